This design comes from an exercise in tuning for small area and a short achievable clock period on the open sky130 flow, not from production work.
Only simulation tests tie the RTL to the original design; equivalence was not proved.
The runs stand in the order in which they began. Some may have run side by side, so a run need not build on the results above it, and the first need not be the original design.
The series may have gaps, and a smaller design here may also do less where the tests do not look.
Power is estimated from default activity; no workload was simulated.

File: flow/run.sh
#!/bin/bash
# synth_recipe.tcl (not shown) runs the flow's synth.tcl, then flattens the netlist and writes it again
# the make line also repeats each setting of config.mk as NAME=value (left out here)
make -C /OpenROAD-flow-scripts/flow DESIGN_CONFIG=/design/flow/config.mk WORK_HOME=/design/flow/orfs CLKGATE_MAP_FILE= SYNTH_SCRIPT=/design/flow/synth_recipe.tcl finish
File: flow/config.mk
export PLATFORM = sky130hd
export DESIGN_NAME = rvDatapath
export DESIGN_NICKNAME = rvDatapath
export VERILOG_FILES = /design/flow/design.v
export SDC_FILE = /design/flow/constraint.sdc
export NUM_CORES = 4
export LEC_CHECK = 0
export CAP_MARGIN = 20
export CELL_PAD_IN_SITES_DETAIL_PLACEMENT = 1
export CELL_PAD_IN_SITES_GLOBAL_PLACEMENT = 2
export CORE_MARGIN = 2
export CORE_UTILIZATION = 30
export PLACE_DENSITY = 0.4
export SETUP_SLACK_MARGIN = 0.3
export SLEW_MARGIN = 20
File: flow/constraint.sdc
create_clock -name core_clock -period 12.5 [get_ports {clk}]
set_input_delay 2.5000 -clock core_clock [delete_from_list [all_inputs] [get_ports {clk}]]
set_output_delay 2.5000 -clock core_clock [all_outputs]
set_load 0.01 [all_outputs]
File: flow/design.v
`default_nettype none
package rvCorePkg;
  localparam int XLEN       = 32;   
  localparam int REG_ADDR_W = 5;    
  localparam logic [2:0] ALU_AND = 3'b000;
  localparam logic [2:0] ALU_OR  = 3'b001;
  localparam logic [2:0] ALU_ADD = 3'b010;
  localparam logic [2:0] ALU_SUB = 3'b110;
  localparam logic [2:0] ALU_SLT = 3'b111;
  localparam int OPC_STORE_BIT = 5;
  typedef union packed {
    struct packed {
      logic [11:0]           imm12;    
      logic [REG_ADDR_W-1:0] rs1;
      logic [2:0]            funct3;
      logic [REG_ADDR_W-1:0] rd;
      logic [6:0]            opcode;
    } iView;
    struct packed {
      logic [6:0]            immHi;    
      logic [REG_ADDR_W-1:0] rs2;
      logic [REG_ADDR_W-1:0] rs1;
      logic [2:0]            funct3;
      logic [4:0]            immLo;    
      logic [6:0]            opcode;
    } sView;
    struct packed {
      logic                  sign;     
      logic [5:0]            imm10to5;
      logic [REG_ADDR_W-1:0] rs2;
      logic [REG_ADDR_W-1:0] rs1;
      logic [2:0]            funct3;
      logic [3:0]            imm4to1;
      logic                  imm11;    
      logic [6:0]            opcode;
    } bView;
    struct packed {
      logic                  sign;     
      logic [9:0]            imm10to1;
      logic                  imm11;
      logic [7:0]            imm19to12;
      logic [REG_ADDR_W-1:0] rd;
      logic [6:0]            opcode;
    } jView;
  } insnWordT;
endpackage
`default_nettype wire
`timescale 1ns/1ps
`default_nettype none
import rvCorePkg::*;
module aluUnit (
  input  logic [rvCorePkg::XLEN-1:0] a,
  input  logic [rvCorePkg::XLEN-1:0] b,
  input  logic [2:0]                 aluOp,
  output logic [rvCorePkg::XLEN-1:0] result,
  output logic                       zero
);
  logic            subtract;   
  logic [XLEN-1:0] bOperand;   
  logic [XLEN-1:0] sum;        
  logic            signsDiffer;
  logic            lessThan;
  assign subtract = aluOp[2];
  assign bOperand = subtract ? ~b : b;
  assign sum      = a + bOperand + {{(XLEN-1){1'b0}}, subtract};
  assign signsDiffer = a[XLEN-1] ^ b[XLEN-1];
  assign lessThan    = signsDiffer ? a[XLEN-1] : sum[XLEN-1];
  always_comb begin
    case (aluOp)
      ALU_AND: result = a & b;
      ALU_OR:  result = a | b;
      ALU_ADD: result = sum;
      ALU_SUB: result = sum;   
      ALU_SLT: result = {{(XLEN-1){1'b0}}, lessThan};
      default: result = '0;    
    endcase
  end
  assign zero = ~|result;
endmodule
`default_nettype wire
`timescale 1ns/1ps
`default_nettype none
import rvCorePkg::*;
module immGen (
  input  rvCorePkg::insnWordT        ins,
  output logic [rvCorePkg::XLEN-1:0] immOut,
  output logic [rvCorePkg::XLEN-1:0] branchOff,
  output logic [rvCorePkg::XLEN-1:0] jumpOff
);
  logic [XLEN-1:0] iImm;      
  logic [XLEN-1:0] sImm;      
  logic            isStore;
  assign iImm = {{(XLEN-12){ins.iView.imm12[11]}}, ins.iView.imm12};
  assign sImm = {{(XLEN-12){ins.sView.immHi[6]}},
                 ins.sView.immHi,
                 ins.sView.immLo};
  assign isStore = ins.iView.opcode[OPC_STORE_BIT];
  assign immOut  = isStore ? sImm : iImm;
  assign branchOff = {{(XLEN-13){ins.bView.sign}},
                      ins.bView.sign,
                      ins.bView.imm11,       
                      ins.bView.imm10to5,
                      ins.bView.imm4to1,
                      1'b0};
  assign jumpOff = {{(XLEN-21){ins.jView.sign}},
                    ins.jView.sign,
                    ins.jView.imm19to12,
                    ins.jView.imm11,         
                    ins.jView.imm10to1,
                    1'b0};
endmodule
`default_nettype wire
`timescale 1ns/1ps
`default_nettype none
import rvCorePkg::*;
module regFile (
  input  logic                       clk,
  input  logic                       rst,
  input  logic                       regWrite,
  input  rvCorePkg::insnWordT        ins,
  input  logic [rvCorePkg::XLEN-1:0] wd,
  output logic [rvCorePkg::XLEN-1:0] rd1,
  output logic [rvCorePkg::XLEN-1:0] rd2
);
  localparam int NUM_REGS = 1 << REG_ADDR_W;
  logic [XLEN-1:0]       regs [NUM_REGS];
  logic [REG_ADDR_W-1:0] rs1Idx;
  logic [REG_ADDR_W-1:0] rs2Idx;
  logic [REG_ADDR_W-1:0] rdIdx;
  assign rs1Idx = ins.iView.rs1;
  assign rs2Idx = ins.sView.rs2;
  assign rdIdx  = ins.iView.rd;
  assign rd1 = regs[rs1Idx];
  assign rd2 = regs[rs2Idx];
  always_ff @(posedge clk) begin
    if (rst) begin
      for (int i = 0; i < NUM_REGS; i++) begin
        regs[i] <= '0;
      end
    end else if (regWrite && rdIdx != '0) begin   
      regs[rdIdx] <= wd;
    end
  end
endmodule
`default_nettype wire
`timescale 1ns/1ps
`default_nettype none
import rvCorePkg::*;
module fetchUnit #(
  parameter logic [rvCorePkg::XLEN-1:0] RESET_PC = '0
) (
  input  logic                       clk,
  input  logic                       rst,
  input  logic                       branch,
  input  logic                       jump,
  input  logic                       zero,
  input  logic [rvCorePkg::XLEN-1:0] branchOff,
  input  logic [rvCorePkg::XLEN-1:0] jumpOff,
  output logic [rvCorePkg::XLEN-1:0] pc
);
  logic            takeBranch;
  logic [XLEN-1:0] pcOffset;    
  logic [XLEN-1:0] nextPc;
  assign takeBranch = branch && zero;
  always_comb begin
    if (jump) begin
      pcOffset = jumpOff;
    end else if (takeBranch) begin
      pcOffset = branchOff;
    end else begin
      pcOffset = XLEN'(4);   
    end
  end
  assign nextPc = pc + pcOffset;
  always_ff @(posedge clk) begin
    if (rst) begin
      pc <= RESET_PC;
    end else begin
      pc <= nextPc;
    end
  end
endmodule
`default_nettype wire
`timescale 1ns/1ps
`default_nettype none
import rvCorePkg::*;
module dataMem #(
  parameter int MEM_WORDS = 64
) (
  input  logic                       clk,
  input  logic                       rst,
  input  logic                       memRead,
  input  logic                       memWrite,
  input  logic [rvCorePkg::XLEN-1:0] addr,
  input  logic [rvCorePkg::XLEN-1:0] wd,
  output logic [rvCorePkg::XLEN-1:0] memOut
);
  localparam int IDX_W = $clog2(MEM_WORDS);
  logic [XLEN-1:0]  mem [MEM_WORDS];
  logic [IDX_W-1:0] wordIdx;
  assign wordIdx = IDX_W'((addr >> 2) % MEM_WORDS);
  assign memOut = memRead ? mem[wordIdx] : '0;
  always_ff @(posedge clk) begin
    if (rst) begin
      for (int i = 0; i < MEM_WORDS; i++) begin
        mem[i] <= '0;
      end
    end else if (memWrite) begin
      mem[wordIdx] <= wd;
    end
  end
endmodule
`default_nettype wire
`timescale 1ns/1ps
`default_nettype none
import rvCorePkg::*;
module rvDatapath #(
  parameter int                         MEM_WORDS = 64,
  parameter logic [rvCorePkg::XLEN-1:0] RESET_PC  = '0
) (
  input  logic                       clk,
  input  logic                       rst,
  input  logic [rvCorePkg::XLEN-1:0] ins,
  input  logic [2:0]                 aluOp,
  input  logic                       aluSrc,     
  input  logic                       memRead,
  input  logic                       memWrite,
  input  logic                       memToReg,   
  input  logic                       regWrite,
  input  logic                       branch,
  input  logic                       jump,
  output logic [rvCorePkg::XLEN-1:0] pc,
  output logic [rvCorePkg::XLEN-1:0] aluResult,
  output logic                       zero,
  output logic [rvCorePkg::XLEN-1:0] wbData
);
  logic [XLEN-1:0] rd1;
  logic [XLEN-1:0] rd2;
  logic [XLEN-1:0] immOut;
  logic [XLEN-1:0] branchOff;
  logic [XLEN-1:0] jumpOff;
  logic [XLEN-1:0] aluB;      
  logic [XLEN-1:0] memOut;
  rvCorePkg::insnWordT insW;      
  assign insW = ins;
  fetchUnit #(.RESET_PC(RESET_PC)) fetch_i (
    .clk       (clk),
    .rst       (rst),
    .branch    (branch),
    .jump      (jump),
    .zero      (zero),
    .branchOff (branchOff),
    .jumpOff   (jumpOff),
    .pc        (pc)
  );
  regFile regs_i (
    .clk      (clk),
    .rst      (rst),
    .regWrite (regWrite),
    .ins      (insW),
    .wd       (wbData),   
    .rd1      (rd1),
    .rd2      (rd2)
  );
  immGen imm_i (
    .ins       (insW),
    .immOut    (immOut),
    .branchOff (branchOff),
    .jumpOff   (jumpOff)
  );
  assign aluB = aluSrc ? immOut : rd2;
  aluUnit alu_i (
    .a      (rd1),
    .b      (aluB),
    .aluOp  (aluOp),
    .result (aluResult),
    .zero   (zero)
  );
  dataMem #(.MEM_WORDS(MEM_WORDS)) dmem_i (
    .clk      (clk),
    .rst      (rst),
    .memRead  (memRead),
    .memWrite (memWrite),
    .addr     (aluResult),
    .wd       (rd2),
    .memOut   (memOut)
  );
  assign wbData = memToReg ? memOut : aluResult;
endmodule
`default_nettype wire
==> run_results.csv, run 1 <==
group,metric,value,unit
outcome,outcome,"no timing/DRC/antenna violations",
setup_path,critical-path-slowest-cell,"mux4_2",
power,vdd.ir_drop.worst,0.000125,V
clock_network,clk-insertion-delay-late,1.05,ns
synthesis,yosys-mux-area-fraction,0.108,
floorplan,floorplan.initialDensity,0.301,
placement,post_place_worst_slack,-0.559,ns
power,powerDensity,179,mW/mm^2
power,design_power_total,32.7,mW
timing,rsz_0062_raised_after_global_routing,"yes",
timing,setup_viol,0,
placement,dp.cells,19200,
clock_network,clockBufferDepth,4,
synthesis,number_of_enable_type_register_cells_in_the_synthesized_netlist,3072,
flow_run,cap_viol_max_count,0,
synthesis,synthXorXnorAreaFrac,0.00344,
final_layout,final.fill_count,51400,
detailed_routing,via_count,115000,
clock_network,num_clock_sinks,3103,
final_layout,post_route_cells_drive_above_1_share,0.233,
final_layout,combined_area_of_the_multi_input_logic_cells,0.0518,mm^2
synthesis,largest_family_of_logic_cells_by_synthesized_area,"simple AND/OR/NAND/NOR gates",
clock_network,cts_root_buffer,"clkbuf_16",
synthesis,synth_simple_gate_area_frac,0.146,
final_layout,sequential_cell_area_in_the_final_layout,0.0929,mm^2
timing,final.setup.tns,0,ns
floorplan,floorplan.die_area,0.498,mm^2
detailed_routing,remaining_drc_errors,0,
placement,dp_hpwl,542000,um
detailed_routing,avgRoutedWirePerCell,41.1,um
synthesis,seq_area_frac_synth,0.628,
power,leakagePower,66.9,nW
floorplan,die_height,706,um
timing,drv_slew,0,
setup_path,cp_common_cell,"buf_4",
placement,placed_cell_area,0.169,mm^2
synthesis,synthAdderAreaFrac,0.00715,
setup_path,cp.arrival,9.70,ns
synthesis,ys_dominant_reg_cell,"edfxtp_1",
setup_path,worst_ep_required_time,10.00,ns
synthesis,synth_compound_area_frac,0.0711,
detailed_routing,drt-total-wl,822000,um
timing,achievable-frequency,0.0819,GHz
setup_path,critical_path_class,"in2out",
global_route,grt_util_all_layers,0.322,
global_route,grt_max_degree,57,
synthesis,synth.most_common_cell,"nor2_1",
clock_network,tritoncts.num_buffers,392,
setup_path,worst-path-max-fanout,55,
final_layout,final_design_area_no_fill,0.183,mm^2
detailed_routing,detailedRoute.firstPassIterationCount,5,
clock_network,cts_tree,"done",
timing,worst_margin_slew,1.23,ns
timing,timing.final.crit_share,0.976,
synthesis,synth_top_cell_by_area,"edfxtp_1",
timing,fin_worst_skew,0.0811,ns
floorplan,num_rows,257,
timing,final.setup.worst_slack,0.297,ns
floorplan,floorplan.io_pins,141,
synthesis,yosysUniqueCellTypes,94,
global_route,grt_pass1_vias,116000,
placement,count_of_buffers_inserted_at_the_top_level_ports,133,
global_route,overflow,0,
synthesis,synth_top_area_frac,0.624,
clock_network,h-tree-depth,5,
final_layout,finish.net_count,13300,
final_layout,finalCoreUtilization,0.372,
min_path,worst_hold_path_type,"reg2reg",
floorplan,design.core.area,0.490,mm^2
synthesis,postSynth.asyncResetShare,0,
synthesis,synth_area,0.148,mm^2
timing,fin_hold_ws,0.605,ns
timing,number_of_endpoints_with_negative_hold_slack_in_the_final_report,0,
final_layout,area.growth.synth_to_final,23.5,%
detailed_routing,routed_via_density,5.74,
final_layout,final-instance-count-excl-fill,20000,
placement,gp_congestion,0.862,
setup_path,worstSetupStartpointType,"input port",
timing,slew_headroom,0.179,
detailed_routing,drtAntennaViolNets,0,
setup_path,sort_of_element_at_the_end_of_the_critical_path,"output port",
timing,finalWorstPathRequiredPeriod,12.20,ns
synthesis,seq_cells_post_synth,3103,
synthesis,synth.top_cells.by_count,"3,309 x nor2_1, 3,072 x edfxtp_1, 1,058 x nand2_1",
clock_network,postCtsHoldBufs,0,
synthesis,post_synth_inst_count,12200,
synthesis,netlist_top_cells_area,"edfxtp_1 62%, nor2_1 8.4%, mux4_2 7.4%",
synthesis,synth.yosys.warnings,4,
detailed_routing,drtIter0Drc,12200,
clock_network,clkSlewWorstSetupHoldPaths,0.05,ns
synthesis,syn_avg_cell_area,12.1,um^2
global_route,grt_antenna_before_repair,52,
setup_path,timing.critical_path.slowest_cell_delay,0.56,ns
global_route,grt_first_pass_wirelength,1090000,um
floorplan,die_width,706,um
layout make-up:
cell class,instances,area share
tap,6475,0.0444
sequential,3103,0.509
inverter,88,0.00199
clock buffer,488,0.0567
multi-input combinational,7823,0.284
antenna,16,0.000219
timing repair buffer,1773,0.0918
clock inverter,232,0.0124
sequential cells by signal (all words and copies together), names as in the netlist:
name         count
regs_i.regs   1024
fetch_i.pc      31
dmem_i.mem    2048
power breakdown:
group	leakage (nW)	switching, mW	internal (mW)
Combinational	28.8	6.17	2.98
Clock	6.16	4.92	6.62
Sequential	32.0	0.159	11.9
worst max-delay path, delay by kind of cell:
family	cells	cell delay, ns
mux	3	0.95
compound gates	4	1.14
buf+inv	16	3.34
fa+ha+maj	1	0.31
simple gates	5	1.01
xor+xnor	1	0.15
repair_timing:
action,4_1_cts,5_1_grt
endpoints found under the setup margin,32,25
gates cloned,3,0
pin swaps,10,12
gates resized for setup,66,44
endpoints found under the hold margin,0,0
setup buffers,17,5
path summary, 6_finish.rpt:
kind | from | to | slack (ns) | cells after the start
hold / removal | fetch_i.pc[1]$_SDFF_PP0_ | fetch_i.pc[1]$_SDFF_PP0_ | 0.61 | 2
setup reg to reg | regs_i.regs[0][0]$_SDFFCE_PN0P_ | fetch_i.pc[31]$_SDFF_PP0_ | 2.85 | 41
setup / recovery | ins[22] | wbData[23] | 0.30 | 30
hold reg to reg | fetch_i.pc[1]$_SDFF_PP0_ | fetch_i.pc[1]$_SDFF_PP0_ | 0.61 | 2
cell families (layout without fill, tap and decap cells):
group                    after synthesis  count (layout)
AO/OA/AOI/OAI                       1449            1449
adder cells (fa/ha/maj)               88              88
flip-flops                          3103            3103
AND/OR/NAND/NOR                     5218            5218
multiplexers                         977             977
other                                  1              49
buffers and inverters               1292            2581
XOR/XNOR                              58              58
layout by cell type (no fill, tap or decap), drive strengths merged, types with 37 or more instances in the layout:
master,instances
inv,96
clkbuf,488
mux2,86
or3,38
mux4,488
o21ai,182
edfxtp,3072
o22a,40
clkinv,180
nor2b,60
a31oi,120
clkdlybuf4s50,118
o221ai,78
bufinv,37
nand2,1058
nand3,239
and4,63
and3,67
a2bb2oi,40
a32oi,48
nor2,3310
a21oi,134
xnor2,50
buf,1650
a211oi,92
nor3,134
mux2i,403
o31a,38
a22oi,105
nand2b,111
a311oi,68
o22ai,166
ha,62
metal layers:
metal,global-route usage,up-vias,part of all wire
li1,-,46700,-
met1,0.411,62700,0.41
met2,0.550,4268,0.49
met3,0.0422,1151,0.056
met4,0.133,6,0.050
met5,0,-,0.000038
==> run 2, diff against run 1 <==
--- a/flow/design.v
+++ b/flow/design.v
@@ -128,18 +128,21 @@
   logic [REG_ADDR_W-1:0] rs2Idx;
   logic [REG_ADDR_W-1:0] rdIdx;
+  logic [XLEN-1:0]       wdGated;   
   assign rs1Idx = ins.iView.rs1;
   assign rs2Idx = ins.sView.rs2;
   assign rdIdx  = ins.iView.rd;
+  assign wdGated = wd & {XLEN{~rst}};
+  assign regs[0] = '0;
+  for (genvar i = 1; i < NUM_REGS; i++) begin : g_reg
+    logic wrEn;
+    assign wrEn = rst | (regWrite && rdIdx == REG_ADDR_W'(i));
+    always_ff @(posedge clk) begin
+      if (wrEn) begin
+        regs[i] <= wdGated;
+      end
+    end
+  end
   assign rd1 = regs[rs1Idx];
   assign rd2 = regs[rs2Idx];
-  always_ff @(posedge clk) begin
-    if (rst) begin
-      for (int i = 0; i < NUM_REGS; i++) begin
-        regs[i] <= '0;
-      end
-    end else if (regWrite && rdIdx != '0) begin   
-      regs[rdIdx] <= wd;
-    end
-  end
 endmodule
 `default_nettype wire
@@ -199,13 +202,15 @@
   logic [XLEN-1:0]  mem [MEM_WORDS];
   logic [IDX_W-1:0] wordIdx;
-  assign wordIdx = IDX_W'((addr >> 2) % MEM_WORDS);
+  logic [XLEN-1:0]  wdGated;   
+  assign wordIdx = addr[IDX_W+1:2];
   assign memOut = memRead ? mem[wordIdx] : '0;
-  always_ff @(posedge clk) begin
-    if (rst) begin
-      for (int i = 0; i < MEM_WORDS; i++) begin
-        mem[i] <= '0;
+  assign wdGated = wd & {XLEN{~rst}};
+  for (genvar i = 0; i < MEM_WORDS; i++) begin : g_word
+    logic wrEn;
+    assign wrEn = rst | (memWrite && wordIdx == IDX_W'(i));
+    always_ff @(posedge clk) begin
+      if (wrEn) begin
+        mem[i] <= wdGated;
       end
-    end else if (memWrite) begin
-      mem[wordIdx] <= wd;
     end
   end
==> run_results.csv, run 2 <==
group,metric,value,unit
detailed_routing,via_count,96000,
floorplan,floorplan.initialDensity,0.302,
setup_path,worstRegToRegCells,47,
detailed_routing,detailedRoute.firstPassIterationCount,6,
power,switching_share,0.309,
global_route,grt_pass1_vias,95400,
power,powerDensity,191,mW/mm^2
outcome,outcome,"no timing/DRC/antenna violations",
power,power.switching,9.73,mW
synthesis,synth_compound_area_frac,0.133,
floorplan,die_height,649,um
setup_path,critical_path_buf_inv_count,17,
synthesis,number_of_enable_type_register_cells_in_the_synthesized_netlist,3040,
final_layout,final_cell_mix,"3,040 x edfxtp_1, 1,638 x buf_4, 1,203 x a22oi_1",
setup_path,reg2reg_setup_slack,2.16,ns
synthesis,synth.top_cells.by_count,"3,040 x edfxtp_1, 1,228 x a22oi_1, 506 x nand2_1",
synthesis,synthXorXnorAreaFrac,0.00457,
floorplan,num_rows,236,
placement,gp_congestion,0.902,
final_layout,finalCoreUtilization,0.399,
clock_network,tritoncts.num_buffers,370,
clock_network,cts_root_buffer,"clkbuf_16",
placement,count_of_buffers_inserted_at_the_top_level_ports,133,
floorplan,die_width,649,um
detailed_routing,remaining_drc_errors,0,
power,clkPwrFrac,0.345,
setup_path,critical-path-slowest-cell,"nor3_4",
synthesis,seq_area_frac_synth,0.737,
final_layout,max_flop_register,"dmem_i.mem",
timing,number_of_endpoints_with_negative_hold_slack_in_the_final_report,0,
final_layout,reg.largest.list,"dmem_i.mem: 2048 flops, regs_i.regs: 992 flops, fetch_i.pc: 31 flops",
min_path,worst_hold_startpoint,"fetch_i.pc[1]$_SDFF_PP0_",
placement,dp.cells,15000,
power,sequential_fraction_of_design_power,0.433,
flow_run,cap_viol_max_count,0,
clock_network,num_clock_sinks,3071,
synthesis,yosys-mux-area-fraction,0.00312,
setup_path,crit_family,"buffers and inverters",
floorplan,floorplan.io_pins,141,
global_route,grt_first_pass_wirelength,975000,um
clock_network,clockBufferDepth,4,
final_layout,final-instance-count-excl-fill,15800,
synthesis,post_synth_inst_count,8106,
timing,rsz_0062_raised_after_global_routing,"yes",
final_layout,largest_register_ffs,2048,
timing,timing.final.crit_share,0.975,
synthesis,ys_dominant_reg_cell,"edfxtp_1",
min_path,holdPathStages,2,
timing,slew_headroom,0.136,
timing,finalWorstPathRequiredPeriod,12.19,ns
setup_path,worstSetupStartpointType,"input port",
synthesis,netlist_top_cells_area,"edfxtp_1 73%, a22oi_1 7.4%, and3_1 2.2%",
power,combPwrFrac,0.222,
synthesis,synth.most_common_cell,"edfxtp_1",
setup_path,sort_of_element_at_the_end_of_the_critical_path,"output port",
synthesis,synth_area,0.125,mm^2
synthesis,seq_cells_post_synth,3071,
detailed_routing,avgRoutedWirePerCell,47.8,um
final_layout,area.growth.synth_to_final,32.3,%
global_route,grt_max_degree,65,
clock_network,clkSlewWorstSetupHoldPaths,0.06,ns
power,vdd.ir_drop.worst,0.000126,V
floorplan,design.core.area,0.413,mm^2
global_route,grt_util_all_layers,0.352,
clock_network,postCtsHoldBufs,0,
setup_path,worst-path-max-fanout,8,
setup_path,worst_r2r_startpoint,"regs_i.regs[14][0]$_DFFE_PP_",
min_path,worst_hold_path_type,"reg2reg",
timing,fin_worst_skew,0.0892,ns
setup_path,timing.critical_path.slowest_cell_delay,0.72,ns
setup_path,critical_path_class,"in2out",
floorplan,floorplan.die_area,0.421,mm^2
timing,achievable-frequency,0.0820,GHz
timing,setup_viol,0,
setup_path,worst_ep_required_time,10.00,ns
final_layout,final_common_cell,"edfxtp_1",
global_route,overflow,0,
synthesis,synthAdderAreaFrac,0.00898,
min_path,hold_path_end,"fetch_i.pc[1]$_SDFF_PP0_",
setup_path,reg2reg_to,"fetch_i.pc[31]$_SDFF_PP0_",
setup_path,cp.arrival,9.69,ns
synthesis,postSynth.asyncResetShare,0,
final_layout,post_route_cells_drive_above_1_share,0.307,
clock_network,clk-insertion-delay-late,1.03,ns
synthesis,synth_simple_gate_area_frac,0.0918,
synthesis,synth.yosys.warnings,6,
placement,dp_hpwl,510000,um
synthesis,largest_family_of_logic_cells_by_synthesized_area,"compound AO/OA/AOI/OAI gates",
synthesis,yosysUniqueCellTypes,117,
setup_path,cp_common_cell,"buf_4",
clock_network,h-tree-depth,5,
final_layout,finish.net_count,10200,
timing,worst_margin_slew,1.30,ns
global_route,grt_antenna_before_repair,45,
detailed_routing,drtAntennaViolNets,0,
detailed_routing,routed_via_density,6.06,
synthesis,syn_avg_cell_area,15.4,um^2
detailed_routing,drtIter0Drc,11900,
detailed_routing,drt-total-wl,758000,um
power,power_report.internal_total,21.8,mW
timing,drv_slew,0,
synthesis,synth_top_area_frac,0.732,
clock_network,cts_tree,"done",
synthesis,synth_top_cell_by_area,"edfxtp_1",
power,leakagePower,61.9,nW
run 2: how the worst max path moves through the flow:
stage               depth (start not counted)                   endpoint     from  slack, ns
floorplan                                  43  fetch_i.pc[31]$_SDFF_PP0_  ins[21]       0.88
global placement                           48  fetch_i.pc[31]$_SDFF_PP0_  ins[24]      -2.26
detailed placement                         48  fetch_i.pc[31]$_SDFF_PP0_  ins[24]      -1.98
CTS                                        33                  wbData[6]  ins[20]       0.20
global route                               50  fetch_i.pc[31]$_SDFF_PP0_  ins[24]       0.13
finish                                     38                 wbData[11]  ins[24]       0.31
run 2: metrics by stage:
step | setup TNS (ns) | hold slack, ns | setup WS [ns] | cell area (um^2) | power, mW
floorplan | 0 | 0.629 | 0.877 | 125000 | 15.5
global placement | -67.11 | 0.598 | -2.26 | 149000 | 20.2
detailed placement | -57.93 | 0.607 | -1.98 | 149000 | 20.3
CTS | 0 | 0.626 | 0.199 | 163000 | 31.4
global route | 0 | 0.654 | 0.133 | 165000 | 32.2
finish | 0 | 0.625 | 0.310 | 165000 | 31.5
run 2: worst reg2reg max path, delay by kind of cell (launching register included):
kind                     cells  cell delay, ns
buffers and inverters       12            1.98
AND/OR/NAND/NOR             15            3.60
adder cells (fa/ha/maj)      2            0.61
XOR/XNOR                     1            0.07
AO/OA/AOI/OAI               16            3.36
multiplexers                 1            0.20
flip-flops                   1            0.44
run 2: logic make-up (layout without fill, tap and decap cells):
group	count (synthesis)	count (layout)
DFF	3071	3071
AOI/OAI and AO/OA	2125	2125
and+or+nand+nor	2105	2106
buffers and inverters	610	2857
adders and majority gates	93	93
xor gates and xnor gates	65	65
muxes	36	36
other	1	20
run 2: layout make-up:
class                   instances  area (um^2)
well taps                    5474         6850
clock buffers                 449         9640
fillers                     41400       249000
inverters                      54          225
diodes                         19         47.5
repair buffers               2135        20000
clock inverters               219         2190
multi-input cells            4426        34000
flip-flops and latches       3071        91900
run 2: layer usage:
layer	GRT usage	part of all wire	vias to the layer above
li1	-	-	37700
met1	0.445	0.40	52400
met2	0.602	0.49	4592
met3	0.0457	0.059	1343
met4	0.156	0.054	14
met5	0	0.00012	-
run 2: repair_timing:
| action | in CTS | in global routing |
|---|---|---|
| pin swaps | 93 | 119 |
| cloned | 7 | 3 |
| gates resized for setup | 412 | 245 |
| setup buffers | 60 | 77 |
| setup endpoints to repair | 46 | 38 |
run 2: power groups by stage:
stage                     clock (mW)  sequential (mW)  combinational (mW)
after floorplan                    0             13.6                1.88
after global placement             0             13.8                6.46
after detailed placement           0             13.8                6.50
after CTS                       11.0             13.6                6.78
after global routing            11.4             13.7                7.12
final                           10.9             13.6                7.00
==> run 3, diff against run 2 <==
--- a/flow/design.v
+++ b/flow/design.v
@@ -76,5 +76,18 @@
     endcase
   end
-  assign zero = ~|result;
+  logic addZero;
+  logic subZero;
+  assign addZero = ((a ^ b) == {a[XLEN-2:0] | b[XLEN-2:0], 1'b0});
+  assign subZero = (a == b);
+  always_comb begin
+    case (aluOp)
+      ALU_AND: zero = ~|(a & b);
+      ALU_OR:  zero = ~|(a | b);
+      ALU_ADD: zero = addZero;
+      ALU_SUB: zero = subZero;
+      ALU_SLT: zero = ~lessThan;
+      default: zero = 1'b1;
+    endcase
+  end
 endmodule
 `default_nettype wire
@@ -163,17 +176,15 @@
 );
   logic            takeBranch;
+  logic            takeOff;     
   logic [XLEN-1:0] pcOffset;    
+  logic [XLEN-1:0] pcSeq;       
+  logic [XLEN-1:0] pcTarget;    
   logic [XLEN-1:0] nextPc;
   assign takeBranch = branch && zero;
-  always_comb begin
-    if (jump) begin
-      pcOffset = jumpOff;
-    end else if (takeBranch) begin
-      pcOffset = branchOff;
-    end else begin
-      pcOffset = XLEN'(4);   
-    end
-  end
-  assign nextPc = pc + pcOffset;
+  assign takeOff    = jump || takeBranch;
+  assign pcOffset = jump ? jumpOff : branchOff;
+  assign pcSeq    = pc + XLEN'(4);
+  assign pcTarget = pc + pcOffset;
+  assign nextPc = takeOff ? pcTarget : pcSeq;
   always_ff @(posedge clk) begin
     if (rst) begin
@@ -195,21 +206,80 @@
   input  logic                       memRead,
   input  logic                       memWrite,
-  input  logic [rvCorePkg::XLEN-1:0] addr,
+  input  logic [rvCorePkg::XLEN-1:0] aluA,     
+  input  logic [rvCorePkg::XLEN-1:0] aluB,     
+  input  logic [2:0]                 aluOp,
   input  logic [rvCorePkg::XLEN-1:0] wd,
   output logic [rvCorePkg::XLEN-1:0] memOut
 );
   localparam int IDX_W = $clog2(MEM_WORDS);
-  logic [XLEN-1:0]  mem [MEM_WORDS];
-  logic [IDX_W-1:0] wordIdx;
-  logic [XLEN-1:0]  wdGated;   
-  assign wordIdx = addr[IDX_W+1:2];
-  assign memOut = memRead ? mem[wordIdx] : '0;
+  localparam int HI    = IDX_W + 1;   
+  logic [XLEN-1:0] mem [MEM_WORDS];
+  logic [XLEN-1:0] wdGated;   
+  logic          subtract;
+  logic          arith;
+  logic [HI:0]   bOp;
+  logic [HI:0]   p;
+  logic [HI:0]   g;
+  logic [HI:0]   o;
+  logic          c2;
+  logic [HI:2]   r;           
+  logic [HI:2]   t00;         
+  logic [HI:2]   t01;
+  logic [HI:2]   t10;
+  logic [HI:2]   t11;
+  assign subtract = aluOp[2];
+  assign arith    = (aluOp == ALU_ADD) || (aluOp == ALU_SUB);
+  assign bOp      = subtract ? ~aluB[HI:0] : aluB[HI:0];
+  assign p        = aluA[HI:0] ^ bOp;
+  assign g        = aluA[HI:0] & bOp;
+  assign o        = aluA[HI:0] | bOp;
+  assign c2       = g[1] | (p[1] & (g[0] | (p[0] & subtract)));
+  always_comb begin
+    case (aluOp)
+      ALU_AND: r = aluA[HI:2] & aluB[HI:2];
+      ALU_OR:  r = aluA[HI:2] | aluB[HI:2];
+      default: r = '0;   
+    endcase
+  end
+  for (genvar i = 2; i <= HI; i++) begin : g_bit
+    logic cin0;   
+    logic cin1;   
+    if (i == 2) begin : g_low
+      assign cin0 = c2;
+      assign cin1 = c2;
+    end else begin : g_up
+      assign cin0 = o[i-1];
+      assign cin1 = g[i-1];
+    end
+    assign t00[i] = arith ? ~(p[i] ^ cin0) : ~r[i];
+    assign t01[i] = arith ? ~(p[i] ^ cin1) : ~r[i];
+    assign t10[i] = arith ?  (p[i] ^ cin0) :  r[i];
+    assign t11[i] = arith ?  (p[i] ^ cin1) :  r[i];
+  end
+  logic [MEM_WORDS-1:0] hit;     
+  for (genvar k = 0; k < MEM_WORDS; k++) begin : g_hit
+    localparam logic [HI:0] KK = {IDX_W'(k), 2'b00};
+    logic [HI:2] agree;
+    for (genvar i = 2; i <= HI; i++) begin : g_agree
+      if (KK[i] && KK[i-1])       assign agree[i] = t11[i];
+      else if (KK[i])             assign agree[i] = t10[i];
+      else if (KK[i-1])           assign agree[i] = t01[i];
+      else                        assign agree[i] = t00[i];
+    end
+    assign hit[k] = &agree;
+  end
+  always_comb begin
+    memOut = '0;
+    for (int k = 0; k < MEM_WORDS; k++) begin
+      memOut = memOut | (mem[k] & {XLEN{memRead & hit[k]}});
+    end
+  end
   assign wdGated = wd & {XLEN{~rst}};
-  for (genvar i = 0; i < MEM_WORDS; i++) begin : g_word
+  for (genvar k = 0; k < MEM_WORDS; k++) begin : g_word
     logic wrEn;
-    assign wrEn = rst | (memWrite && wordIdx == IDX_W'(i));
+    assign wrEn = rst | (memWrite & hit[k]);
     always_ff @(posedge clk) begin
       if (wrEn) begin
-        mem[i] <= wdGated;
+        mem[k] <= wdGated;
       end
     end
@@ -287,5 +357,7 @@
     .memRead  (memRead),
     .memWrite (memWrite),
-    .addr     (aluResult),
+    .aluA     (rd1),
+    .aluB     (aluB),
+    .aluOp    (aluOp),
     .wd       (rd2),
     .memOut   (memOut)
==> flow/flow/run.sh (new file) <==
#!/bin/bash
# Standard layout with three changes, set through the ORFS variables the
# standard scripts read:
# - plain buf_4 port buffers in place of the delay buffers picked by default
# - clock tree from clkbuf_8 with no dummy loads, sinks clustered by 16
set -euo pipefail
export BUFFER_PORTS_ARGS="-buffer_cell sky130_fd_sc_hd__buf_4"
export CTS_ARGS="-sink_clustering_enable -repair_clock_nets -dont_use_dummy_load -buf_list sky130_fd_sc_hd__clkbuf_8 -sink_clustering_size 16 -sink_clustering_max_diameter 50"
bash standard.sh finish > make_finish.log 2>&1
==> flow/standard.sh (new file) <==
#!/bin/bash
# synth_recipe.tcl (not shown) runs the flow's synth.tcl, then flattens the netlist and writes it again
# the make line also repeats each setting of config.mk as NAME=value (left out here)
make -C /OpenROAD-flow-scripts/flow DESIGN_CONFIG=/design/flow/config.mk WORK_HOME=/design/flow/orfs CLKGATE_MAP_FILE= SYNTH_SCRIPT=/design/flow/synth_recipe.tcl "${@:-finish}"
==> flow/config.mk (replaced) <==
export PLATFORM = sky130hd
export DESIGN_NAME = rvDatapath
export DESIGN_NICKNAME = rvDatapath
export VERILOG_FILES = /design/flow/design.v
export SDC_FILE = /design/flow/constraint.sdc
export NUM_CORES = 4
export LEC_CHECK = 0
export CAP_MARGIN = 10
export CELL_PAD_IN_SITES_DETAIL_PLACEMENT = 1
export CELL_PAD_IN_SITES_GLOBAL_PLACEMENT = 2
export CORE_MARGIN = 2
export CORE_UTILIZATION = 35
export GPL_TIMING_DRIVEN = 0
export PLACE_DENSITY = 0.45
export SETUP_SLACK_MARGIN = 0.5
export SLEW_MARGIN = 10
removed: flow/run.sh
==> run_results.csv, run 3 <==
group,metric,value,unit
timing,slew_headroom,0.0976,
timing,setup_viol,0,
synthesis,post_synth_inst_count,7774,
clock_network,h-tree-depth,5,
final_layout,final_cell_mix,"3,040 x edfxtp_1, 1,181 x a22oi_1, 482 x clkbuf_8",
placement,dp_hpwl,528000,um
synthesis,postSynth.asyncResetShare,0,
timing,worst_margin_slew,1.35,ns
global_route,grt_util_all_layers,0.416,
clock_network,clkSlewWorstSetupHoldPaths,0.04,ns
power,leakagePower,53.2,nW
floorplan,die_height,598,um
final_layout,final.fill_count,34000,
outcome,outcome,"no timing/DRC/antenna violations",
synthesis,syn_avg_cell_area,15.9,um^2
clock_network,cts_tree,"done",
floorplan,design.core.area,0.352,mm^2
power,vdd.ir_drop.worst,0.0000906,V
synthesis,synth_top_cell_by_area,"edfxtp_1",
global_route,grt_antenna_before_repair,89,
global_route,grt_first_pass_wirelength,960000,um
setup_path,critical-path-slowest-cell,"nor4_4",
synthesis,netlist_top_cells_area,"edfxtp_1 74%, a22oi_1 7.2%, a221oi_1 2.3%",
floorplan,floorplan.die_area,0.358,mm^2
timing,number_of_endpoints_with_negative_hold_slack_in_the_final_report,0,
placement,dp.cells,13000,
setup_path,timing.critical_path.slowest_cell_delay,0.66,ns
global_route,overflow,0,
timing,timing.final.crit_share,0.977,
setup_path,cp.arrival,9.71,ns
detailed_routing,drt-total-wl,761000,um
timing,rsz_0062_raised_after_global_routing,"yes",
floorplan,floorplan.io_pins,141,
detailed_routing,via_count,93900,
global_route,grt_max_degree,43,
clock_network,tritoncts.num_buffers,406,
final_layout,final-instance-count-excl-fill,13600,
final_layout,post_route_cells_drive_above_1_share,0.232,
detailed_routing,avgRoutedWirePerCell,55.8,um
clock_network,clk-insertion-delay-late,1.21,ns
clock_network,postCtsHoldBufs,0,
synthesis,ys_dominant_reg_cell,"edfxtp_1",
clock_network,num_clock_sinks,3071,
final_layout,reg.largest.list,"dmem_i.mem: 2048 flops, regs_i.regs: 992 flops, fetch_i.pc: 31 flops",
placement,gp_congestion,0.927,
synthesis,synth.yosys.warnings,6,
detailed_routing,remaining_drc_errors,0,
setup_path,critical_path_buf_inv_count,9,
floorplan,floorplan.initialDensity,0.351,
synthesis,synth.top_cells.by_count,"3,040 x edfxtp_1, 1,188 x a22oi_1, 373 x clkbuf_1",
final_layout,final_common_cell,"edfxtp_1",
synthesis,number_of_enable_type_register_cells_in_the_synthesized_netlist,3040,
timing,finalWorstPathRequiredPeriod,12.21,ns
final_layout,max_flop_register,"dmem_i.mem",
setup_path,worst_ep_required_time,10.00,ns
flow_run,cap_viol_max_count,0,
floorplan,die_width,598,um
final_layout,largest_register_ffs,2048,
setup_path,crit_family,"simple AND/OR/NAND/NOR gates",
detailed_routing,detailedRoute.firstPassIterationCount,9,
synthesis,synth_area,0.124,mm^2
placement,count_of_buffers_inserted_at_the_top_level_ports,126,
detailed_routing,routed_via_density,6.88,
synthesis,seq_area_frac_synth,0.743,
clock_network,clockBufferDepth,4,
final_layout,finalCoreUtilization,0.431,
setup_path,sort_of_element_at_the_end_of_the_critical_path,"output port",
clock_network,cts_root_buffer,"clkbuf_8",
final_layout,finish.net_count,9009,
setup_path,worst-path-max-fanout,10,
timing,drv_slew,0,
synthesis,seq_cells_post_synth,3071,
power,powerDensity,162,mW/mm^2
detailed_routing,drtAntennaViolNets,0,
global_route,grt_pass1_vias,88500,
timing,fin_worst_skew,0.127,ns
floorplan,num_rows,218,
final_layout,area.growth.synth_to_final,22.6,%
detailed_routing,drtIter0Drc,16400,
min_path,worst_hold_path_type,"reg2reg",
synthesis,synth_top_area_frac,0.738,
synthesis,synth.most_common_cell,"edfxtp_1",
setup_path,critical_path_class,"in2out",
synthesis,yosysUniqueCellTypes,88,
setup_path,worstSetupStartpointType,"input port",
timing,achievable-frequency,0.0819,GHz
[run 3: cell count changes after synthesis, sizes merged, moves of 79 or more]
| cell | before | now |
|---|---|---|
| a2111oi | 137 | 6 |
| a221oi | 96 | 324 |
| a22o | 121 | 298 |
| and3 | 448 | 21 |
| buf | 237 | 99 |
| inv | 53 | 132 |
| nand2 | 507 | 307 |
| nand3 | 245 | 161 |
[run 3: cell type report]
class	instances	area [um^2]	share of cell area
multi-input cells	4098	33200	0.219
diodes	93	233	0.00153
plain buffers	472	4120	0.0271
repair buffers	646	10200	0.0672
well taps	4730	5920	0.0390
flip-flops and latches	3071	91900	0.606
inverters	133	499	0.00329
clock buffers	406	5590	0.0369
[run 3: path summary, 6_finish.rpt]
path	from	endpoint	slack, ns	depth (start not counted)
setup / recovery	ins[16]	wbData[2]	0.29	25
setup reg to reg	regs_i.regs[21][0]$_DFFE_PP_	regs_i.regs[28][9]$_DFFE_PP_	4.49	24
hold reg to reg	fetch_i.pc[1]$_SDFFE_PP0N_	fetch_i.pc[1]$_SDFFE_PP0N_	0.55	2
hold / removal	fetch_i.pc[1]$_SDFFE_PP0N_	fetch_i.pc[1]$_SDFFE_PP0N_	0.55	2
[run 3: per-stage QoR]
step	power (mW)	hold WS [ns]	setup slack (ns)	instance area (um^2)	setup TNS, ns
floorplan	14.9	0.547	1.93	124000	0
global placement	17.2	0.528	-8.98	131000	-
detailed placement	17.6	0.538	-5.33	140000	-3076.59
CTS	24.3	0.549	0.470	150000	0
global route	25.0	0.607	0.474	151000	0
finish	24.6	0.546	0.289	152000	0
[run 3: cell families after synthesis]
logic type | share of synthesized area
and+or+nand+nor | 0.0591
adders and majority gates | 0.0143
DFF | 0.743
muxes | 0.00476
other | 0.0000303
buffers and inverters | 0.0191
xor gates and xnor gates | 0.0103
AOI/OAI and AO/OA | 0.149
[run 3: repair_timing]
action,4_1_cts,5_1_grt
gates cloned,0,1
endpoints found under the setup margin,1053,34
gates resized for setup,975,159
pin swaps,100,66
hold endpoints to repair,0,0
setup buffers,68,69
[run 3: power breakdown]
part           internal, mW  leakage, nW  switching, mW  total (mW)
clock                  2.85         2.92           3.77        6.62
combinational          1.38         18.8           3.25        4.62
sequential             12.8         31.5          0.498        13.3
[run 3: layer usage]
metal / vias to the layer above / GRT usage / routed length [um]
li1: 34400 / - / -
met1: 50300 / 0.508 / 275000
met2: 7124 / 0.655 / 345000
met3: 2030 / 0.0929 / 74300
met4: 32 / 0.295 / 65700
met5: - / 0 / 329
[run 3: worst register-to-register path, cell delays in order, from the launching register on]
cell,delay (ns)
edfxtp_1,0.42
and2_1,0.18
o2bb2a_1,0.23
o22ai_1,0.16
nor4_4,0.60
a41oi_2,0.30
mux2_4,0.35
inv_2,0.11
fa_2,0.43
xnor2_2,0.21
o32ai_4,0.15
buf_12,0.24
buf_4,0.16
nor3_2,0.38
nand2_2,0.24
nor2_4,0.38
clkbuf_8,0.37
clkbuf_4,0.53
a22oi_1,0.26
nand4_1,0.45
nor3_1,0.18
a2bb2oi_4,0.23
buf_4,0.22
nor2b_2,0.81
buf_8,0.27
==> run 4, diff against run 3 <==
--- a/flow/design.v
+++ b/flow/design.v
@@ -63,5 +63,30 @@
   assign subtract = aluOp[2];
   assign bOperand = subtract ? ~b : b;
-  assign sum      = a + bOperand + {{(XLEN-1){1'b0}}, subtract};
+  logic [XLEN-1:0] pBit;
+  logic [XLEN-1:0] gPre [6];
+  logic [XLEN-1:0] pPre [6];
+  logic [XLEN-1:0] carry;
+  assign pBit    = a ^ bOperand;
+  assign gPre[0] = (a & bOperand) | {{(XLEN-1){1'b0}}, pBit[0] & subtract};
+  assign pPre[0] = pBit;
+  for (genvar l = 0; l < 5; l++) begin : g_lvl
+    for (genvar i = 0; i < XLEN; i++) begin : g_bit
+      if (i >= (1 << l)) begin : g_op
+        prefixNode u_node (
+          .gHi  (gPre[l][i]),
+          .pHi  (pPre[l][i]),
+          .gLo  (gPre[l][i - (1 << l)]),
+          .pLo  (pPre[l][i - (1 << l)]),
+          .gOut (gPre[l+1][i]),
+          .pOut (pPre[l+1][i])
+        );
+      end else begin : g_pass
+        assign gPre[l+1][i] = gPre[l][i];
+        assign pPre[l+1][i] = pPre[l][i];
+      end
+    end
+  end
+  assign carry = {gPre[5][XLEN-2:0], subtract};
+  assign sum   = pBit ^ carry;
   assign signsDiffer = a[XLEN-1] ^ b[XLEN-1];
   assign lessThan    = signsDiffer ? a[XLEN-1] : sum[XLEN-1];
@@ -91,4 +116,15 @@
   end
 endmodule
+module prefixNode (
+  input  logic gHi,
+  input  logic pHi,
+  input  logic gLo,
+  input  logic pLo,
+  output logic gOut,
+  output logic pOut
+);
+  assign gOut = gHi | (pHi & gLo);
+  assign pOut = pHi & pLo;
+endmodule
 `default_nettype wire
 `timescale 1ns/1ps
@@ -156,6 +192,33 @@
     end
   end
-  assign rd1 = regs[rs1Idx];
-  assign rd2 = regs[rs2Idx];
+  logic [NUM_REGS-1:0] sel1;
+  logic [NUM_REGS-1:0] sel2;
+  assign sel1 = NUM_REGS'(1) << rs1Idx;
+  assign sel2 = NUM_REGS'(1) << rs2Idx;
+  for (genvar b = 0; b < XLEN; b++) begin : g_rd
+    logic [NUM_REGS-1:0] col;    
+    logic [3:0]          part1;
+    logic [3:0]          part2;
+    for (genvar i = 0; i < NUM_REGS; i++) begin : g_col
+      assign col[i] = regs[i][b];
+    end
+    selOr #(.N(7)) u1_0 (.d(col[7:1]), .s(sel1[7:1]), .y(part1[0]));
+    selOr #(.N(7)) u2_0 (.d(col[7:1]), .s(sel2[7:1]), .y(part2[0]));
+    for (genvar g = 1; g < 4; g++) begin : g_grp
+      selOr #(.N(8)) u1 (.d(col[8*g+7:8*g]), .s(sel1[8*g+7:8*g]), .y(part1[g]));
+      selOr #(.N(8)) u2 (.d(col[8*g+7:8*g]), .s(sel2[8*g+7:8*g]), .y(part2[g]));
+    end
+    assign rd1[b] = |part1;
+    assign rd2[b] = |part2;
+  end
+endmodule
+module selOr #(
+  parameter int N = 8
+) (
+  input  logic [N-1:0] d,
+  input  logic [N-1:0] s,
+  output logic         y
+);
+  assign y = |(d & s);
 endmodule
 `default_nettype wire
@@ -216,44 +279,64 @@
   logic [XLEN-1:0] mem [MEM_WORDS];
   logic [XLEN-1:0] wdGated;   
-  logic          subtract;
-  logic          arith;
-  logic [HI:0]   bOp;
-  logic [HI:0]   p;
-  logic [HI:0]   g;
-  logic [HI:0]   o;
-  logic          c2;
-  logic [HI:2]   r;           
-  logic [HI:2]   t00;         
-  logic [HI:2]   t01;
-  logic [HI:2]   t10;
-  logic [HI:2]   t11;
-  assign subtract = aluOp[2];
-  assign arith    = (aluOp == ALU_ADD) || (aluOp == ALU_SUB);
-  assign bOp      = subtract ? ~aluB[HI:0] : aluB[HI:0];
-  assign p        = aluA[HI:0] ^ bOp;
-  assign g        = aluA[HI:0] & bOp;
-  assign o        = aluA[HI:0] | bOp;
-  assign c2       = g[1] | (p[1] & (g[0] | (p[0] & subtract)));
-  always_comb begin
-    case (aluOp)
-      ALU_AND: r = aluA[HI:2] & aluB[HI:2];
-      ALU_OR:  r = aluA[HI:2] | aluB[HI:2];
-      default: r = '0;   
-    endcase
-  end
+  logic          isAdd;
+  logic          isSub;
+  logic          isAnd;
+  logic          isOr;
+  logic [HI:0]   u;           
+  logic [HI:0]   v;           
+  logic [HI:2]   q;           
+  logic [HI:2]   e1 [2];      
+  logic [HI:2]   e0 [2];      
+  logic [HI:2]   lg0;         
+  logic [HI:2]   lg1;         
+  assign isAdd = (aluOp == ALU_ADD);
+  assign isSub = (aluOp == ALU_SUB);
+  assign isAnd = (aluOp == ALU_AND);
+  assign isOr  = (aluOp == ALU_OR);
+  assign u     = aluA[HI:0];
+  assign v     = aluB[HI:0];
+  assign q     = u[HI:2] ^ v[HI:2];
+  logic addC2;
+  logic addN2;
+  logic subC2;
+  logic subN2;
+  assign addC2 = ((isAdd & u[1]) & v[1]) | (((isAdd & u[1]) | (isAdd & v[1])) & (u[0] & v[0]));
+  assign addN2 = ((isAdd & ~u[1]) & ~v[1]) | (((isAdd & ~u[1]) | (isAdd & ~v[1])) & (~u[0] | ~v[0]));
+  assign subC2 = ((isSub & u[1]) & ~v[1]) | (((isSub & u[1]) | (isSub & ~v[1])) & (u[0] | ~v[0]));
+  assign subN2 = ((isSub & ~u[1]) & v[1]) | (((isSub & ~u[1]) | (isSub & v[1])) & (~u[0] & v[0]));
   for (genvar i = 2; i <= HI; i++) begin : g_bit
-    logic cin0;   
-    logic cin1;   
+    logic addC0, addN0, subC0, subN0;
+    logic addC1, addN1, subC1, subN1;
     if (i == 2) begin : g_low
-      assign cin0 = c2;
-      assign cin1 = c2;
+      assign addC0 = addC2;  assign addN0 = addN2;
+      assign subC0 = subC2;  assign subN0 = subN2;
+      assign addC1 = addC2;  assign addN1 = addN2;
+      assign subC1 = subC2;  assign subN1 = subN2;
     end else begin : g_up
-      assign cin0 = o[i-1];
-      assign cin1 = g[i-1];
+      assign addC0 = (isAdd & u[i-1]) | (isAdd & v[i-1]);
+      assign addN0 = (isAdd & ~u[i-1]) & ~v[i-1];
+      assign subC0 = (isSub & u[i-1]) | (isSub & ~v[i-1]);
+      assign subN0 = (isSub & ~u[i-1]) & v[i-1];
+      assign addC1 = (isAdd & u[i-1]) & v[i-1];
+      assign addN1 = (isAdd & ~u[i-1]) | (isAdd & ~v[i-1]);
+      assign subC1 = (isSub & u[i-1]) & ~v[i-1];
+      assign subN1 = (isSub & ~u[i-1]) | (isSub & v[i-1]);
     end
-    assign t00[i] = arith ? ~(p[i] ^ cin0) : ~r[i];
-    assign t01[i] = arith ? ~(p[i] ^ cin1) : ~r[i];
-    assign t10[i] = arith ?  (p[i] ^ cin0) :  r[i];
-    assign t11[i] = arith ?  (p[i] ^ cin1) :  r[i];
+    assign e1[0][i] = addC0 | subN0;
+    assign e0[0][i] = addN0 | subC0;
+    assign e1[1][i] = addC1 | subN1;
+    assign e0[1][i] = addN1 | subC1;
+    assign lg1[i] = (isAnd & u[i] & v[i]) | (isOr & (u[i] | v[i]));
+    assign lg0[i] = ~(isAdd | isSub) & ~lg1[i];
+  end
+  logic [HI:2] t00;
+  logic [HI:2] t01;
+  logic [HI:2] t10;
+  logic [HI:2] t11;
+  for (genvar i = 2; i <= HI; i++) begin : g_agree_bit
+    assign t00[i] = (q[i] ? e1[0][i] : e0[0][i]) | lg0[i];
+    assign t01[i] = (q[i] ? e1[1][i] : e0[1][i]) | lg0[i];
+    assign t10[i] = (q[i] ? e0[0][i] : e1[0][i]) | lg1[i];
+    assign t11[i] = (q[i] ? e0[1][i] : e1[1][i]) | lg1[i];
   end
   logic [MEM_WORDS-1:0] hit;     
@@ -269,9 +352,16 @@
     assign hit[k] = &agree;
   end
-  always_comb begin
-    memOut = '0;
-    for (int k = 0; k < MEM_WORDS; k++) begin
-      memOut = memOut | (mem[k] & {XLEN{memRead & hit[k]}});
+  logic [MEM_WORDS-1:0] rdSel;
+  assign rdSel = hit & {MEM_WORDS{memRead}};
+  for (genvar b = 0; b < XLEN; b++) begin : g_rd
+    logic [MEM_WORDS-1:0]   col;    
+    logic [MEM_WORDS/8-1:0] part;
+    for (genvar k = 0; k < MEM_WORDS; k++) begin : g_col
+      assign col[k] = mem[k][b];
+    end
+    for (genvar g = 0; g < MEM_WORDS / 8; g++) begin : g_grp
+      selOr #(.N(8)) u (.d(col[8*g+7:8*g]), .s(rdSel[8*g+7:8*g]), .y(part[g]));
     end
+    assign memOut[b] = |part;
   end
   assign wdGated = wd & {XLEN{~rst}};
--- a/flow/config.mk
+++ b/flow/config.mk
@@ -15,2 +15,3 @@
 export SETUP_SLACK_MARGIN = 0.5
 export SLEW_MARGIN = 10
+export SYNTH_HIERARCHICAL = 1
==> run_results.csv, run 4 <==
group,metric,value,unit
outcome,outcome,"no timing/DRC/antenna violations",
detailed_routing,remaining_drc_errors,0,
setup_path,timing.critical_path.slowest_cell_delay,0.69,ns
final_layout,max_flop_register,"dmem_i.mem",
placement,post_place_worst_slack,-0.862,ns
global_route,grt_util_all_layers,0.284,
final_layout,largest_register_ffs,2048,
setup_path,worstPathCellList,"buf_4, nand3_1, nor2_4, a22oi_1, nand4_1, or4_1, mux2_4, inv_1, ha_1, and4_4, nor3_1, nand3_2, nor3_2, buf_6, buf_6, buf_6, a22oi_1, nand4_1, nor4_2, buf_4, nand2_1, mux2_4, buf_4",
detailed_routing,drt-total-wl,522000,um
clock_network,cts_tree,"done",
timing,final.setup.worst_slack,0.355,ns
floorplan,floorplan.io_pins,141,
setup_path,crit_family,"simple AND/OR/NAND/NOR gates",
floorplan,floorplan.die_area,0.360,mm^2
global_route,overflow,0,
setup_path,critical-path-slowest-cell,"or4_1",
final_layout,final_common_cell,"edfxtp_1",
final_layout,sequential_cell_area_in_the_final_layout,0.0919,mm^2
global_route,grt_max_degree,54,
power,powerDensity,162,mW/mm^2
detailed_routing,via_count,82500,
setup_path,cp.arrival,9.64,ns
global_route,grt_antenna_before_repair,27,
power,design_power_total,24.2,mW
final_layout,finalCoreUtilization,0.424,
timing,number_of_endpoints_with_negative_hold_slack_in_the_final_report,0,
timing,achievable-frequency,0.0823,GHz
timing,setup_viol,0,
detailed_routing,routed_via_density,6.07,
power,vdd.ir_drop.worst,0.0000937,V
synthesis,synth_area,0.124,mm^2
floorplan,floorplan.initialDensity,0.352,
timing,worst_margin_slew,1.32,ns
floorplan,design.core.area,0.353,mm^2
synthesis,post_synth_inst_count,7518,
detailed_routing,avgRoutedWirePerCell,38.4,um
setup_path,worstSetupStartpointType,"input port",
final_layout,final_cell_mix,"3,040 x edfxtp_1, 1,951 x a22oi_1, 536 x buf_4",
synthesis,syn_avg_cell_area,16.5,um^2
timing,fin_worst_skew,0.174,ns
global_route,grt_first_pass_wirelength,709000,um
setup_path,sort_of_element_at_the_end_of_the_critical_path,"output port",
setup_path,worst-path-max-fanout,13,
detailed_routing,drtIter0Drc,8602,
clock_network,cts_root_buffer,"clkbuf_8",
setup_path,worst_ep_required_time,10.00,ns
setup_path,critical_path_buf_inv_count,7,
timing,slew_headroom,0.119,
timing,timing.final.crit_share,0.972,
clock_network,clk-insertion-delay-late,1.16,ns
final_layout,post_route_cells_drive_above_1_share,0.226,
setup_path,critical_path_class,"in2out",
placement,gp_congestion,0.849,
placement,count_of_buffers_inserted_at_the_top_level_ports,121,
floorplan,die_height,600,um
detailed_routing,detailedRoute.firstPassIterationCount,9,
clock_network,num_clock_sinks,3072,
final_layout,final.fill_count,34200,
detailed_routing,drtAntennaViolNets,0,
power,leakagePower,52.2,nW
clock_network,h-tree-depth,5,
placement,dp_hpwl,381000,um
min_path,worst_hold_path_type,"reg2reg",
timing,rsz_0062_raised_after_global_routing,"yes",
final_layout,finish.net_count,9016,
flow_run,cap_viol_max_count,0,
floorplan,die_width,600,um
final_layout,combined_area_of_the_multi_input_logic_cells,0.0337,mm^2
floorplan,num_rows,218,
timing,finalWorstPathRequiredPeriod,12.14,ns
clock_network,clkSlewWorstSetupHoldPaths,0.06,ns
setup_path,reg2reg_setup_slack,4.86,ns
final_layout,area.growth.synth_to_final,20.3,%
final_layout,reg.largest.list,"dmem_i.mem: 2048 flops, regs_i.regs: 992 flops, fetch_i.pc: 32 flops",
clock_network,clockBufferDepth,4,
timing,drv_slew,0,
global_route,grt_pass1_vias,83200,
clock_network,tritoncts.num_buffers,398,
synthesis,synth.yosys.warnings,18,
run 4: worst paths after layout:
| kind | from | to | depth (start not counted) |
|---|---|---|---|
| worst max-delay path | ins[21] | wbData[7] | 23 |
| worst min-delay path | fetch_i.pc[0]$_SDFFE_PP0N_ | fetch_i.pc[0]$_SDFFE_PP0N_ | 2 |
| worst max register to register | regs_i.regs[19][5]$_DFFE_PP_ | regs_i.regs[31][5]$_DFFE_PP_ | 21 |
| worst min register to register | fetch_i.pc[0]$_SDFFE_PP0N_ | fetch_i.pc[0]$_SDFFE_PP0N_ | 2 |
run 4: worst register-to-register path, delay by kind of cell, from the launching register on:
family / cells / cell delay, ns
flip-flops: 1 / 0.40
AND/OR/NAND/NOR: 10 / 4.43
multiplexers: 2 / 0.75
buffers and inverters: 6 / 1.06
AO/OA/AOI/OAI: 2 / 0.33
adder cells (fa/ha/maj): 1 / 0.27
run 4: per-stage QoR:
stage          hold WS [ns]  area, um^2  TNS [ns]  instances
2_1_floorplan         0.492      124000         0       7519
3_3_place_gp          0.489      131000         -      12400
3_5_place_dp          0.486      143000    -14.68      13100
4_1_cts               0.497      149000         0      13500
5_1_grt               0.535      150000         0      13600
6_report              0.493      150000         0      13600
run 4: what timing repair did:
item / 4_1_cts / 5_1_grt
pin swaps: 30 / 18
resized for setup: 76 / 36
hold buffers: 0 / 0
setup endpoints to repair: 33 / 31
setup buffers: 23 / 19
run 4: final cells by class:
cell class	instances	area share
clock buffers	398	0.0366
flip-flops and latches	3072	0.614
multi-input cells	4164	0.225
inverters	96	0.00241
repair buffers	920	0.0734
plain buffers	187	0.00872
well taps	4730	0.0395
diodes	16	0.000268
run 4: power by group:
part           switching [mW]  internal, mW  total (mW)  leakage (nW)
Combinational            3.07          1.37        4.44          17.8
Sequential              0.474          13.0        13.4          31.6
Clock                    3.54          2.80        6.34          2.86
run 4: per-layer routing:
layer | GRT usage | vias up | wire (um)
met1 | 0.385 | 44400 | 225000
met3 | 0.0353 | 704 | 26900
met2 | 0.470 | 2721 | 250000
met5 | 0 | - | 0
li1 | - | 34700 | -
met4 | 0.0996 | 0 | 20100
==> run 5, diff against run 4 <==
--- a/flow/config.mk
+++ b/flow/config.mk
@@ -13,5 +13,5 @@
 export GPL_TIMING_DRIVEN = 0
 export PLACE_DENSITY = 0.45
-export SETUP_SLACK_MARGIN = 0.5
+export SETUP_SLACK_MARGIN = 2.0
 export SLEW_MARGIN = 10
 export SYNTH_HIERARCHICAL = 1
==> run_results.csv, run 5 <==
group,metric,value,unit
timing,drv_slew,0,
clock_network,cts_tree,"done",
synthesis,synth.yosys.warnings,18,
setup_path,worstSetupStartpointType,"input port",
flow_run,cap_viol_max_count,0,
timing,number_of_endpoints_with_negative_hold_slack_in_the_final_report,0,
floorplan,design.core.area,0.353,mm^2
final_layout,final_common_cell,"edfxtp_1",
global_route,grt_util_all_layers,0.295,
detailed_routing,remaining_drc_errors,0,
floorplan,die_width,600,um
clock_network,clockBufferDepth,4,
min_path,worst_hold_path_type,"reg2reg",
timing,worst_margin_slew,1.29,ns
clock_network,cts_root_buffer,"clkbuf_8",
setup_path,worst-path-max-fanout,14,
setup_path,sort_of_element_at_the_end_of_the_critical_path,"output port",
synthesis,syn_avg_cell_area,16.5,um^2
clock_network,postCtsHoldBufs,0,
floorplan,floorplan.io_pins,141,
final_layout,largest_register_ffs,2048,
detailed_routing,routed_via_density,6.12,
final_layout,area.growth.synth_to_final,26.1,%
clock_network,h-tree-depth,5,
power,vdd.ir_drop.worst,0.0000933,V
detailed_routing,drtIter0Drc,9028,
global_route,grt_pass1_vias,86300,
final_layout,final_cell_mix,"3,040 x edfxtp_1, 1,851 x a22oi_1, 572 x buf_4",
final_layout,max_flop_register,"dmem_i.mem",
power,powerDensity,158,mW/mm^2
global_route,grt_first_pass_wirelength,733000,um
setup_path,timing.critical_path.slowest_cell_delay,0.70,ns
clock_network,clk-insertion-delay-late,1.16,ns
placement,gp_congestion,0.877,
timing,rsz_0062_raised_after_global_routing,"yes",
floorplan,floorplan.initialDensity,0.352,
clock_network,tritoncts.num_buffers,403,
placement,dp_hpwl,380000,um
final_layout,finish.net_count,9264,
final_layout,finalCoreUtilization,0.444,
synthesis,post_synth_inst_count,7518,
outcome,outcome,"no timing/DRC/antenna violations",
detailed_routing,via_count,84600,
detailed_routing,drtAntennaViolNets,0,
detailed_routing,avgRoutedWirePerCell,39.0,um
detailed_routing,detailedRoute.firstPassIterationCount,9,
clock_network,clkSlewWorstSetupHoldPaths,0.04,ns
setup_path,crit_family,"simple AND/OR/NAND/NOR gates",
timing,timing.final.crit_share,0.896,
clock_network,num_clock_sinks,3072,
timing,setup_viol,0,
setup_path,worst_ep_required_time,10.00,ns
global_route,grt_antenna_before_repair,17,
floorplan,die_height,600,um
setup_path,critical_path_buf_inv_count,13,
timing,finalWorstPathRequiredPeriod,11.20,ns
floorplan,num_rows,218,
synthesis,synth_area,0.124,mm^2
final_layout,final-instance-count-excl-fill,13800,
floorplan,floorplan.die_area,0.360,mm^2
setup_path,path_length_in_cells_of_the_critical_path,29,
timing,achievable-frequency,0.0893,GHz
setup_path,worstRegToRegCells,24,
final_layout,final.fill_count,34000,
final_layout,reg.largest.list,"dmem_i.mem: 2048 flops, regs_i.regs: 992 flops, fetch_i.pc: 32 flops",
min_path,holdPathStages,2,
setup_path,critical-path-slowest-cell,"or4_4",
setup_path,cp.arrival,8.70,ns
placement,dp.cells,13000,
final_layout,post_route_cells_drive_above_1_share,0.271,
power,leakagePower,55.1,nW
setup_path,critical_path_class,"in2out",
placement,count_of_buffers_inserted_at_the_top_level_ports,121,
global_route,overflow,0,
detailed_routing,drt-total-wl,540000,um
global_route,grt_max_degree,54,
timing,fin_worst_skew,0.189,ns
timing,slew_headroom,0.140,
run 5: cell count changes in the layout (fill, tap and decap cells not counted), moves of 36 or more:
cell / change
buf_6: -56
nor3_2: -62
buf_12: +97
a22oi_2: +100
buf_4: +36
buf_16: +49
nor3_4: +63
buf_8: +120
a22oi_1: -100
run 5: final timing paths:
| check | end | slack, ns | from |
|---|---|---|---|
| setup / recovery | wbData[14] | 1.30 | ins[23] |
| hold / removal | fetch_i.pc[0]$_SDFFE_PP0N_ | 0.49 | fetch_i.pc[0]$_SDFFE_PP0N_ |
| setup reg to reg | fetch_i.pc[29]$_SDFF_PP0_ | 5.51 | regs_i.regs[16][2]$_DFFE_PP_ |
| hold reg to reg | fetch_i.pc[0]$_SDFFE_PP0N_ | 0.49 | fetch_i.pc[0]$_SDFFE_PP0N_ |
run 5: per-stage QoR:
step           hold WS [ns]  power [mW]  setup slack (ns)  setup TNS, ns  cell area (um^2)
6_report              0.489        24.8              1.30              0            157000
5_1_grt               0.516        25.7              1.26              0            157000
4_1_cts               0.495        24.9              1.39              0            156000
3_5_place_dp          0.481        18.0             -1.20         -16.39            144000
3_3_place_gp          0.477        17.6             -7.44              -            132000
2_1_floorplan         0.492        15.5              2.10              0            125000
run 5: cell type report:
cell class / count / area (um^2) / area share
Clock buffer: 403 / 5550 / 0.0354
Multi-Input combinational cell: 4164 / 35800 / 0.228
Antenna cell: 16 / 40.0 / 0.000255
Buffer: 187 / 1460 / 0.00931
Tap cell: 4730 / 5920 / 0.0377
Timing Repair Buffer: 1163 / 15800 / 0.101
Inverter: 96 / 365 / 0.00233
Sequential cell: 3072 / 91900 / 0.586
run 5: power breakdown:
part	internal (mW)	switching (mW)	leakage, nW	total (mW)
registers	13.0	0.493	31.6	13.4
clock network	2.83	3.58	2.90	6.41
logic	1.70	3.26	20.6	4.96
total	17.5	7.33	55.1	24.8
run 5: repair_timing:
item | 4_1_cts | 5_1_grt
endpoints found under the setup margin | 86 | 35
pin swaps | 233 | 118
setup buffers | 347 | 71
resized for setup | 501 | 111
cloned | 12 | 1
run 5: tightest hold or removal path, delay by kind of cell (launching register included):
family	cells	cell delay, ns
simple gates	1	0.06
flops	1	0.32
compound gates	1	0.05
run 5: routing by layer:
layer  routed length (um)  GRT usage  part of all wire
met1               226000      0.391              0.42
met2               260000      0.491              0.48
met3                29500     0.0410             0.055
met4                24000      0.112             0.044
met5                   59          0           0.00011
==> run 6, diff against run 5 <==
--- a/flow/config.mk
+++ b/flow/config.mk
@@ -10,7 +10,7 @@
 export CELL_PAD_IN_SITES_GLOBAL_PLACEMENT = 2
 export CORE_MARGIN = 2
-export CORE_UTILIZATION = 35
+export CORE_UTILIZATION = 48
 export GPL_TIMING_DRIVEN = 0
-export PLACE_DENSITY = 0.45
+export PLACE_DENSITY = 0.58
 export SETUP_SLACK_MARGIN = 2.0
 export SLEW_MARGIN = 10
==> run_results.csv, run 6 <==
group,metric,value,unit
outcome,outcome,"no timing/DRC/antenna violations",
timing,drv_slew,0,
timing,number_of_endpoints_with_negative_hold_slack_in_the_final_report,0,
synthesis,synth.yosys.warnings,18,
floorplan,die_height,513,um
placement,count_of_buffers_inserted_at_the_top_level_ports,121,
detailed_routing,detailedRoute.firstPassIterationCount,9,
synthesis,syn_avg_cell_area,16.5,um^2
detailed_routing,drt-total-wl,502000,um
detailed_routing,avgRoutedWirePerCell,40.6,um
setup_path,worst_r2r_startpoint,"regs_i.regs[16][5]$_DFFE_PP_",
floorplan,floorplan.die_area,0.263,mm^2
setup_path,worstSetupStartpointType,"input port",
floorplan,floorplan.initialDensity,0.483,
final_layout,final.fill_count,22900,
clock_network,clockBufferDepth,4,
detailed_routing,routed_via_density,7.04,
detailed_routing,via_count,87100,
global_route,overflow,0,
final_layout,largest_register_ffs,2048,
global_route,grt_antenna_before_repair,25,
timing,rsz_0062_raised_after_global_routing,"yes",
placement,placed_cell_area,0.141,mm^2
global_route,grt_util_all_layers,0.365,
synthesis,synth_area,0.124,mm^2
setup_path,worst-path-max-fanout,14,
clock_network,num_clock_sinks,3072,
setup_path,reg2reg_setup_slack,5.73,ns
detailed_routing,remaining_drc_errors,0,
global_route,grt_first_pass_wirelength,677000,um
final_layout,post_route_cells_drive_above_1_share,0.264,
setup_path,worstRegToRegCells,18,
clock_network,h-tree-depth,5,
timing,achievable-frequency,0.0908,GHz
detailed_routing,drtIter0Drc,11700,
timing,slew_headroom,0.0328,
final_layout,final_cell_mix,"3,040 x edfxtp_1, 1,834 x a22oi_1, 610 x buf_4",
placement,dp_hpwl,340000,um
final_layout,reg.largest.list,"dmem_i.mem: 2048 flops, regs_i.regs: 992 flops, fetch_i.pc: 32 flops",
setup_path,timing.critical_path.slowest_cell_delay,0.53,ns
final_layout,final_design_area_no_fill,0.153,mm^2
clock_network,postCtsHoldBufs,0,
timing,timing.final.crit_share,0.881,
floorplan,die_width,513,um
clock_network,tritoncts.num_buffers,335,
power,vdd.ir_drop.worst,0.000125,V
clock_network,clk-insertion-delay-late,1.17,ns
final_layout,final_common_cell,"edfxtp_1",
setup_path,crit_family,"simple AND/OR/NAND/NOR gates",
timing,finalWorstPathRequiredPeriod,11.02,ns
final_layout,finish.net_count,9147,
power,leakagePower,54.0,nW
clock_network,cts_root_buffer,"clkbuf_8",
min_path,holdPathStages,2,
setup_path,worst_ep_required_time,10.00,ns
timing,fin_worst_skew,0.137,ns
timing,fin_hold_ws,0.489,ns
timing,setup_viol,0,
setup_path,critical_path_class,"in2out",
clock_network,clkSlewWorstSetupHoldPaths,0.05,ns
floorplan,design.core.area,0.257,mm^2
min_path,worst_hold_path_type,"reg2reg",
placement,gp_congestion,0.925,
final_layout,area.growth.synth_to_final,22.7,%
setup_path,critical-path-slowest-cell,"or4_4",
global_route,grt_max_degree,54,
setup_path,cp.arrival,8.52,ns
synthesis,post_synth_inst_count,7518,
setup_path,reg2reg_to,"regs_i.regs[19][12]$_DFFE_PP_",
power,powerDensity,158,mW/mm^2
final_layout,finalCoreUtilization,0.593,
final_layout,max_flop_register,"dmem_i.mem",
min_path,worst_hold_startpoint,"fetch_i.pc[0]$_SDFFE_PP0N_",
final_layout,combined_area_of_the_multi_input_logic_cells,0.0357,mm^2
min_path,hold_path_end,"fetch_i.pc[0]$_SDFFE_PP0N_",
global_route,grt_pass1_vias,86700,
floorplan,num_rows,186,
floorplan,floorplan.io_pins,141,
flow_run,cap_viol_max_count,0,
clock_network,cts_tree,"done",
detailed_routing,drtAntennaViolNets,0,
setup_path,sort_of_element_at_the_end_of_the_critical_path,"output port",
setup_path,critical_path_buf_inv_count,10,
final_layout,sequential_cell_area_in_the_final_layout,0.0919,mm^2
timing,worst_margin_slew,1.45,ns
[run 6: stage by stage]
step / power (mW) / setup TNS [ns] / worst slack, ns / std cells
after floorplan: 15.5 / 0 / 2.10 / 7519
after global placement: 17.3 / - / -6.22 / 11000
after detailed placement: 17.8 / -1.85 / -0.847 / 11600
after CTS: 23.8 / 0 / 1.74 / 12200
after global routing: 24.7 / 0 / 1.46 / 12400
final: 24.1 / 0 / 1.48 / 12400
[run 6: power breakdown]
part           internal (mW)  leakage (nW)  total, mW  switching (mW)
combinational           1.66          20.0       4.86            3.20
sequential              13.0          31.6       13.5           0.538
clock                   2.39          2.41       5.78            3.39
[run 6: repair_timing]
item,CTS,global route
cloned,3,5
gates resized for setup,387,214
pin swaps,203,182
endpoints found under the setup margin,58,36
setup buffers,301,147
[run 6: layout make-up]
| type | count | share of cell area |
|---|---|---|
| flip-flops and latches | 3072 | 0.602 |
| multi-input cells | 4164 | 0.234 |
| repair buffers | 1114 | 0.0934 |
| clock buffers | 335 | 0.0302 |
| well taps | 3384 | 0.0277 |
| plain buffers | 187 | 0.00975 |
| inverters | 96 | 0.00238 |
| diodes | 16 | 0.000262 |
[run 6: worst max-delay path by stage]
| stage | startpoint | to | depth (start not counted) |
|---|---|---|---|
| 3_5_place_dp | ins[24] | wbData[16] | 24 |
| 4_1_cts | ins[22] | wbData[1] | 28 |
| 3_3_place_gp | ins[22] | dmem_i.mem[15][17]$_DFFE_PP_ | 14 |
| 6_report | ins[21] | wbData[1] | 27 |
| 2_1_floorplan | ins[24] | wbData[29] | 18 |
| 5_1_grt | ins[23] | wbData[1] | 28 |
[run 6: metal layers]
metal,vias to the layer above,GRT usage,wire length (um)
li1,35000,-,-
met1,45400,0.464,182000
met2,5221,0.604,241000
met3,1430,0.0603,44200
met4,10,0.194,34600
met5,-,0,66
[run 6: tightest hold or removal path: cells and delay by family, from the launching register on]
kind | cells | cell delay, ns
flops | 1 | 0.33
simple gates | 1 | 0.06
compound gates | 1 | 0.05
==> run 7, diff against run 6 <==
--- a/flow/design.v
+++ b/flow/design.v
@@ -209,6 +209,12 @@
       selOr #(.N(8)) u2 (.d(col[8*g+7:8*g]), .s(sel2[8*g+7:8*g]), .y(part2[g]));
     end
-    assign rd1[b] = |part1;
-    assign rd2[b] = |part2;
+    logic [1:0] half1N;
+    logic [1:0] half2N;
+    nor2Cell u1_h0 (.a(part1[0]), .b(part1[1]), .y(half1N[0]));
+    nor2Cell u1_h1 (.a(part1[2]), .b(part1[3]), .y(half1N[1]));
+    nor2Cell u2_h0 (.a(part2[0]), .b(part2[1]), .y(half2N[0]));
+    nor2Cell u2_h1 (.a(part2[2]), .b(part2[3]), .y(half2N[1]));
+    nand2Cell u1_f (.a(half1N[0]), .b(half1N[1]), .y(rd1[b]));
+    nand2Cell u2_f (.a(half2N[0]), .b(half2N[1]), .y(rd2[b]));
   end
 endmodule
@@ -222,4 +228,18 @@
   assign y = |(d & s);
 endmodule
+module nor2Cell (
+  input  logic a,
+  input  logic b,
+  output logic y
+);
+  assign y = ~(a | b);
+endmodule
+module nand2Cell (
+  input  logic a,
+  input  logic b,
+  output logic y
+);
+  assign y = ~(a & b);
+endmodule
 `default_nettype wire
 `timescale 1ns/1ps
@@ -363,5 +383,15 @@
       selOr #(.N(8)) u (.d(col[8*g+7:8*g]), .s(rdSel[8*g+7:8*g]), .y(part[g]));
     end
-    assign memOut[b] = |part;
+    logic [3:0] q4N;
+    logic [1:0] q2;
+    logic       q1N;
+    for (genvar g = 0; g < 4; g++) begin : g_l1
+      nor2Cell u (.a(part[2*g]), .b(part[2*g+1]), .y(q4N[g]));
+    end
+    for (genvar g = 0; g < 2; g++) begin : g_l2
+      nand2Cell u (.a(q4N[2*g]), .b(q4N[2*g+1]), .y(q2[g]));
+    end
+    nor2Cell u_l3 (.a(q2[0]), .b(q2[1]), .y(q1N));
+    assign memOut[b] = ~q1N;
   end
   assign wdGated = wd & {XLEN{~rst}};
--- a/flow/config.mk
+++ b/flow/config.mk
@@ -10,7 +10,7 @@
 export CELL_PAD_IN_SITES_GLOBAL_PLACEMENT = 2
 export CORE_MARGIN = 2
-export CORE_UTILIZATION = 48
+export CORE_UTILIZATION = 35
 export GPL_TIMING_DRIVEN = 0
-export PLACE_DENSITY = 0.58
+export PLACE_DENSITY = 0.45
 export SETUP_SLACK_MARGIN = 2.0
 export SLEW_MARGIN = 10
==> run_results.csv, run 7 <==
group,metric,value,unit
setup_path,critical_path_class,"in2out",
final_layout,final_cell_mix,"3,040 x edfxtp_1, 1,853 x a22oi_1, 594 x buf_4",
outcome,outcome,"no timing/DRC/antenna violations",
timing,timing.final.crit_share,0.862,
power,leakagePower,55.8,nW
global_route,grt_max_degree,54,
min_path,hold_path_end,"fetch_i.pc[0]$_SDFFE_PP0N_",
flow_run,cap_viol_max_count,0,
clock_network,num_clock_sinks,3072,
setup_path,sort_of_element_at_the_end_of_the_critical_path,"output port",
synthesis,syn_avg_cell_area,16.0,um^2
setup_path,worstSetupStartpointType,"input port",
detailed_routing,detailedRoute.firstPassIterationCount,9,
final_layout,max_flop_register,"dmem_i.mem",
synthesis,synth.yosys.warnings,18,
floorplan,floorplan.initialDensity,0.352,
clock_network,clkSlewWorstSetupHoldPaths,0.04,ns
timing,setup_viol,0,
detailed_routing,drtIter0Drc,8208,
min_path,worst_hold_path_type,"reg2reg",
floorplan,die_width,602,um
global_route,grt_pass1_vias,86900,
timing,fin_hold_ws,0.581,ns
timing,achievable-frequency,0.0928,GHz
timing,fin_worst_skew,0.124,ns
clock_network,tritoncts.num_buffers,408,
synthesis,post_synth_inst_count,7807,
floorplan,floorplan.die_area,0.362,mm^2
min_path,holdPathStages,2,
detailed_routing,remaining_drc_errors,0,
min_path,worst_hold_startpoint,"fetch_i.pc[0]$_SDFFE_PP0N_",
final_layout,finish.net_count,9542,
final_layout,final_common_cell,"edfxtp_1",
global_route,grt_first_pass_wirelength,738000,um
global_route,overflow,0,
floorplan,design.core.area,0.356,mm^2
floorplan,num_rows,219,
power,powerDensity,159,mW/mm^2
setup_path,worst_r2r_startpoint,"regs_i.regs[1][6]$_DFFE_PP_",
setup_path,timing.critical_path.slowest_cell_delay,0.48,ns
global_route,grt_util_all_layers,0.294,
detailed_routing,drtAntennaViolNets,0,
setup_path,critical-path-slowest-cell,"a2111o_1",
clock_network,cts_tree,"done",
setup_path,worst-path-max-fanout,11,
final_layout,post_route_cells_drive_above_1_share,0.276,
timing,number_of_endpoints_with_negative_hold_slack_in_the_final_report,0,
setup_path,cp_common_cell,"buf_12",
setup_path,reg2reg_setup_slack,5.64,ns
final_layout,area.growth.synth_to_final,26.1,%
placement,gp_congestion,0.835,
timing,slew_headroom,0.165,
timing,drv_slew,0,
clock_network,clockBufferDepth,4,
detailed_routing,drt-total-wl,549000,um
clock_network,cts_root_buffer,"clkbuf_8",
placement,count_of_buffers_inserted_at_the_top_level_ports,121,
setup_path,worst_ep_required_time,10.00,ns
power,vdd.ir_drop.worst,0.0000898,V
timing,worst_margin_slew,1.25,ns
power,design_power_total,25.0,mW
global_route,grt_antenna_before_repair,29,
setup_path,reg2reg_to,"fetch_i.pc[29]$_SDFF_PP0_",
detailed_routing,avgRoutedWirePerCell,38.8,um
clock_network,h-tree-depth,5,
final_layout,largest_register_ffs,2048,
timing,rsz_0062_raised_after_global_routing,"yes",
setup_path,cp.arrival,8.27,ns
detailed_routing,routed_via_density,6.02,
floorplan,floorplan.io_pins,141,
detailed_routing,via_count,85100,
placement,dp_hpwl,386000,um
setup_path,worstRegToRegCells,29,
final_layout,reg.largest.list,"dmem_i.mem: 2048 flops, regs_i.regs: 992 flops, fetch_i.pc: 32 flops",
floorplan,die_height,602,um
synthesis,synth_area,0.125,mm^2
timing,finalWorstPathRequiredPeriod,10.77,ns
clock_network,clk-insertion-delay-late,1.15,ns
-- run 7: final cells by class --
class	count	area [um^2]
buffer	185	1440
fill	34300	198000
inverter	128	490
multi-input combinational	4423	36800
timing repair buffer	1147	15500
tap	4751	5940
antenna	16	40.0
sequential	3072	91900
clock buffer	408	5620
-- run 7: worst max-delay path by stage --
stage | startpoint | endpoint | slack [ns] | depth (start not counted)
floorplan | ins[24] | wbData[29] | 2.04 | 21
global placement | ins[15] | dmem_i.mem[47][7]$_DFFE_PP_ | -6.66 | 13
detailed placement | ins[24] | wbData[31] | -1.18 | 25
CTS | ins[22] | wbData[1] | 1.89 | 28
global route | ins[22] | wbData[8] | 1.71 | 30
finish | ins[20] | wbData[3] | 1.73 | 29
-- run 7: report_power, final --
part	internal (mW)	switching, mW
Sequential	13.0	0.489
Combinational	1.67	3.44
Clock	2.87	3.59
-- run 7: metrics by stage --
step	instance area, um^2	util	setup TNS [ns]	setup slack [ns]	cells
floorplan	126000	-	0	2.04	7808
global placement	132000	0.372	-	-6.66	12700
CTS	156000	0.437	0	1.89	14000
detailed placement	144000	0.405	-28.46	-1.18	13200
global route	158000	0.443	0	1.71	14100
finish	158000	0.443	0	1.73	14100
-- run 7: repair_timing --
item,4_1_cts,5_1_grt
setup buffers,354,102
gates cloned,3,9
gates resized for setup,587,257
setup endpoints to repair,554,34
hold buffers,0,0
pin swaps,251,224
-- run 7: critical path: cells and delay by family --
family | cells | cell delay, ns
AOI/OAI and AO/OA | 5 | 1.39
muxes | 2 | 0.65
buffers and inverters | 11 | 1.42
and+or+nand+nor | 11 | 2.19
-- run 7: metal layers --
metal / GRT usage / part of all wire
met1: 0.376 / 0.41
met2: 0.498 / 0.49
met3: 0.0372 / 0.051
met4: 0.134 / 0.051
met5: 0 / 0.00010
==> run 8, diff against run 7 <==
--- a/flow/config.mk
+++ b/flow/config.mk
@@ -10,7 +10,7 @@
 export CELL_PAD_IN_SITES_GLOBAL_PLACEMENT = 2
 export CORE_MARGIN = 2
-export CORE_UTILIZATION = 35
+export CORE_UTILIZATION = 48
 export GPL_TIMING_DRIVEN = 0
-export PLACE_DENSITY = 0.45
+export PLACE_DENSITY = 0.58
 export SETUP_SLACK_MARGIN = 2.0
 export SLEW_MARGIN = 10
==> run_results.csv, run 8 <==
group,metric,value,unit
timing,number_of_endpoints_with_negative_hold_slack_in_the_final_report,0,
floorplan,floorplan.initialDensity,0.482,
clock_network,clk-insertion-delay-late,1.16,ns
floorplan,die_height,515,um
setup_path,timing.critical_path.slowest_cell_delay,0.54,ns
global_route,grt_pass1_vias,89200,
setup_path,crit_family,"simple AND/OR/NAND/NOR gates",
timing,timing.final.crit_share,0.877,
clock_network,clockBufferDepth,4,
setup_path,critical_path_class,"in2out",
global_route,grt_first_pass_wirelength,712000,um
setup_path,worstRegToRegCells,25,
clock_network,cts_root_buffer,"clkbuf_8",
detailed_routing,drt-total-wl,532000,um
timing,drv_slew,0,
setup_path,worstSetupStartpoint,"ins[24]",
final_layout,finish.net_count,9395,
power,vdd.ir_drop.worst,0.0000972,V
timing,worst_margin_slew,1.40,ns
global_route,grt_max_degree,54,
final_layout,largest_register_ffs,2048,
setup_path,worst_ep_required_time,10.00,ns
synthesis,synth_area,0.125,mm^2
placement,dp_hpwl,360000,um
final_layout,area.growth.synth_to_final,22.8,%
final_layout,final-instance-count-excl-fill,12600,
final_layout,final_cell_mix,"3,040 x edfxtp_1, 1,876 x a22oi_1, 571 x buf_4",
timing,rsz_0062_raised_after_global_routing,"yes",
detailed_routing,avgRoutedWirePerCell,42.1,um
timing,fin_hold_ws,0.487,ns
synthesis,syn_avg_cell_area,16.0,um^2
clock_network,cts_tree,"done",
floorplan,floorplan.die_area,0.265,mm^2
synthesis,post_synth_inst_count,7807,
min_path,worst_hold_startpoint,"fetch_i.pc[0]$_SDFFE_PP0N_",
timing,achievable-frequency,0.0912,GHz
synthesis,synth.yosys.warnings,18,
min_path,hold_path_end,"fetch_i.pc[0]$_SDFFE_PP0N_",
clock_network,tritoncts.num_buffers,323,
setup_path,cp.arrival,8.46,ns
final_layout,final_common_cell,"edfxtp_1",
flow_run,cap_viol_max_count,0,
setup_path,reg2reg_setup_slack,5.77,ns
timing,finalWorstPathRequiredPeriod,10.96,ns
final_layout,post_route_cells_drive_above_1_share,0.256,
setup_path,sort_of_element_at_the_end_of_the_critical_path,"output port",
timing,slew_headroom,0.0649,
placement,gp_congestion,0.959,
floorplan,die_width,515,um
setup_path,worst_r2r_startpoint,"regs_i.regs[4][23]$_DFFE_PP_",
timing,fin_worst_skew,0.122,ns
power,powerDensity,157,mW/mm^2
detailed_routing,remaining_drc_errors,0,
final_layout,finalCoreUtilization,0.592,
placement,count_of_buffers_inserted_at_the_top_level_ports,121,
detailed_routing,drtIter0Drc,13900,
setup_path,worstSetupStartpointType,"input port",
timing,final.setup.tns,0,ns
outcome,outcome,"no timing/DRC/antenna violations",
clock_network,clkSlewWorstSetupHoldPaths,0.04,ns
detailed_routing,routed_via_density,7.13,
floorplan,num_rows,187,
global_route,grt_antenna_before_repair,31,
final_layout,reg.largest.list,"dmem_i.mem: 2048 flops, regs_i.regs: 992 flops, fetch_i.pc: 32 flops",
clock_network,num_clock_sinks,3072,
floorplan,floorplan.io_pins,141,
global_route,grt_util_all_layers,0.388,
power,leakagePower,54.8,nW
power,design_power_total,24.1,mW
setup_path,critical-path-slowest-cell,"nand4_1",
final_layout,max_flop_register,"dmem_i.mem",
min_path,holdPathStages,2,
min_path,worst_hold_path_type,"reg2reg",
detailed_routing,detailedRoute.firstPassIterationCount,7,
global_route,overflow,0,
timing,setup_viol,0,
setup_path,reg2reg_to,"fetch_i.pc[29]$_SDFF_PP0_",
detailed_routing,via_count,90100,
placement,dp.cells,11900,
setup_path,critical_path_buf_inv_count,13,
detailed_routing,drtAntennaViolNets,0,
setup_path,worst-path-max-fanout,9,
setup_path,cp_common_cell,"buf_12",
clock_network,h-tree-depth,5,
floorplan,design.core.area,0.259,mm^2
run 8: final cells by class:
class                           instances  area (um^2)
Fill cell                           23300       106000
Timing Repair Buffer                 1083        14800
Antenna cell                           15         37.5
Tap cell                             3402         4260
Inverter                              128          485
Sequential cell                      3072        91900
Clock buffer                          323         4450
Buffer                                185         1450
Multi-Input combinational cell       4425        36300
run 8: repair_timing:
action	4_1_cts	5_1_grt
resized for setup	400	261
hold buffers	0	0
pin swaps	176	198
setup buffers	289	122
setup endpoints to repair	85	36
gates cloned	3	11
endpoints found under the hold margin	0	0
run 8: worst max-delay path by stage:
stage | to | slack, ns | depth (start not counted)
floorplan | wbData[29] | 2.04 | 21
global placement | dmem_i.mem[15][3]$_DFFE_PP_ | -5.83 | 14
detailed placement | wbData[26] | -0.73 | 26
CTS | wbData[20] | 2.00 | 28
global route | wbData[16] | 1.58 | 31
finish | wbData[16] | 1.54 | 31
run 8: metrics by stage:
| stage | cell area, um^2 | worst slack, ns |
|---|---|---|
| 2_1_floorplan | 126000 | 2.04 |
| 3_3_place_gp | 131000 | -5.83 |
| 3_5_place_dp | 142000 | -0.733 |
| 4_1_cts | 151000 | 2.00 |
| 5_1_grt | 154000 | 1.58 |
| 6_report | 154000 | 1.54 |
run 8: routing by layer:
layer	track usage	vias up	wire, um
met5	0	-	155
met4	0.226	24	35700
met3	0.0966	1492	62600
met2	0.589	6232	239000
met1	0.508	46800	194000
li1	-	35500	-
run 8: power breakdown:
part | leakage, nW | internal [mW] | switching [mW]
logic | 20.9 | 1.60 | 3.34
clock network | 2.32 | 2.30 | 3.39
registers | 31.6 | 13.0 | 0.522
run 8: worst register-to-register path: cells and delay by family (launching register included):
family                   cells  cell delay [ns]
flip-flops                   1             0.47
XOR/XNOR                     3             0.53
buffers and inverters        2             0.67
multiplexers                 2             0.48
AND/OR/NAND/NOR             10             2.21
AO/OA/AOI/OAI                7             1.77
adder cells (fa/ha/maj)      1             0.37
==> run 9, diff against run 8 <==
--- a/flow/config.mk
+++ b/flow/config.mk
@@ -13,5 +13,5 @@
 export GPL_TIMING_DRIVEN = 0
 export PLACE_DENSITY = 0.58
-export SETUP_SLACK_MARGIN = 2.0
+export SETUP_SLACK_MARGIN = 3.0
 export SLEW_MARGIN = 10
 export SYNTH_HIERARCHICAL = 1
==> run_results.csv, run 9 <==
group,metric,value,unit
clock_network,tritoncts.num_buffers,330,
setup_path,worstSetupStartpointType,"input port",
placement,placed_cell_area,0.142,mm^2
timing,rsz_0062_raised_after_global_routing,"yes",
final_layout,final_common_cell,"edfxtp_1",
timing,timing.final.crit_share,0.871,
power,vdd.ir_drop.worst,0.000111,V
floorplan,floorplan.die_area,0.265,mm^2
final_layout,finish.net_count,9477,
flow_run,cap_viol_max_count,1,
floorplan,floorplan.io_pins,141,
final_layout,max_flop_register,"dmem_i.mem",
placement,gp_congestion,0.913,
min_path,holdPathStages,2,
placement,count_of_buffers_inserted_at_the_top_level_ports,121,
synthesis,synth.yosys.warnings,18,
power,powerDensity,157,mW/mm^2
final_layout,area.growth.synth_to_final,23.6,%
detailed_routing,drt-total-wl,515000,um
global_route,grt_util_all_layers,0.377,
global_route,overflow,0,
timing,slew_headroom,-0.00972,
timing,final.setup.tns,0,ns
final_layout,final_design_area_no_fill,0.155,mm^2
synthesis,syn_avg_cell_area,16.0,um^2
timing,setup_viol,0,
detailed_routing,avgRoutedWirePerCell,40.5,um
clock_network,clockBufferDepth,4,
setup_path,cp.arrival,8.39,ns
setup_path,crit_family,"simple AND/OR/NAND/NOR gates",
final_layout,final.fill_count,23300,
setup_path,path_length_in_cells_of_the_critical_path,27,
power,leakagePower,55.1,nW
timing,final.setup.worst_slack,1.61,ns
clock_network,num_clock_sinks,3072,
global_route,grt_antenna_before_repair,28,
setup_path,sort_of_element_at_the_end_of_the_critical_path,"output port",
final_layout,post_route_cells_drive_above_1_share,0.275,
power,design_power_total,24.3,mW
timing,number_of_endpoints_with_negative_hold_slack_in_the_final_report,0,
global_route,grt_pass1_vias,89000,
timing,achievable-frequency,0.0918,GHz
detailed_routing,drtIter0Drc,13400,
synthesis,synth_area,0.125,mm^2
floorplan,die_width,515,um
detailed_routing,routed_via_density,7.03,
setup_path,critical_path_class,"in2out",
floorplan,design.core.area,0.259,mm^2
floorplan,die_height,515,um
global_route,grt_first_pass_wirelength,696000,um
setup_path,critical-path-slowest-cell,"a222oi_1",
timing,finalWorstPathRequiredPeriod,10.89,ns
placement,dp_hpwl,347000,um
clock_network,cts_tree,"done",
timing,drv_slew,11,
floorplan,num_rows,187,
setup_path,worst-path-max-fanout,18,
outcome,layout.failed_checks,"capacitance limit, slew limit",
detailed_routing,drtAntennaViolNets,0,
setup_path,worstRegToRegCells,29,
outcome,outcome,"failed layout checks",
placement,post_place_worst_slack,-1.28,ns
min_path,worst_hold_path_type,"reg2reg",
final_layout,final_cell_mix,"3,040 x edfxtp_1, 1,842 x a22oi_1, 643 x buf_4",
timing,fin_worst_skew,0.133,ns
detailed_routing,detailedRoute.firstPassIterationCount,9,
clock_network,clkSlewWorstSetupHoldPaths,0.05,ns
final_layout,reg.largest.list,"dmem_i.mem: 2048 flops, regs_i.regs: 992 flops, fetch_i.pc: 32 flops",
placement,dp.cells,11800,
clock_network,h-tree-depth,5,
detailed_routing,remaining_drc_errors,0,
final_layout,largest_register_ffs,2048,
setup_path,worst_ep_required_time,10.00,ns
clock_network,cts_root_buffer,"clkbuf_8",
timing,worst_margin_slew,1.51,ns
setup_path,critical_path_buf_inv_count,10,
floorplan,floorplan.initialDensity,0.482,
global_route,grt_max_degree,54,
detailed_routing,via_count,89400,
synthesis,post_synth_inst_count,7807,
final_layout,final-instance-count-excl-fill,12700,
setup_path,timing.critical_path.slowest_cell_delay,0.43,ns
clock_network,clk-insertion-delay-late,1.04,ns
run 9: what timing repair did:
action / CTS / global route
resized for setup: 533 / 353
setup buffers: 398 / 119
gates cloned: 10 / 4
pin swaps: 268 / 247
setup endpoints to repair: 1058 / 64
hold buffers: 0 / 0
run 9: through the flow:
stage	utilization	hold WS, ns
final	0.596	0.490
after global routing	0.596	0.533
after CTS	0.586	0.496
after detailed placement	0.546	0.489
after global placement	0.507	0.465
after floorplan	-	0.491
run 9: layer usage:
layer | up-vias | GRT usage | wire [um] | share of wire
met2 | 5782 | 0.567 | 230000 | 0.45
met1 | 46600 | 0.507 | 195000 | 0.38
li1 | 35700 | - | - | -
met4 | 12 | 0.190 | 28400 | 0.055
met5 | - | 0 | 80 | 0.00016
met3 | 1216 | 0.101 | 60300 | 0.12
run 9: report_power, final:
group	total (mW)	switching, mW	internal, mW
combinational	5.09	3.41	1.68
sequential	13.5	0.526	13.0
clock	5.72	3.37	2.35
total	24.3	7.31	17.0
run 9: final timing paths:
check,end,startpoint,slack [ns]
setup / recovery,wbData[27],ins[22],1.61
hold / removal,fetch_i.pc[0]$_SDFFE_PP0N_,fetch_i.pc[0]$_SDFFE_PP0N_,0.49
setup reg to reg,fetch_i.pc[29]$_SDFF_PP0_,regs_i.regs[1][2]$_DFFE_PP_,5.21
hold reg to reg,fetch_i.pc[0]$_SDFFE_PP0N_,fetch_i.pc[0]$_SDFFE_PP0N_,0.49
run 9: worst register-to-register path, delay by kind of cell, from the launching register on:
| family | cells | cell delay, ns |
|---|---|---|
| muxes | 2 | 0.48 |
| AOI/OAI and AO/OA | 10 | 2.65 |
| xor gates and xnor gates | 3 | 0.53 |
| adders and majority gates | 1 | 0.37 |
| and+or+nand+nor | 7 | 1.27 |
| DFF | 1 | 0.41 |
| buffers and inverters | 6 | 1.40 |
run 9: final cells by class:
type | instances | area, um^2 | share of cell area
buffer | 185 | 1440 | 0.00932
multi-input combinational | 4427 | 36800 | 0.238
clock buffer | 330 | 4540 | 0.0294
inverter | 128 | 541 | 0.00350
tap | 3402 | 4260 | 0.0275
sequential | 3072 | 91900 | 0.595
timing repair buffer | 1156 | 15000 | 0.0972
antenna | 18 | 45.0 | 0.000291
==> run 10, diff against run 9 <==
--- a/flow/config.mk
+++ b/flow/config.mk
@@ -6,5 +6,5 @@
 export NUM_CORES = 4
 export LEC_CHECK = 0
-export CAP_MARGIN = 10
+export CAP_MARGIN = 0
 export CELL_PAD_IN_SITES_DETAIL_PLACEMENT = 1
 export CELL_PAD_IN_SITES_GLOBAL_PLACEMENT = 2
@@ -13,5 +13,5 @@
 export GPL_TIMING_DRIVEN = 0
 export PLACE_DENSITY = 0.58
-export SETUP_SLACK_MARGIN = 3.0
-export SLEW_MARGIN = 10
+export SETUP_SLACK_MARGIN = 2.5
+export SLEW_MARGIN = 0
 export SYNTH_HIERARCHICAL = 1
==> run_results.csv, run 10 <==
group,metric,value,unit
detailed_routing,drt-total-wl,505000,um
setup_path,reg2reg_to,"fetch_i.pc[29]$_SDFF_PP0_",
timing,setup_viol,0,
clock_network,clkSlewWorstSetupHoldPaths,0.06,ns
min_path,worst_hold_path_type,"reg2reg",
synthesis,post_synth_inst_count,7807,
timing,fin_hold_ws,0.494,ns
timing,timing.final.crit_share,0.856,
floorplan,die_width,515,um
setup_path,timing.critical_path.slowest_cell_delay,0.39,ns
timing,fin_worst_skew,0.169,ns
detailed_routing,avgRoutedWirePerCell,40.3,um
synthesis,synth.yosys.warnings,18,
final_layout,final_common_cell,"edfxtp_1",
final_layout,sequential_cell_area_in_the_final_layout,0.0919,mm^2
final_layout,max_flop_register,"dmem_i.mem",
synthesis,synth_area,0.125,mm^2
global_route,grt_pass1_vias,87200,
global_route,grt_util_all_layers,0.370,
final_layout,finish.net_count,9278,
floorplan,floorplan.io_pins,141,
floorplan,floorplan.initialDensity,0.482,
clock_network,tritoncts.num_buffers,320,
global_route,grt_antenna_before_repair,33,
detailed_routing,remaining_drc_errors,0,
placement,post_place_worst_slack,-0.726,ns
setup_path,worst_ep_required_time,10.00,ns
timing,achievable-frequency,0.0935,GHz
final_layout,final.fill_count,23100,
floorplan,design.core.area,0.259,mm^2
setup_path,worstRegToRegCells,27,
setup_path,worst_r2r_startpoint,"regs_i.regs[4][18]$_DFFE_PP_",
global_route,overflow,0,
synthesis,syn_avg_cell_area,16.0,um^2
timing,number_of_endpoints_with_negative_hold_slack_in_the_final_report,0,
clock_network,cts_root_buffer,"clkbuf_8",
final_layout,finalCoreUtilization,0.590,
timing,worst_margin_slew,1.50,ns
floorplan,floorplan.die_area,0.265,mm^2
detailed_routing,via_count,88700,
setup_path,worstSetupStartpointType,"input port",
clock_network,clk-insertion-delay-late,1.12,ns
clock_network,h-tree-depth,5,
timing,finalWorstPathRequiredPeriod,10.69,ns
setup_path,cp.arrival,8.19,ns
detailed_routing,routed_via_density,7.08,
clock_network,clockBufferDepth,4,
setup_path,worst_setup_path_endpoint,"wbData[18]",
global_route,grt_max_degree,54,
timing,slew_headroom,-0.00312,
final_layout,reg.largest.list,"dmem_i.mem: 2048 flops, regs_i.regs: 992 flops, fetch_i.pc: 32 flops",
placement,gp_congestion,0.934,
floorplan,die_height,515,um
power,leakagePower,54.2,nW
final_layout,post_route_cells_drive_above_1_share,0.261,
final_layout,largest_register_ffs,2048,
setup_path,worst-path-max-fanout,6,
setup_path,critical_path_class,"in2out",
final_layout,final-instance-count-excl-fill,12500,
placement,count_of_buffers_inserted_at_the_top_level_ports,121,
floorplan,num_rows,187,
power,powerDensity,157,mW/mm^2
setup_path,critical-path-slowest-cell,"or3b_4",
placement,dp.cells,11800,
outcome,outcome,"failed layout checks",
timing,drv_slew,32,
setup_path,sort_of_element_at_the_end_of_the_critical_path,"output port",
outcome,layout.failed_checks,"capacitance limit, slew limit",
clock_network,num_clock_sinks,3072,
timing,rsz_0062_raised_after_global_routing,"yes",
setup_path,worstSetupStartpoint,"ins[22]",
clock_network,postCtsHoldBufs,0,
power,vdd.ir_drop.worst,0.000117,V
detailed_routing,drtAntennaViolNets,0,
global_route,grt_first_pass_wirelength,686000,um
final_layout,combined_area_of_the_multi_input_logic_cells,0.0369,mm^2
detailed_routing,drtIter0Drc,13100,
final_layout,area.growth.synth_to_final,22.3,%
placement,dp_hpwl,336000,um
clock_network,cts_tree,"done",
final_layout,final_cell_mix,"3,040 x edfxtp_1, 1,834 x a22oi_1, 581 x buf_4",
timing,final.setup.worst_slack,1.81,ns
setup_path,reg2reg_setup_slack,5.77,ns
detailed_routing,detailedRoute.firstPassIterationCount,13,
flow_run,cap_viol_max_count,1,
[run 10: stage by stage]
step / power [mW] / instance area [um^2] / setup TNS [ns]
after floorplan: 15.5 / 126000 / 0
final: 24.0 / 153000 / 0
after global placement: 17.4 / 131000 / -4217.35
after CTS: 23.6 / 150000 / 0
after global routing: 24.6 / 153000 / 0
after detailed placement: 17.9 / 141000 / -17.73
[run 10: worst min path at each step]
stage | from | to | cells after the start
after floorplan | fetch_i.pc[0]$_SDFFE_PP0N_ | fetch_i.pc[0]$_SDFFE_PP0N_ | 2
after global placement | fetch_i.pc[0]$_SDFFE_PP0N_ | fetch_i.pc[0]$_SDFFE_PP0N_ | 2
after detailed placement | fetch_i.pc[0]$_SDFFE_PP0N_ | fetch_i.pc[0]$_SDFFE_PP0N_ | 2
after CTS | fetch_i.pc[0]$_SDFFE_PP0N_ | fetch_i.pc[0]$_SDFFE_PP0N_ | 2
after global routing | fetch_i.pc[0]$_SDFFE_PP0N_ | fetch_i.pc[0]$_SDFFE_PP0N_ | 2
final | fetch_i.pc[0]$_SDFFE_PP0N_ | fetch_i.pc[0]$_SDFFE_PP0N_ | 2
[run 10: repair_timing]
item | 4_1_cts | 5_1_grt
resized for setup | 454 | 397
pin swaps | 216 | 233
setup endpoints to repair | 1031 | 55
setup buffers | 296 | 105
cloned | 7 | 8
[run 10: area by class of cell]
type                       count  share of cell area
antenna                       19            0.000311
buffer                       185             0.00953
clock buffer                 320              0.0288
inverter                     128             0.00334
multi-input combinational   4430               0.241
sequential                  3072               0.601
tap                         3402              0.0278
timing repair buffer         964              0.0881
[run 10: power breakdown]
| part | leakage [nW] | total (mW) | internal (mW) | switching (mW) |
|---|---|---|---|---|
| combinational | 20.3 | 4.95 | 1.57 | 3.38 |
| sequential | 31.6 | 13.5 | 13.0 | 0.534 |
| clock | 2.30 | 5.59 | 2.27 | 3.32 |
| total | 54.2 | 24.0 | 16.8 | 7.23 |
[run 10: critical path, delay by kind of cell]
kind                       cells  cell delay [ns]
muxes                          2             0.61
and+or+nand+nor               13             2.74
adders and majority gates      1             0.20
buffers and inverters         10             1.37
AOI/OAI and AO/OA              3             0.70
[run 10: per-layer routing]
layer	GRT usage	part of all wire	vias up
met5	0	0.00014	-
met4	0.167	0.052	10
met3	0.0926	0.11	1189
met2	0.546	0.44	5756
met1	0.518	0.40	46400
li1	-	-	35300
==> run 11, diff against run 10 <==
==> flow/config.mk (replaced) <==
export PLATFORM = sky130hd
export DESIGN_NAME = rvDatapath
export DESIGN_NICKNAME = rvDatapath
export VERILOG_FILES = /design/flow/design.v
export SDC_FILE = /design/flow/constraint.sdc
export NUM_CORES = 4
export LEC_CHECK = 0
export CAP_MARGIN = 10
export CELL_PAD_IN_SITES_DETAIL_PLACEMENT = 1
export CELL_PAD_IN_SITES_GLOBAL_PLACEMENT = 2
export CORE_MARGIN = 2
export CORE_UTILIZATION = 41
export GPL_TIMING_DRIVEN = 0
export PLACE_DENSITY = 0.52
export SETUP_SLACK_MARGIN = 2.2
export SLEW_MARGIN = 10
export SYNTH_HIERARCHICAL = 1
==> run_results.csv, run 11 <==
group,metric,value,unit
setup_path,sort_of_element_at_the_end_of_the_critical_path,"output port",
clock_network,clkSlewWorstSetupHoldPaths,0.05,ns
final_layout,max_flop_register,"dmem_i.mem",
power,power.switching,7.41,mW
final_layout,final_design_area_no_fill,0.156,mm^2
placement,dp_hpwl,365000,um
setup_path,worst_ep_required_time,10.00,ns
clock_network,cts_tree,"done",
power,vdd.ir_drop.worst,0.0000852,V
timing,rsz_0062_raised_after_global_routing,"yes",
timing,setup_viol,0,
detailed_routing,via_count,87600,
synthesis,post_synth_inst_count,7807,
timing,number_of_endpoints_with_negative_hold_slack_in_the_final_report,0,
detailed_routing,routed_via_density,6.57,
timing,timing.final.crit_share,0.869,
timing,finalWorstPathRequiredPeriod,10.86,ns
setup_path,cp_common_cell,"buf_12",
final_layout,final_common_cell,"edfxtp_1",
detailed_routing,avgRoutedWirePerCell,39.7,um
synthesis,synth_area,0.125,mm^2
global_route,grt_pass1_vias,85900,
clock_network,h-tree-depth,5,
detailed_routing,remaining_drc_errors,0,
final_layout,area.growth.synth_to_final,24.8,%
floorplan,die_width,556,um
power,powerDensity,157,mW/mm^2
placement,gp_congestion,0.886,
power,clkPwrFrac,0.241,
global_route,grt_util_all_layers,0.331,
detailed_routing,route.top_layer_used,"met5",
setup_path,cp.arrival,8.36,ns
power,sequential_fraction_of_design_power,0.549,
setup_path,timing.critical_path.slowest_cell_delay,0.47,ns
power,power_report.internal_total,17.1,mW
setup_path,worstSetupStartpointType,"input port",
setup_path,worst-path-max-fanout,8,
placement,count_of_buffers_inserted_at_the_top_level_ports,121,
floorplan,design.core.area,0.303,mm^2
final_layout,post_route_cells_drive_above_1_share,0.279,
detailed_routing,routedLengthMet1,223000,um
clock_network,tritoncts.num_buffers,350,
global_route,overflow,0,
global_route,grt_max_degree,54,
power,combPwrFrac,0.210,
detailed_routing,drt-total-wl,529000,um
power,leakagePower,55.6,nW
outcome,outcome,"no timing/DRC/antenna violations",
detailed_routing,wl_met2,230000,um
final_layout,finish.net_count,9517,
floorplan,die_height,556,um
floorplan,floorplan.die_area,0.310,mm^2
final_layout,reg.largest.list,"dmem_i.mem: 2048 flops, regs_i.regs: 992 flops, fetch_i.pc: 32 flops",
global_route,grt_first_pass_wirelength,709000,um
detailed_routing,drtAntennaViolNets,0,
min_path,worst_hold_path_type,"reg2reg",
timing,achievable-frequency,0.0920,GHz
setup_path,critical-path-slowest-cell,"a2111o_1",
flow_run,cap_viol_max_count,0,
synthesis,syn_avg_cell_area,16.0,um^2
clock_network,clk-insertion-delay-late,1.13,ns
detailed_routing,met3_wirelength,50900,um
final_layout,final_cell_mix,"3,040 x edfxtp_1, 1,843 x a22oi_1, 637 x buf_4",
clock_network,postCtsHoldBufs,0,
power,switching_share,0.302,
timing,fin_worst_skew,0.150,ns
placement,placed_cell_area,0.143,mm^2
floorplan,floorplan.io_pins,141,
detailed_routing,drtIter0Drc,12000,
timing,worst_margin_slew,1.43,ns
timing,slew_headroom,0.0488,
clock_network,cts_root_buffer,"clkbuf_8",
detailed_routing,detailedRoute.firstPassIterationCount,8,
clock_network,num_clock_sinks,3072,
timing,drv_slew,0,
floorplan,floorplan.initialDensity,0.413,
power,design_power_total,24.5,mW
timing,fin_hold_ws,0.477,ns
clock_network,clockBufferDepth,4,
floorplan,num_rows,202,
global_route,grt_antenna_before_repair,23,
synthesis,synth.yosys.warnings,18,
setup_path,critical_path_class,"in2out",
final_layout,largest_register_ffs,2048,
[run 11: power by group through the flow]
| stage | clock network, mW | logic [mW] | registers, mW |
|---|---|---|---|
| 2_1_floorplan | 0 | 1.92 | 13.5 |
| 3_3_place_gp | 0 | 3.90 | 13.7 |
| 3_5_place_dp | 0 | 4.48 | 13.7 |
| 4_1_cts | 6.01 | 4.80 | 13.4 |
| 5_1_grt | 6.34 | 5.31 | 13.6 |
| 6_report | 5.90 | 5.14 | 13.5 |
[run 11: final cells by class]
class                   instances  area (um^2)
well taps                    3978         4980
repair buffers               1179        15700
plain buffers                 185         1480
flip-flops and latches       3072        91900
diodes                         11         27.5
multi-input cells            4424        36700
inverters                     128          515
clock buffers                 350         4820
fillers                     28300       147000
[run 11: per-stage QoR]
step / cells / setup TNS [ns] / setup slack, ns / util
floorplan: 7808 / 0 / 2.26 / -
global placement: 11900 / - / -5.40 / 0.433
detailed placement: 12400 / -40.01 / -1.75 / 0.471
CTS: 13100 / 0 / 1.85 / 0.504
global route: 13300 / 0 / 1.67 / 0.515
finish: 13300 / 0 / 1.64 / 0.515
[run 11: critical path: cells and delay by family]
kind / cells / cell delay (ns)
mux: 2 / 0.63
buf+inv: 11 / 1.47
compound gates: 6 / 1.34
simple gates: 10 / 2.36
[run 11: routing by layer]
metal  global-route usage  up-vias
li1                     -    35800
met1                0.479    46400
met2                0.486     4569
met3               0.0692      801
met4                0.134        6
met5                    0        -
[run 11: path summary, 6_finish.rpt]
check / from / to / slack (ns) / cells after the start
hold reg to reg: fetch_i.pc[0]$_SDFFE_PP0N_ / fetch_i.pc[0]$_SDFFE_PP0N_ / 0.48 / 2
setup / recovery: ins[23] / wbData[6] / 1.64 / 29
setup reg to reg: regs_i.regs[1][11]$_DFFE_PP_ / fetch_i.pc[29]$_SDFF_PP0_ / 5.77 / 24
hold / removal: fetch_i.pc[0]$_SDFFE_PP0N_ / fetch_i.pc[0]$_SDFFE_PP0N_ / 0.48 / 2
[run 11: timing repair]
action	CTS	global route
gates cloned	5	10
setup buffers	351	166
endpoints found under the setup margin	1043	49
pin swaps	238	289
endpoints found under the hold margin	0	0
resized for setup	452	408

==> afterwards: timing with drivers on the ports <==
The flow's constraints put no driver on any port. The routed layouts listed below were extracted and timed again, unchanged, in two steps. Step 1 assumes that a clkbuf_16 drives the clock port and a buf_2 every other input. Step 2 moves the port delays by t, midway between the first and last clock arrival at a register: inputs arrive t later, outputs are due t later. That takes back most of the time a late clock gives input paths. a / b / c = no drivers / after step 1 / after step 2; a / b = the first two.
run	shift t [ns]	setup slack, ns	latest minus earliest clock arrival (ns)	worst data-port slew with drivers (ns)	slew violations	capacitance violations
run 1	1.137	0.297 / 0.267 / -0.055	0.081 / 0.081	0.12	0 / 0	0 / 0
run 2	1.099	0.310 / 0.265 / -0.547	0.091 / 0.091	0.08	0 / 0	0 / 0
run 3	1.262	0.289 / 0.262 / 0.262	0.142 / 0.141	0.16	0 / 0	0 / 0
run 4	1.183	0.355 / 0.258 / 0.258	0.178 / 0.179	1.40	0 / 0	0 / 0
run 5	1.169	1.303 / 1.138 / 1.138	0.199 / 0.198	1.45	0 / 0	0 / 0
run 6	1.202	1.482 / 1.330 / 1.330	0.145 / 0.145	1.38	0 / 0	0 / 0
run 7	1.191	1.728 / 1.612 / 1.612	0.124 / 0.124	1.10	0 / 0	0 / 0
run 8	1.181	1.540 / 1.415 / 1.415	0.138 / 0.138	1.58	0 / 54	0 / 1
run 9	1.097	1.612 / 1.504 / 1.504	0.150 / 0.150	1.40	11 / 11	1 / 1
run 10	1.139	1.806 / 1.695 / 1.695	0.169 / 0.169	1.22	32 / 32	1 / 1
run 11	1.167	1.636 / 1.519 / 1.519	0.151 / 0.151	1.37	0 / 0	0 / 0
Met with ideal ports but missed after step 2: setup timing in run 1 and run 2. The drivers bring new slew violations in run 8. With drivers on, capacitance violations rise in run 8. For run 2, which loses most, drivers alone change the setup slack by -0.045 ns; drivers and shift together by -0.857 ns.
